What follows belongs to an exercise in optimizing a design on an open flow for small area, a short achievable clock period and few clock cycles; a production flow would make more cautious choices. Only simulation tests tie the RTL to the original design; equivalence was not proved. The runs stand in the order in which they began. Some may have run side by side, so a run need not build on the results above it, and the first need not be the original design. Not every run is shown, and edits may drop behaviour that the tests do not exercise.

==> design/flow/design.v <==
module rv_mdu #(
  parameter int unsigned XLEN = 64
) (
  input  logic            clk,
  input  logic            rstn,
  input  logic            flush,
  input  logic            in_valid,
  output logic            in_ready,
  input  logic [3:0]      op,
  input  logic [XLEN-1:0] a,
  input  logic [XLEN-1:0] b,
  output logic            out_valid,
  input  logic            out_ready,
  output logic [XLEN-1:0] res
);
  typedef enum logic [2:0] {IDLE, SETUP, MUL, DIV, FIX, DONE} state_e;
  function automatic logic [6:0] lzc64(input logic [63:0] x);
    logic [31:0]      z1; logic [31:0]      c1;
    logic [15:0]      z2; logic [15:0][1:0] c2;
    logic [7:0]       z3; logic [7:0][2:0]  c3;
    logic [3:0]       z4; logic [3:0][3:0]  c4;
    logic [1:0]       z5; logic [1:0][4:0]  c5;
    logic             z6; logic [5:0]       c6;
    for (int i = 0; i < 32; i++) begin
      z1[i] = !x[2*i+1] && !x[2*i];
      c1[i] = !x[2*i+1];
    end
    for (int i = 0; i < 16; i++) begin
      z2[i] = z1[2*i+1] && z1[2*i];
      c2[i] = z1[2*i+1] ? {1'b1, c1[2*i]} : {1'b0, c1[2*i+1]};
    end
    for (int i = 0; i < 8; i++) begin
      z3[i] = z2[2*i+1] && z2[2*i];
      c3[i] = z2[2*i+1] ? {1'b1, c2[2*i]} : {1'b0, c2[2*i+1]};
    end
    for (int i = 0; i < 4; i++) begin
      z4[i] = z3[2*i+1] && z3[2*i];
      c4[i] = z3[2*i+1] ? {1'b1, c3[2*i]} : {1'b0, c3[2*i+1]};
    end
    for (int i = 0; i < 2; i++) begin
      z5[i] = z4[2*i+1] && z4[2*i];
      c5[i] = z4[2*i+1] ? {1'b1, c4[2*i]} : {1'b0, c4[2*i+1]};
    end
    z6 = z5[1] && z5[0];
    c6 = z5[1] ? {1'b1, c5[0]} : {1'b0, c5[1]};
    lzc64 = z6 ? 7'd64 : {1'b0, c6};
  endfunction
  state_e         st_q, st_d;
  logic           pend_q, pend_d;
  logic           rdy_q, vld_q;
  logic [6:0]     cnt_q, cnt_d;
  logic [3:0]     op_q, op_d;
  logic           rw_q, rw_d, neg_q, neg_d, fhi_q, fhi_d, fmh_q, fmh_d;
  logic [127:0]   r_q, r_d;
  logic [64:0]    d_q, d_d;
  logic           wop, isdiv, mlo, mhi, legal, sa_en, sb_en, sa, sb, bzero;
  logic [63:0]    mask, aw, bw, nega, negb, maga, magb;
  logic [6:0]     lza, lzb, lza_u;
  logic [4:0]     za, zb, zy;
  logic           ysel_a, sy, sx;
  logic [63:0]    ymag, xw, negx, magx, dmul;
  logic [7:0]     sd_raw;
  logic [5:0]     sd, sh_amt;
  logic [63:0]    sh_in;
  logic [64:0]    sh_out;
  logic [63:0]    fsrc, ninc_in;
  logic           ncin;
  always_comb begin
    wop    = op_q[3];
    isdiv  = op_q[2];
    mlo    = !op_q[2] && (op_q[1:0] == 2'b00);
    mhi    = !op_q[2] && (op_q[1:0] != 2'b00);
    legal  = !op_q[3] || op_q[2] || (op_q[1:0] == 2'b00);
    mask   = wop ? 64'h0000_0000_FFFF_FFFF : '1;
    aw     = r_q[127:64] & mask;
    bw     = d_q[63:0] & mask;
    if (op_q[2]) begin
      sa_en = !op_q[0];
      sb_en = !op_q[0];
    end else begin
      sa_en = (op_q[1:0] != 2'b11);
      sb_en = (op_q[1:0] == 2'b01) || (op_q[1:0] == 2'b00);
    end
    sa     = sa_en && (wop ? r_q[95] : r_q[127]);
    sb     = sb_en && (wop ? d_q[31] : d_q[63]);
    fsrc    = fhi_q ? r_q[127:64] : r_q[63:0];
    ninc_in = (st_q == FIX) ? fsrc : aw;
    ncin    = (st_q == FIX) ? (!fmh_q || (r_q[63:0] == '0)) : 1'b1;
    nega    = ~ninc_in + 64'(ncin);
    negb    = ~bw + 64'd1;
    maga   = (sa ? nega : aw) & mask;
    magb   = (sb ? negb : bw) & mask;
    bzero  = (bw == '0);
    lza    = lzc64((aw ^ {64{sa}}) & mask);
    lzb    = lzc64((bw ^ {64{sb}}) & mask);
    lza_u  = lza - 7'(sa);
    za     = lza_u[6:2];
    zb     = 5'((lzb - 7'(sb)) >> 2);
    ysel_a = (za >= zb);
    ymag   = ysel_a ? maga : magb;
    zy     = ysel_a ? za : zb;
    sy     = ysel_a ? sa : sb;
    sx     = ysel_a ? sb : sa;
    xw     = ysel_a ? bw : aw;
    negx   = ysel_a ? negb : nega;
    dmul   = (mlo ? sy : sx) ? negx : xw;
    sd_raw = 8'(lzb) - 8'(lza_u);
    sd     = sd_raw[7] ? 6'd0 : (sd_raw[6] ? 6'd63 : sd_raw[5:0]);
    sh_in  = isdiv ? magb : ymag;
    sh_amt = isdiv ? sd : {zy[3:0], 2'b00};
    sh_out = {1'b0, sh_in} << sh_amt;
  end
  logic [127:0] r_sh, mul_nx;
  logic [3:0]   nib;
  logic [65:0]  dif;
  logic         qbit;
  always_comb begin
    nib    = r_q[127:124];
    r_sh   = r_q << 4;
    mul_nx = r_sh
           + {64'b0, ({64{nib[0]}} & d_q[63:0])}
           + {63'b0, ({64{nib[1]}} & d_q[63:0]), 1'b0}
           + {62'b0, ({64{nib[2]}} & d_q[63:0]), 2'b0}
           + {61'b0, ({64{nib[3]}} & d_q[63:0]), 3'b0};
    dif    = {2'b0, r_q[63:0]} - {1'b0, d_q};
    qbit   = !dif[65];
  end
  logic acc_done;
  always_comb begin
    st_d   = st_q;
    pend_d = pend_q;
    cnt_d  = cnt_q;
    op_d   = op_q;
    rw_d   = rw_q;
    neg_d  = neg_q;
    fhi_d  = fhi_q;
    fmh_d  = fmh_q;
    r_d    = r_q;
    d_d    = d_q;
    acc_done = 1'b0;
    if (flush) begin
      st_d   = IDLE;
      pend_d = 1'b0;
    end else begin
      unique case (st_q)
        IDLE: if (in_valid) begin
          r_d[127:64] = a;
          d_d[63:0]   = b;
          op_d        = op;
          st_d        = SETUP;
        end
        SETUP: begin
          rw_d  = wop;
          fmh_d = mhi;
          if (!legal) begin
            r_d[63:0] = '0;
            st_d      = DONE;
          end else if (isdiv) begin
            r_d   = {{64{bzero}}, maga};
            d_d   = sh_out;
            cnt_d = 7'(sd) + 7'd1;
            neg_d = op_q[1] ? sa : (sa ^ sb) && !bzero;
            fhi_d = !op_q[1];
            if (bzero) st_d = (op_q[1] && !sa) ? DONE : FIX;
            else       st_d = DIV;
          end else begin
            r_d   = {sh_out[63:0], 64'b0};
            d_d   = {1'b0, dmul};
            cnt_d = 7'd16 - 7'(zy);
            neg_d = sa ^ sb;
            fhi_d = 1'b1;
            st_d  = (zy == 5'd16) ? DONE : MUL;
          end
        end
        MUL: begin
          r_d   = mul_nx;
          cnt_d = cnt_q - 7'd1;
          if (cnt_q == 7'd1) st_d = fmh_q ? FIX : DONE;
        end
        DIV: begin
          r_d   = {r_q[126:64], qbit, (qbit ? dif[63:0] : r_q[63:0])};
          d_d   = d_q >> 1;
          cnt_d = cnt_q - 7'd1;
          if (cnt_q == 7'd1) st_d = (fhi_q || neg_q) ? FIX : DONE;
        end
        FIX: begin
          r_d[63:0] = neg_q ? nega : fsrc;
          st_d      = DONE;
        end
        DONE: begin
          if (in_valid && !pend_q) begin
            r_d[127:64] = a;
            d_d[63:0]   = b;
            op_d        = op;
            acc_done    = 1'b1;
          end
          if (out_ready) begin
            st_d   = (pend_q || acc_done) ? SETUP : IDLE;
            pend_d = 1'b0;
          end else if (acc_done) begin
            pend_d = 1'b1;
          end
        end
        default: st_d = IDLE;
      endcase
    end
  end
  always_ff @(posedge clk or negedge rstn) begin
    if (!rstn) begin
      st_q   <= IDLE;
      pend_q <= 1'b0;
      rdy_q  <= 1'b1;
      vld_q  <= 1'b0;
    end else begin
      st_q   <= st_d;
      pend_q <= pend_d;
      rdy_q  <= (st_d == IDLE) || ((st_d == DONE) && !pend_d);
      vld_q  <= (st_d == DONE);
    end
  end
  always_ff @(posedge clk) begin
    cnt_q <= cnt_d;
    op_q  <= op_d;
    rw_q  <= rw_d;
    neg_q <= neg_d;
    fhi_q <= fhi_d;
    fmh_q <= fmh_d;
    r_q   <= r_d;
    d_q   <= d_d;
  end
  assign in_ready  = rdy_q;
  assign out_valid = vld_q;
  assign res       = rw_q ? {{32{r_q[31]}}, r_q[31:0]} : r_q[63:0];
endmodule
==> design/flow/run.sh <==
#!/bin/bash
# synth_recipe.tcl (not shown) runs the flow's synth.tcl, then flattens the netlist and writes it again
# the make line also repeats each setting of config.mk as NAME=value (left out here)
make -C /OpenROAD-flow-scripts/flow DESIGN_CONFIG=/design/flow/config.mk WORK_HOME=/design/flow/orfs CLKGATE_MAP_FILE= SYNTH_SCRIPT=/design/flow/synth_recipe.tcl finish
==> design/flow/config.mk <==
export PLATFORM = sky130hd
export DESIGN_NAME = rv_mdu
export DESIGN_NICKNAME = rv_mdu
export VERILOG_FILES = /design/flow/design.v
export SDC_FILE = /design/flow/constraint.sdc
export NUM_CORES = 4
export LEC_CHECK = 0
export CAP_MARGIN = 20
export CORE_MARGIN = 2
export CORE_UTILIZATION = 40
export SLEW_MARGIN = 20
==> design/flow/constraint.sdc <==
create_clock -name core_clock -period 10.0 [get_ports {clk}]
set_input_delay 2.0000 -clock core_clock [delete_from_list [all_inputs] [get_ports {clk}]]
set_output_delay 2.0000 -clock core_clock [all_outputs]
set_load 0.01 [all_outputs]
==> parameters.txt, run 1 <==
Parameter                              Value

Layout
  Most common cell after layout, fill and taps aside    sky130_fd_sc_hd__nor2_1
  Syn-to-layout area delta    15.1%
  Leading cell types in the layout, fill and taps excluded    sky130_fd_sc_hd__nor2_1, sky130_fd_sc_hd__nand2_1, sky130_fd_sc_hd__o21ai_0, sky130_fd_sc_hd__a21oi_1, sky130_fd_sc_hd__buf_4
  Post-route non-filler standard cell count    8094
  Nets@finish    7039
  Share of cells above drive strength 1    11.7%

Clocking
  Longest Clk Path Bufs    3
  Hold-fix buffers, CTS    0
  Clock latency reported for the late side of the worst-skew pair    0.66 ns
  Count of cells resized by post-cts repair    0
  Clock-pin transition on the worst setup and hold timing paths    0.07 ns
  Clock tree from TritonCTS    built
  Count of buffers added by post-CTS timing repair for setup    0
  Cts bufs inserted    35
  Total clock sinks    214
  Depth of the CTS H-tree    2
  Root Driver    sky130_fd_sc_hd__clkbuf_16

Synthesis
  Compound-Gate Fraction of Synth Area    30.9%
  Syn nets    6889
  Ys flop type    sky130_fd_sc_hd__edfxtp_1
  Combinational family with the most area after synthesis    compound AO/OA/AOI/OAI gates
  Simple-gate share of the synthesized area    24.0%
  Fraction of synthesized area in multiplexers    5.08%
  Async set-reset flop share out of synthesis    2.80%
  Flop and latch count out of synthesis    214
  Share of synthesized area occupied by flip-flops and latches    13.8%
  Combined area of all synthesized cells    46400 µm²
  Mapped Cells    6399
  Xor/xnor cell area share of the yosys netlist    6.84%
  Area share of fa/ha/maj cells after synthesis    12.6%
  Synth unique cells    122
  Avg Synthesized Cell Area    7.25 µm²
  Count of yosys warnings during synthesis    1
  Post-synth EDFFs    208

Global route
  First-pass GRT wire length    428000 µm
  All-Layer GR Usage    50.7%
  Met3 routing resource usage after global routing    16.5%
  Met1 usage    60.4%
  Met2 Track Usage GR    74.4%
  Highest-utilization routing layer at the global route stage    met2
  Antenna violations before repair    15
  Largest net degree at the start of global routing    111
  Number of global-route vias before repair    54318
  Aggregate global routing overflow    0

Drt
  Routed wire length per instance    38.3 µm
  Total DRC errors in the routed layout    0
  Total detailed-routing wirelength    310000 µm
  Number of nets still failing antenna checks after routing    0
  Via/cell ratio    7.21
  Count of TritonRoute iterations in the first routing pass    10
  Vias after detailed routing    58323
  Detailed router's first-iteration violation count    9204

STA
  Final-report max-slew violation count    0
  Setup tns final    0 ns
  Setup repair after global routing missed its margin    false
  Tcrit/Tclk final    96.7%
  Clock Skew    0.0556 ns
  Least-Margin Pin Slew    1.25 ns
  Highest clock rate    0.103 GHz
  Number of failing setup endpoints in the final timing report    0
  Final setup slack of the worst path    0.330 ns
  Min Clock Period, post-route    9.67 ns
  Fin. Hold Viols    0
  Relative slew slack    15.9%

Run
  Max Cap Viol    0

Placement
  Placed instance count    8022
  Input/output buffers    202
  Placer Congestion    1.16
  Worst Setup Slack post-DPL    0.687 ns
  Detailed-placement wirelength estimate    243000 µm

Critical path
  Crit path max-delay cell type    sky130_fd_sc_hd__inv_2
  Critical path arrival    10.04 ns
  Cell with the most instances on the worst path    sky130_fd_sc_hd__fa_1
  Worst Path Required    10.37 ns
  Critical setup path kind    reg -> reg
  Crit start category    flop
  Max FO, Critical Path    39
  Critical path's largest stage delay    0.88 ns
  Cell breakdown of the critical path    inv_2 > buf_4 > nor2_1 > fa_1 > fa_1 > fa_1 > ha_1 > o21a_1 > nor2_1 > or3_1 > o22a_1 > o31ai_1 > nand3b_1 > nand3_1 > o21ai_0 > buf_4 > a22o_1 > nand4_1 > nor3b_1 > nand3_1 > xnor2_1 > a221oi_1 > a21oi_1
  Type of element capturing the critical path    flop

Hold path
  Class of the most critical hold timing path    reg -> reg

Die
  Die width    345 µm
  Area inside the core boundary    115000 µm²
  Area of the die    119000 µm²
  Cell row count    124
  Initial cell density of the core    40.5%
  I/O pin total    203
  Height of the die    345 µm

Run status
  Status    complete, no violations
==> worst max-delay path: cells and delay by family (launching register included) <==
kind,cells,cell delay [ns]
AND/OR/NAND/NOR,8,2.48
buffers and inverters,3,1.62
XOR/XNOR,1,0.18
AO/OA/AOI/OAI,7,2.52
adder cells (fa/ha/maj),4,1.92
flip-flops,1,0.51
==> metal layers <==
layer / up-vias / share of wire, %
li1: 24111 / -
met5: - / 0.056
met3: 1327 / 12
met4: 14 / 10
met1: 28242 / 36
met2: 4629 / 41
==> final timing paths <==
kind	startpoint	to	slack, ns	cells past startpoint
setup / recovery	r_q[124]	r_q[122]	0.33	23
hold / removal	cnt_q[0]	cnt_q[0]	0.68	1
setup reg to reg	r_q[124]	r_q[122]	0.33	23
hold reg to reg	cnt_q[0]	cnt_q[0]	0.68	1
max in group asynchronous	rstn	rdy_q	8.09	1
min in group asynchronous	rstn	st_q[1]	1.62	1
==> synthesized netlist by cell type, types with 116 or more instances <==
cell	n	area (µm²)
sky130_fd_sc_hd__and2_1	159	995
sky130_fd_sc_hd__nor2_1	693	2600
sky130_fd_sc_hd__fa_1	189	3780
sky130_fd_sc_hd__o21ai_0	536	2680
sky130_fd_sc_hd__nor3_1	176	881
sky130_fd_sc_hd__ha_1	164	2050
sky130_fd_sc_hd__nand2_1	549	2060
sky130_fd_sc_hd__a21o_1	116	871
sky130_fd_sc_hd__edfxtp_1	208	6250
sky130_fd_sc_hd__mux2i_1	164	1640
sky130_fd_sc_hd__inv_1	156	586
sky130_fd_sc_hd__nand3_1	165	826
sky130_fd_sc_hd__xnor2_1	254	2220
sky130_fd_sc_hd__a21oi_1	535	2680
sky130_fd_sc_hd__clkbuf_1	431	1620
==> sequential cells by signal, summed over array words and instances, names as in the netlist <==
register	flops
d_q	65
rdy_q	1
pend_q	1
st_q	3
rw_q	1
cnt_q	7
vld_q	1
fmh_q	1
fhi_q	1
r_q	128
neg_q	1
op_q	4
==> through the flow <==
step / utilization [%] / area [µm²] / hold WS [ns]
after floorplan: - / 46400 / 0.594
after global placement: 45.5 / 52100 / 0.654
after detailed placement: 45.5 / 52200 / 0.667
after CTS: 46.5 / 53400 / 0.681
after global routing: 46.6 / 53400 / 0.729
final: 46.6 / 53400 / 0.680
==> area by class of cell <==
cell class                      count  area [µm²]
Fill cell                       11801       61200
Tap cell                         1512        1890
Clock buffer                       44         910
Antenna cell                        8        20.0
Timing Repair Buffer              714        6160
Multi-Input combinational cell   5406       37100
Sequential cell                   214        6400
Clock inverter                     18         265
Inverter                          178         668
==> logic make-up (layout without fill, tap and decap cells) <==
kind of cell / after synthesis / in the layout
AOI/OAI and AO/OA: 2187 / 2187
xor gates and xnor gates: 360 / 360
adders and majority gates: 353 / 353
buffers and inverters: 779 / 954
DFF: 214 / 214
muxes: 223 / 223
other: 0 / 8
and+or+nand+nor: 2283 / 2283
Testbench counts, summed over its fixed seeds: cycles 47,721.
Power of run 1 is not shown: the default activity estimate is doubtful for this run.
==> run 2: changes to the inputs <==
--- a/design/flow/design.v
+++ b/design/flow/design.v
@@ -15,3 +15,3 @@
 );
-  typedef enum logic [2:0] {IDLE, SETUP, MUL, DIV, FIX, DONE} state_e;
+  typedef enum logic [2:0] {IDLE, SETUP, MUL, DIV, FIX, DONE, DSET} state_e;
   function automatic logic [6:0] lzc64(input logic [63:0] x);
@@ -48,3 +48,2 @@
   state_e         st_q, st_d;
-  logic           pend_q, pend_d;
   logic           rdy_q, vld_q;
@@ -55,5 +54,24 @@
   logic [64:0]    d_q, d_d;
+  logic [6:0]     lza_q, lza_d, lzb_q, lzb_d;
+  logic        i_w, i_sa, i_sb;
+  logic [63:0] i_mask, i_ma, i_mb;
+  logic [6:0]  lzi_a, lzi_b;
+  always_comb begin
+    i_w    = op[3];
+    i_mask = i_w ? 64'h0000_0000_FFFF_FFFF : '1;
+    if (op[2]) begin
+      i_sa = !op[0] && (i_w ? a[31] : a[63]);
+      i_sb = !op[0] && (i_w ? b[31] : b[63]);
+    end else begin
+      i_sa = (op[1:0] != 2'b11) && (i_w ? a[31] : a[63]);
+      i_sb = ((op[1:0] == 2'b01) || (op[1:0] == 2'b00)) && (i_w ? b[31] : b[63]);
+    end
+    i_ma  = (a ^ {64{i_sa}}) & i_mask;
+    i_mb  = (b ^ {64{i_sb}}) & i_mask;
+    lzi_a = lzc64(i_sa ? {i_ma[62:0], 1'b1} : i_ma);
+    lzi_b = lzc64(i_mb);
+  end
   logic           wop, isdiv, mlo, mhi, legal, sa_en, sb_en, sa, sb, bzero;
   logic [63:0]    mask, aw, bw, nega, negb, maga, magb;
-  logic [6:0]     lza, lzb, lza_u;
+  logic [6:0]     lzb, lza_u;
   logic [4:0]     za, zb, zy;
@@ -93,5 +111,4 @@
     bzero  = (bw == '0);
-    lza    = lzc64((aw ^ {64{sa}}) & mask);
-    lzb    = lzc64((bw ^ {64{sb}}) & mask);
-    lza_u  = lza - 7'(sa);
+    lza_u  = lza_q;
+    lzb    = lzb_q;
     za     = lza_u[6:2];
@@ -112,21 +129,44 @@
   end
-  logic [127:0] r_sh, mul_nx;
+  function automatic logic [68:0] csa_s(input logic [68:0] x, y, z);
+    csa_s = x ^ y ^ z;
+  endfunction
+  function automatic logic [68:0] csa_c(input logic [68:0] x, y, z);
+    csa_c = {((x[67:0] & y[67:0]) | (x[67:0] & z[67:0]) | (y[67:0] & z[67:0])), 1'b0};
+  endfunction
   logic [3:0]   nib;
-  logic [65:0]  dif;
+  logic [68:0]  row0, pp0, pp1, pp2, pp3, s1, c1, s2, c2, s3, c3, add_x, add_y;
+  logic         add_ci;
+  logic [69:0]  sum;
+  logic [59:0]  hi_inc, hi_p1;
   logic         qbit;
   always_comb begin
-    nib    = r_q[127:124];
-    r_sh   = r_q << 4;
-    mul_nx = r_sh
-           + {64'b0, ({64{nib[0]}} & d_q[63:0])}
-           + {63'b0, ({64{nib[1]}} & d_q[63:0]), 1'b0}
-           + {62'b0, ({64{nib[2]}} & d_q[63:0]), 2'b0}
-           + {61'b0, ({64{nib[3]}} & d_q[63:0]), 3'b0};
-    dif    = {2'b0, r_q[63:0]} - {1'b0, d_q};
-    qbit   = !dif[65];
-  end
-  logic acc_done;
+    nib   = r_q[127:124];
+    row0  = {1'b0, r_q[63:0], 4'b0};
+    pp0   = {5'b0, {64{nib[0]}} & d_q[63:0]};
+    pp1   = {4'b0, {64{nib[1]}} & d_q[63:0], 1'b0};
+    pp2   = {3'b0, {64{nib[2]}} & d_q[63:0], 2'b0};
+    pp3   = {2'b0, {64{nib[3]}} & d_q[63:0], 3'b0};
+    s1    = csa_s(row0, pp0, pp1);
+    c1    = csa_c(row0, pp0, pp1);
+    s2    = csa_s(s1, c1, pp2);
+    c2    = csa_c(s1, c1, pp2);
+    s3    = csa_s(s2, c2, pp3);
+    c3    = csa_c(s2, c2, pp3);
+    if (st_q == DIV) begin
+      add_x  = {5'b0, r_q[63:0]};
+      add_y  = ~{4'b0, d_q};
+      add_ci = 1'b1;
+    end else begin
+      add_x  = s3;
+      add_y  = c3;
+      add_ci = 1'b0;
+    end
+    sum    = {1'b0, add_x} + {1'b0, add_y} + 70'(add_ci);
+    hi_p1  = r_q[123:64] + 60'd1;
+    hi_inc = sum[68] ? hi_p1 : r_q[123:64];
+    qbit   = sum[69];
+  end
+  logic acc, do_setup, fin;
   always_comb begin
     st_d   = st_q;
-    pend_d = pend_q;
     cnt_d  = cnt_q;
@@ -139,47 +179,53 @@
     d_d    = d_q;
-    acc_done = 1'b0;
+    lza_d  = lza_q;
+    lzb_d  = lzb_q;
+    acc      = in_valid && rdy_q && !flush;
+    do_setup = (st_q == SETUP) || ((st_q == DSET) && out_ready);
+    fin      = 1'b0;
     if (flush) begin
-      st_d   = IDLE;
-      pend_d = 1'b0;
-    end else begin
+      st_d = IDLE;
+    end else begin
+      if (do_setup) begin
+        rw_d  = wop;
+        fmh_d = mhi;
+        if (!legal) begin
+          r_d[63:0] = '0;
+          st_d      = DONE;
+        end else if (isdiv) begin
+          r_d   = {64'b0, ((!op_q[1] && (bzero || sd_raw[7])) ? {64{bzero}} : maga)};
+          d_d   = sh_out;
+          cnt_d = 7'(sd) + 7'd1;
+          neg_d = op_q[1] ? sa : (sa ^ sb);
+          fhi_d = 1'b0;
+          if (bzero || sd_raw[7]) st_d = (op_q[1] && sa) ? FIX : DONE;
+          else                    st_d = DIV;
+        end else begin
+          r_d   = {sh_out[63:0], 64'b0};
+          d_d   = {1'b0, dmul};
+          cnt_d = 7'd16 - 7'(zy);
+          neg_d = sa ^ sb;
+          fhi_d = 1'b1;
+          st_d  = (zy == 5'd16) ? DONE : MUL;
+        end
+      end
       unique case (st_q)
-        IDLE: if (in_valid) begin
-          r_d[127:64] = a;
-          d_d[63:0]   = b;
-          op_d        = op;
-          st_d        = SETUP;
-        end
-        SETUP: begin
-          rw_d  = wop;
-          fmh_d = mhi;
-          if (!legal) begin
-            r_d[63:0] = '0;
-            st_d      = DONE;
-          end else if (isdiv) begin
-            r_d   = {{64{bzero}}, maga};
-            d_d   = sh_out;
-            cnt_d = 7'(sd) + 7'd1;
-            neg_d = op_q[1] ? sa : (sa ^ sb) && !bzero;
-            fhi_d = !op_q[1];
-            if (bzero) st_d = (op_q[1] && !sa) ? DONE : FIX;
-            else       st_d = DIV;
-          end else begin
-            r_d   = {sh_out[63:0], 64'b0};
-            d_d   = {1'b0, dmul};
-            cnt_d = 7'd16 - 7'(zy);
-            neg_d = sa ^ sb;
-            fhi_d = 1'b1;
-            st_d  = (zy == 5'd16) ? DONE : MUL;
+        IDLE: if (in_valid) st_d = SETUP;
+        MUL: begin
+          r_d   = {hi_inc, sum[67:0]};
+          cnt_d = cnt_q - 7'd1;
+          if (cnt_q == 7'd1) begin
+            if (fmh_q) st_d = FIX;
+            else       fin  = 1'b1;
           end
         end
-        MUL: begin
-          r_d   = mul_nx;
-          cnt_d = cnt_q - 7'd1;
-          if (cnt_q == 7'd1) st_d = fmh_q ? FIX : DONE;
-        end
         DIV: begin
-          r_d   = {r_q[126:64], qbit, (qbit ? dif[63:0] : r_q[63:0])};
+          r_d[127:64] = {r_q[126:64], qbit};
+          if ((cnt_q == 7'd1) && !op_q[1]) r_d[63:0] = {r_q[126:64], qbit};
+          else                             r_d[63:0] = qbit ? sum[63:0] : r_q[63:0];
           d_d   = d_q >> 1;
           cnt_d = cnt_q - 7'd1;
-          if (cnt_q == 7'd1) st_d = (fhi_q || neg_q) ? FIX : DONE;
+          if (cnt_q == 7'd1) begin
+            if (neg_q) st_d = FIX;
+            else       fin  = 1'b1;
+          end
         end
@@ -187,20 +233,16 @@
           r_d[63:0] = neg_q ? nega : fsrc;
-          st_d      = DONE;
-        end
-        DONE: begin
-          if (in_valid && !pend_q) begin
-            r_d[127:64] = a;
-            d_d[63:0]   = b;
-            op_d        = op;
-            acc_done    = 1'b1;
-          end
-          if (out_ready) begin
-            st_d   = (pend_q || acc_done) ? SETUP : IDLE;
-            pend_d = 1'b0;
-          end else if (acc_done) begin
-            pend_d = 1'b1;
-          end
-        end
-        default: st_d = IDLE;
+          fin       = 1'b1;
+        end
+        DONE: if (out_ready) st_d = acc ? SETUP : IDLE;
+              else if (acc)  st_d = DSET;
+        default: ;
       endcase
+      if (fin) st_d = acc ? DSET : DONE;
+      if (acc) begin
+        r_d[127:64] = a;
+        d_d[63:0]   = b;
+        op_d        = op;
+        lza_d       = lzi_a;
+        lzb_d       = lzi_b;
+      end
     end
@@ -209,11 +251,11 @@
     if (!rstn) begin
-      st_q   <= IDLE;
-      pend_q <= 1'b0;
-      rdy_q  <= 1'b1;
-      vld_q  <= 1'b0;
-    end else begin
-      st_q   <= st_d;
-      pend_q <= pend_d;
-      rdy_q  <= (st_d == IDLE) || ((st_d == DONE) && !pend_d);
-      vld_q  <= (st_d == DONE);
+      st_q  <= IDLE;
+      rdy_q <= 1'b1;
+      vld_q <= 1'b0;
+    end else begin
+      st_q  <= st_d;
+      rdy_q <= (st_d == IDLE) || (st_d == DONE) || (st_d == FIX) ||
+               ((st_d == MUL) && (cnt_d == 7'd1) && !fmh_d) ||
+               ((st_d == DIV) && (cnt_d == 7'd1) && !neg_d);
+      vld_q <= (st_d == DONE) || (st_d == DSET);
     end
@@ -229,2 +271,4 @@
     d_q   <= d_d;
+    lza_q <= lza_d;
+    lzb_q <= lzb_d;
   end
--- a/design/flow/config.mk
+++ b/design/flow/config.mk
@@ -7,5 +7,6 @@
 export LEC_CHECK = 0
-export CAP_MARGIN = 20
+export CAP_MARGIN = 35
 export CORE_MARGIN = 2
-export CORE_UTILIZATION = 40
-export SLEW_MARGIN = 20
+export CORE_UTILIZATION = 70
+export SETUP_SLACK_MARGIN = 4
+export SLEW_MARGIN = 35
==> run 2 against run 1 <==
Net effect:
- the run now fails in global routing (5_1_grt)
- area after synthesis up 2.3%
- synthesized cell count up 7.3%
==> parameters.txt, run 2 <==
Parameter                              Value

Synthesis
  Async set-reset flop share out of synthesis    2.20%
  Share of synthesized area occupied by flip-flops and latches    14.1%
  Avg Synthesized Cell Area    6.92 µm²
  List of most frequent post-synthesis cells    sky130_fd_sc_hd__nand2_1, sky130_fd_sc_hd__nor2_1, sky130_fd_sc_hd__clkbuf_1, sky130_fd_sc_hd__o21ai_0, sky130_fd_sc_hd__a21oi_1
  Most used standard cell by instance count after synthesis    sky130_fd_sc_hd__nand2_1
  Combined area of all synthesized cells    47500 µm²
  Ys flop type    sky130_fd_sc_hd__edfxtp_1
  Syn nets    7285
  Leading post-synthesis cells by cell area    sky130_fd_sc_hd__edfxtp_1, sky130_fd_sc_hd__fa_1, sky130_fd_sc_hd__nand2_1
  Mapped Cells    6865
  Post-synthesis cell type with the largest combined area    sky130_fd_sc_hd__edfxtp_1
  Top cell type's share of synthesized area    13.5%
  Post-synth EDFFs    213
  Flop and latch count out of synthesis    227
  Count of yosys warnings during synthesis    1
  Synth unique cells    102

Placement
  Input/output buffers    202
  Placer Congestion    1.28
  Detailed-placement wirelength estimate    187000 µm

Die
  Die width    264 µm
  I/O pin total    203
  Initial cell density of the core    70.7%
  Height of the die    264 µm
  Cell row count    95

Run status
  Terminating stage of the flow    global routing (5_1_grt)
  Status    aborted with a tool error
  First error    [ERROR GRT-0232] Routing congestion too high. Check the congestion heatmap in the GUI.

Clocking
  Depth of the CTS H-tree    1
  Total clock sinks    227
  Cts bufs inserted    29
  Longest Clk Path Bufs    3
  Root Driver    sky130_fd_sc_hd__clkbuf_16

Global route
  Aggregate global routing overflow    14
  Largest net degree at the start of global routing    165
  All-Layer GR Usage    79.7%
[run 2: cell count changes after synthesis, sizes merged, moves of 33 or more]
cell,delta
buf,-61
clkbuf,+111
xnor2,-89
a31oi,+43
a222oi,-36
ha,-72
inv,+215
and2,+66
a21oi,-62
nor2,-113
o221ai,+33
nand2,+287
[run 2: metal layers]
metal  global-route usage (%)  GRT overflow
met1                     83.5             0
met2                     92.2             2
met3                     66.3             2
met4                     73.1            10
met5                     44.6             0
[run 2: how the worst max path moves through the flow]
stage,startpoint,endpoint,slack [ns],depth (start not counted)
after detailed placement,r_q[124],r_q[74],2.01,22
after floorplan,r_q[125],r_q[0],3.90,22
after CTS,r_q[16],d_q[38],3.86,19
after global placement,r_q[124],r_q[124],2.29,22
[run 2: logic make-up after synthesis]
family	share of synthesized area, %
simple gates	26.8
compound gates	31.2
buf+inv	8.37
fa+ha+maj	10.5
xor+xnor	5.04
flops	14.1
mux	4.00
[run 2: what timing repair did]
action	CTS
gates resized for setup	206
pin swaps	48
endpoints found under the setup margin	261
hold buffers	0
setup buffers	100
gates cloned	7
[run 2: stage by stage]
step	cells	area, µm²	worst slack (ns)	hold WS (ns)
2_1_floorplan	6865	47800	3.90	0.460
4_1_cts	7640	52700	3.86	0.512
3_3_place_gp	7478	49900	2.29	0.497
3_5_place_dp	7480	49900	2.01	0.501
Testbench counts for the RTL of run 2, summed over its fixed seeds: cycles 42,017.
==> run 3: changes to the inputs <==
==> design/flow/design.v (replaced) <==
module rv_mdu #(
  parameter int unsigned XLEN = 64
) (
  input  logic            clk,
  input  logic            rstn,
  input  logic            flush,
  input  logic            in_valid,
  output logic            in_ready,
  input  logic [3:0]      op,
  input  logic [XLEN-1:0] a,
  input  logic [XLEN-1:0] b,
  output logic            out_valid,
  input  logic            out_ready,
  output logic [XLEN-1:0] res
);
  typedef enum logic [1:0] {IDLE, MUL, DIV, FIX} state_e;
  function automatic logic [6:0] lzc64(input logic [63:0] x);
    logic [31:0]      z1; logic [31:0]      c1;
    logic [15:0]      z2; logic [15:0][1:0] c2;
    logic [7:0]       z3; logic [7:0][2:0]  c3;
    logic [3:0]       z4; logic [3:0][3:0]  c4;
    logic [1:0]       z5; logic [1:0][4:0]  c5;
    logic             z6; logic [5:0]       c6;
    for (int i = 0; i < 32; i++) begin
      z1[i] = !x[2*i+1] && !x[2*i];
      c1[i] = !x[2*i+1];
    end
    for (int i = 0; i < 16; i++) begin
      z2[i] = z1[2*i+1] && z1[2*i];
      c2[i] = z1[2*i+1] ? {1'b1, c1[2*i]} : {1'b0, c1[2*i+1]};
    end
    for (int i = 0; i < 8; i++) begin
      z3[i] = z2[2*i+1] && z2[2*i];
      c3[i] = z2[2*i+1] ? {1'b1, c2[2*i]} : {1'b0, c2[2*i+1]};
    end
    for (int i = 0; i < 4; i++) begin
      z4[i] = z3[2*i+1] && z3[2*i];
      c4[i] = z3[2*i+1] ? {1'b1, c3[2*i]} : {1'b0, c3[2*i+1]};
    end
    for (int i = 0; i < 2; i++) begin
      z5[i] = z4[2*i+1] && z4[2*i];
      c5[i] = z4[2*i+1] ? {1'b1, c4[2*i]} : {1'b0, c4[2*i+1]};
    end
    z6 = z5[1] && z5[0];
    c6 = z5[1] ? {1'b1, c5[0]} : {1'b0, c5[1]};
    lzc64 = z6 ? 7'd64 : {1'b0, c6};
  endfunction
  state_e         st_q, st_d;
  logic           full_q, vld_q;
  logic [6:0]     cnt_q, cnt_d;
  logic [3:0]     op_q, op_d, iop_q;
  logic           rw_q, rw_d, neg_q, neg_d, fhi_q, fhi_d, fmh_q, fmh_d;
  logic [127:0]   r_q, r_d;
  logic [65:0]    d_q, d_d;
  logic [63:0]    ia_q, ib_q;
  logic [6:0]     lza_q, lzb_q;
  logic           first_q, first_d, last_q;
  logic        i_w, i_sa, i_sb;
  logic [63:0] i_mask, i_ma, i_mb;
  logic [6:0]  lzi_a, lzi_b;
  always_comb begin
    i_w    = op[3];
    i_mask = i_w ? 64'h0000_0000_FFFF_FFFF : '1;
    if (op[2]) begin
      i_sa = !op[0] && (i_w ? a[31] : a[63]);
      i_sb = !op[0] && (i_w ? b[31] : b[63]);
    end else begin
      i_sa = (op[1:0] != 2'b11) && (i_w ? a[31] : a[63]);
      i_sb = ((op[1:0] == 2'b01) || (op[1:0] == 2'b00)) && (i_w ? b[31] : b[63]);
    end
    i_ma  = (a ^ {64{i_sa}}) & i_mask;
    i_mb  = (b ^ {64{i_sb}}) & i_mask;
    lzi_a = lzc64(i_sa ? {i_ma[62:0], 1'b1} : i_ma);
    lzi_b = lzc64(i_mb);
  end
  logic           wop, isdiv, mlo, mhi, legal, sa_en, sb_en, sa, sb, bzero, qzero;
  logic [63:0]    mask, aw, bw, nega, negb, maga, magb;
  logic [3:0]     za, zb, zy;
  logic           ysel_a, sy, sx;
  logic [63:0]    ymag, xw, negx, dmul;
  logic [7:0]     sd_raw;
  logic [5:0]     sd, sh_amt;
  logic [63:0]    sh_in;
  logic [65:0]    sh_out;
  always_comb begin
    wop    = iop_q[3];
    isdiv  = iop_q[2];
    mlo    = !iop_q[2] && (iop_q[1:0] == 2'b00);
    mhi    = !iop_q[2] && (iop_q[1:0] != 2'b00);
    legal  = !iop_q[3] || iop_q[2] || (iop_q[1:0] == 2'b00);
    mask   = wop ? 64'h0000_0000_FFFF_FFFF : '1;
    aw     = ia_q & mask;
    bw     = ib_q & mask;
    if (iop_q[2]) begin
      sa_en = !iop_q[0];
      sb_en = !iop_q[0];
    end else begin
      sa_en = (iop_q[1:0] != 2'b11);
      sb_en = (iop_q[1:0] == 2'b01) || (iop_q[1:0] == 2'b00);
    end
    sa     = sa_en && (wop ? ia_q[31] : ia_q[63]);
    sb     = sb_en && (wop ? ib_q[31] : ib_q[63]);
    nega   = ~aw + 64'd1;
    negb   = ~bw + 64'd1;
    maga   = (sa ? nega : aw) & mask;
    magb   = (sb ? negb : bw) & mask;
    bzero  = (bw == '0);
    za     = lza_q[6:3];
    zb     = 4'((lzb_q - 7'(sb)) >> 3);
    ysel_a = (za >= zb);
    ymag   = ysel_a ? maga : magb;
    zy     = ysel_a ? za : zb;
    sy     = ysel_a ? sa : sb;
    sx     = ysel_a ? sb : sa;
    xw     = ysel_a ? bw : aw;
    negx   = ysel_a ? negb : nega;
    dmul   = (mlo ? sy : sx) ? negx : xw;
    sd_raw = 8'(lzb_q) - 8'(lza_q);
    qzero  = sd_raw[7];
    sd     = sd_raw[7] ? 6'd0 : (sd_raw[6] ? 6'd63 : sd_raw[5:0]);
    sh_in  = isdiv ? magb : ymag;
    sh_amt = isdiv ? {sd[5:1], 1'b0} : {zy[2:0], 3'b000};
    sh_out = {2'b0, sh_in} << sh_amt;
  end
  function automatic logic [73:0] csa_s(input logic [73:0] x, y, z);
    csa_s = x ^ y ^ z;
  endfunction
  function automatic logic [73:0] csa_c(input logic [73:0] x, y, z);
    csa_c = {((x[72:0] & y[72:0]) | (x[72:0] & z[72:0]) | (y[72:0] & z[72:0])), 1'b0};
  endfunction
  function automatic logic [73:0] bpp(input logic [2:0] y, input logic [63:0] dv, input int k);
    logic one, two, neg;
    logic [73:0] m;
    one = y[1] ^ y[0];
    two = (y[2] && !y[1] && !y[0]) || (!y[2] && y[1] && y[0]);
    neg = y[2] && !(y[1] && y[0]);
    m   = ({74{one}} & {10'b0, dv}) | ({74{two}} & {9'b0, dv, 1'b0});
    bpp = ({74{neg}} ^ m) << (2 * k);
  endfunction
  logic [8:0]   yb;
  logic [3:0]   bneg;
  logic [73:0]  row0, pp0, pp1, pp2, pp3, s1, c1, s2, c2, s3, c3, sum;
  logic [55:0]  hi_inc, hi_p1, hi_m1;
  logic [69:0]  t1, t2, t3;
  logic [68:0]  u3;
  logic [69:0]  v3;
  logic         q1, q2, q3;
  logic [1:0]   qq;
  logic [63:0]  rem, rem4, qsh;
  logic [63:0]  fsrc, fneg;
  function automatic logic [69:0] bk70(input logic [69:0] x, y, input logic ci);
    logic [69:0] g, p, pp;
    logic [70:0] c;
    pp = x ^ y;
    g  = x & y;
    p  = pp;
    g[0] = g[0] | (p[0] & ci);
    for (int d = 1; d < 70; d = d * 2)
      for (int i = 2 * d - 1; i < 70; i = i + 2 * d) begin
        g[i] = g[i] | (p[i] & g[i - d]);
        p[i] = p[i] & p[i - d];
      end
    for (int d = 32; d >= 1; d = d / 2)
      for (int i = 3 * d - 1; i < 70; i = i + 2 * d) begin
        g[i] = g[i] | (p[i] & g[i - d]);
        p[i] = p[i] & p[i - d];
      end
    c[0] = ci;
    for (int i = 0; i < 70; i++) c[i + 1] = g[i];
    bk70 = pp ^ c[69:0];
  endfunction
  always_comb begin
    yb    = {r_q[127:120], r_q[119] && !last_q};
    for (int k = 0; k < 4; k++) bneg[k] = yb[2*k+2] && !(yb[2*k+1] && yb[2*k]);
    pp0   = bpp(yb[2:0], d_q[63:0], 0);
    pp1   = bpp(yb[4:2], d_q[63:0], 1);
    pp2   = bpp(yb[6:4], d_q[63:0], 2);
    pp3   = bpp(yb[8:6], d_q[63:0], 3);
    if (first_q) row0 = {2'b0, ({64{yb[8]}} & d_q[63:0]), 8'b0};
    else         row0 = {2'b0, r_q[63:0], 8'b0};
    row0[0] = bneg[0];
    row0[2] = bneg[1];
    row0[4] = bneg[2];
    row0[6] = bneg[3];
    s1    = csa_s(row0, pp0, pp1);
    c1    = csa_c(row0, pp0, pp1);
    s2    = csa_s(s1, c1, pp2);
    c2    = csa_c(s1, c1, pp2);
    s3    = csa_s(s2, c2, pp3);
    c3    = csa_c(s2, c2, pp3);
    sum    = s3 + c3;
    hi_p1  = r_q[119:64] + 56'd1;
    hi_m1  = r_q[119:64] - 56'd1;
    hi_inc = sum[73] ? hi_m1 : (sum[72] ? hi_p1 : r_q[119:64]);
    rem    = r_q[127:64];
    t1     = bk70({6'b0, rem}, ~{4'b0, d_q}, 1'b1);
    t2     = bk70({6'b0, rem}, ~{3'b0, d_q, 1'b0}, 1'b1);
    u3     = {5'b0, rem} ^ ~{3'b0, d_q} ^ ~{2'b0, d_q, 1'b0};
    v3     = {(({5'b0, rem} & ~{3'b0, d_q}) | ({5'b0, rem} & ~{2'b0, d_q, 1'b0}) |
               (~{3'b0, d_q} & ~{2'b0, d_q, 1'b0})), 1'b1};
    t3     = bk70({1'b0, u3}, {1'b0, v3[68:0]}, 1'b1);
    q1     = !t1[69];
    q2     = !t2[69];
    q3     = !t3[68];
    qq     = {q2, q3 || (q1 && !q2)};
    if (q3)      rem4 = t3[63:0];
    else if (q2) rem4 = t2[63:0];
    else if (q1) rem4 = t1[63:0];
    else         rem4 = rem;
    qsh    = {(first_q ? 62'b0 : r_q[61:0]), qq};
    fsrc   = fhi_q ? r_q[127:64] : r_q[63:0];
    fneg   = ~fsrc + 64'(!fmh_q || (r_q[63:0] == '0));
  end
  logic acc, take, stall, fin;
  always_comb begin
    st_d    = st_q;
    cnt_d   = cnt_q;
    op_d    = op_q;
    rw_d    = rw_q;
    neg_d   = neg_q;
    fhi_d   = fhi_q;
    fmh_d   = fmh_q;
    r_d     = r_q;
    d_d     = d_q;
    first_d = first_q;
    fin     = 1'b0;
    stall   = vld_q && !out_ready && (st_q != IDLE);
    if (!stall) begin
      first_d = 1'b0;
      unique case (st_q)
        MUL: begin
          r_d   = {hi_inc, sum[71:0]};
          cnt_d = cnt_q - 7'd1;
          if (cnt_q == 7'd1) begin
            if (fmh_q) st_d = FIX;
            else       fin  = 1'b1;
          end
        end
        DIV: begin
          r_d[127:64] = rem4;
          r_d[63:0]   = ((cnt_q == 7'd1) && op_q[1]) ? rem4 : qsh;
          d_d         = d_q >> 2;
          cnt_d       = cnt_q - 7'd1;
          if (cnt_q == 7'd1) begin
            if (neg_q) st_d = FIX;
            else       fin  = 1'b1;
          end
        end
        FIX: begin
          r_d[63:0] = neg_q ? fneg : fsrc;
          fin       = 1'b1;
        end
        default: ;
      endcase
      if (fin) begin
        rw_d = op_q[3];
        st_d = IDLE;
      end
    end
    take = full_q && ((st_q == IDLE) || fin);
    if (take) begin
      op_d    = iop_q;
      fmh_d   = mhi;
      first_d = 1'b1;
      if (!legal) begin
        r_d[127:64] = '0;
        neg_d       = 1'b0;
        fhi_d       = 1'b1;
        st_d        = FIX;
      end else if (isdiv) begin
        d_d   = sh_out;
        cnt_d = 7'(sd >> 1) + 7'd1;
        neg_d = iop_q[1] ? sa : (sa ^ sb);
        if (bzero || qzero) begin
          r_d[127:64] = iop_q[1] ? maga : {64{bzero}};
          neg_d       = iop_q[1] && sa;
          fhi_d       = 1'b1;
          st_d        = FIX;
        end else begin
          r_d[127:64] = maga;
          fhi_d       = 1'b0;
          st_d        = DIV;
        end
      end else begin
        r_d[127:64] = sh_out[63:0];
        d_d         = {2'b0, dmul};
        cnt_d       = 7'd8 - 7'(zy);
        neg_d       = sa ^ sb;
        fhi_d       = 1'b1;
        st_d        = (zy == 4'd8) ? FIX : MUL;
        if (zy == 4'd8) neg_d = 1'b0;
      end
    end
  end
  always_ff @(posedge clk or negedge rstn) begin
    if (!rstn) begin
      st_q   <= IDLE;
      full_q <= 1'b0;
      vld_q  <= 1'b0;
    end else if (flush) begin
      st_q   <= IDLE;
      full_q <= 1'b0;
      vld_q  <= 1'b0;
    end else begin
      st_q   <= st_d;
      full_q <= acc || (full_q && !take);
      vld_q  <= fin || (vld_q && !out_ready);
    end
  end
  always_ff @(posedge clk) begin
    cnt_q   <= cnt_d;
    op_q    <= op_d;
    rw_q    <= rw_d;
    neg_q   <= neg_d;
    fhi_q   <= fhi_d;
    fmh_q   <= fmh_d;
    r_q     <= r_d;
    d_q     <= d_d;
    first_q <= first_d;
    last_q  <= (cnt_d == 7'd1);
    if (acc) begin
      ia_q  <= a;
      ib_q  <= b;
      iop_q <= op;
      lza_q <= lzi_a;
      lzb_q <= lzi_b;
    end
  end
  assign in_ready  = !full_q || take;
  assign acc       = in_valid && in_ready && !flush;
  assign out_valid = vld_q;
  assign res       = rw_q ? {{32{r_q[31]}}, r_q[31:0]} : r_q[63:0];
endmodule
--- a/design/flow/config.mk
+++ b/design/flow/config.mk
@@ -9,3 +9,3 @@
 export CORE_MARGIN = 2
-export CORE_UTILIZATION = 70
+export CORE_UTILIZATION = 45
 export SETUP_SLACK_MARGIN = 4
==> run 3 against run 2 <==
Net effect:
- now clean on timing, DRC and antenna
- synthesized cell count increased by 18%
- area after synthesis increased by 32%
==> parameters.txt, run 3 <==
Parameter                              Value

Critical path
  Critical setup path kind    reg -> reg
  Max FO, Critical Path    8
  Critical path's largest stage delay    0.56 ns
  Worst Path Required    10.35 ns
  Type of element capturing the critical path    flop
  Crit path max-delay cell type    sky130_fd_sc_hd__fa_1
  Critical path arrival    7.46 ns
  Crit start category    flop

Synthesis
  Most used standard cell by instance count after synthesis    sky130_fd_sc_hd__nor2_1
  Syn nets    8898
  Compound-Gate Fraction of Synth Area    28.2%
  Fraction of synthesized area in multiplexers    3.62%
  Ys flop type    sky130_fd_sc_hd__edfxtp_1
  Xor/xnor cell area share of the yosys netlist    9.75%
  Leading post-synthesis cells by cell area    sky130_fd_sc_hd__edfxtp_1, sky130_fd_sc_hd__fa_1, sky130_fd_sc_hd__xnor2_1
  Flop and latch count out of synthesis    359
  Simple-gate share of the synthesized area    17.2%
  Area share of fa/ha/maj cells after synthesis    17.6%
  Async set-reset flop share out of synthesis    1.11%
  Count of yosys warnings during synthesis    1
  Combinational family with the most area after synthesis    compound AO/OA/AOI/OAI gates
  Avg Synthesized Cell Area    7.74 µm²
  Top cell type's share of synthesized area    13.4%
  Share of synthesized area occupied by flip-flops and latches    16.0%
  Synth unique cells    106
  Post-synthesis cell type with the largest combined area    sky130_fd_sc_hd__edfxtp_1
  Post-synth EDFFs    280
  Combined area of all synthesized cells    62600 µm²
  List of most frequent post-synthesis cells    sky130_fd_sc_hd__nor2_1, sky130_fd_sc_hd__o21ai_0, sky130_fd_sc_hd__a21oi_1, sky130_fd_sc_hd__inv_1, sky130_fd_sc_hd__nand2_1
  Mapped Cells    8096

Global route
  Number of global-route vias before repair    64306
  Aggregate global routing overflow    0
  First-pass GRT wire length    459000 µm
  Largest net degree at the start of global routing    143
  All-Layer GR Usage    43.8%
  Antenna violations before repair    17

Drt
  Detailed router's first-iteration violation count    9078
  Count of TritonRoute iterations in the first routing pass    7
  Routed wire length per instance    32.4 µm
  Total DRC errors in the routed layout    0
  Via/cell ratio    6.87
  Total detailed-routing wirelength    323000 µm
  Vias after detailed routing    68401
  Number of nets still failing antenna checks after routing    0

Clocking
  Depth of the CTS H-tree    2
  Longest Clk Path Bufs    3
  Hold-fix buffers, CTS    0
  Cts bufs inserted    45
  Clock tree from TritonCTS    built
  Root Driver    sky130_fd_sc_hd__clkbuf_16
  Clock latency reported for the late side of the worst-skew pair    0.67 ns
  Total clock sinks    359
  Clock-pin transition on the worst setup and hold timing paths    0.06 ns

STA
  Min Clock Period, post-route    7.11 ns
  Setup tns final    0 ns
  Relative slew slack    32.0%
  Hold WS    0.438 ns
  Final-report max-slew violation count    0
  Number of failing setup endpoints in the final timing report    0
  Fin. Hold Viols    0
  Tcrit/Tclk final    71.1%
  Least-Margin Pin Slew    1.01 ns
  Clock Skew    0.0542 ns
  Setup repair after global routing missed its margin    true
  Highest clock rate    0.141 GHz

Layout
  Most common cell after layout, fill and taps aside    sky130_fd_sc_hd__nor2_1
  Share of cells above drive strength 1    14.0%
  Most flops, register    r_q
  Post-route design area    73700 µm²
  Leading cell types in the layout, fill and taps excluded    sky130_fd_sc_hd__nor2_1, sky130_fd_sc_hd__o21ai_0, sky130_fd_sc_hd__a21oi_1, sky130_fd_sc_hd__inv_1, sky130_fd_sc_hd__nand2_1
  Nets@finish    8923
  Syn-to-layout area delta    17.7%
  Largest registers    r_q x128, d_q x66
  Number of flip-flops in the largest register    128
  Number of fill cells    13121

Die
  I/O pin total    203
  Initial cell density of the core    45.4%
  Cell row count    136
  Height of the die    377 µm
  Die width    377 µm
  Area of the die    142000 µm²
  Area inside the core boundary    138000 µm²

Placement
  Placer Congestion    1.04
  Detailed-placement wirelength estimate    243000 µm
  Post-detailed-placement cell area    66700 µm²
  Input/output buffers    202

Run
  Max Cap Viol    0

Run status
  Status    complete, no violations

Hold path
  Class of the most critical hold timing path    reg -> reg
[run 3: changes by cell type after synthesis, sizes merged, moves of 59 or more]
cell / before / now
xnor2: 168 / 483
nand2: 839 / 544
a22oi: 83 / 296
ha: 92 / 304
and2: 226 / 36
inv: 371 / 553
fa: 191 / 361
a21oi: 477 / 607
xor2: 105 / 214
o21ai: 558 / 628
edfxtp: 213 / 280
dfxtp: 9 / 75
nor3: 205 / 264
[run 3: logic make-up after synthesis]
kind of cell             count (synthesis)
buffers and inverters                 1219
AND/OR/NAND/NOR                       2228
flip-flops                             359
multiplexers                           219
adder cells (fa/ha/maj)                665
AO/OA/AOI/OAI                         2709
XOR/XNOR                               697
[run 3: what timing repair did]
item,CTS,global route
setup endpoints to repair,194,179
setup buffers,157,68
resized for setup,347,286
pin swaps,126,170
gates cloned,15,3
[run 3: metal layers]
layer | vias up | GRT usage, % | part of all wire, %
li1 | 29653 | - | -
met1 | 33110 | 53.9 | 37
met2 | 4468 | 67.5 | 43
met3 | 1148 | 9.90 | 11
met4 | 22 | 31.4 | 9.1
met5 | - | 0 | 0.048
[run 3: cell type report]
type / instances / area (µm²) / share of cell area (%)
Sequential cell: 359 / 10000 / 13.6
Timing Repair inverter: 1 / 8.76 / 0.0119
Clock inverter: 22 / 245 / 0.333
Timing Repair Buffer: 632 / 6180 / 8.38
Tap cell: 1794 / 2240 / 3.04
Antenna cell: 4 / 10.0 / 0.0136
Inverter: 556 / 2120 / 2.87
Clock buffer: 61 / 1330 / 1.80
Multi-Input combinational cell: 6526 / 51600 / 69.9
[run 3: worst max-delay path, delay by kind of cell, from the launching register on]
family                     cells  cell delay, ns
AOI/OAI and AO/OA              9            1.49
muxes                          1            0.28
DFF                            1            0.45
adders and majority gates      4            1.82
xor gates and xnor gates       1            0.17
and+or+nand+nor                6            1.29
buffers and inverters         10            1.27
[run 3: final timing paths]
check / start / endpoint / slack [ns] / cells after the start
max: r_q[121] / r_q[110] / 2.89 / 31
min: op_q[3] / rw_q / 0.44 / 0
max reg2reg: r_q[121] / r_q[110] / 2.89 / 31
min reg2reg: op_q[3] / rw_q / 0.44 / 0
max in group asynchronous: rstn / vld_q / 8.25 / 1
min in group asynchronous: rstn / st_q[1] / 1.58 / 1
[run 3: through the flow]
step | setup WS, ns | utilization [%] | cells
4_1_cts | 2.98 | 52.0 | 9880
6_report | 2.89 | 53.5 | 9955
3_5_place_dp | 1.29 | 48.4 | 9625
5_1_grt | 2.77 | 53.5 | 9953
2_1_floorplan | 3.57 | - | 8096
3_3_place_gp | 1.37 | 48.4 | 9624
Testbench counts for the RTL of run 3, summed over its fixed seeds: cycles 20,558.
Power of run 3 is not shown: default switching activity piles up to over one toggle a cycle in this logic, so the estimate is an artifact.
==> run 4: changes to the inputs <==
--- a/design/flow/design.v
+++ b/design/flow/design.v
@@ -56,3 +56,3 @@
   logic [6:0]     lza_q, lzb_q;
-  logic           first_q, first_d, last_q;
+  logic           first_q, first_d;
   logic        i_w, i_sa, i_sb;
@@ -130,13 +130,15 @@
   endfunction
-  function automatic logic [73:0] bpp(input logic [2:0] y, input logic [63:0] dv, input int k);
-    logic one, two, neg;
+  function automatic logic [11:0] bdec(input logic [8:0] y);
+    for (int k = 0; k < 4; k++) begin
+      bdec[3*k]   = y[2*k+1] ^ y[2*k];
+      bdec[3*k+1] = (y[2*k+2] && !y[2*k+1] && !y[2*k]) || (!y[2*k+2] && y[2*k+1] && y[2*k]);
+      bdec[3*k+2] = y[2*k+2] && !(y[2*k+1] && y[2*k]);
+    end
+  endfunction
+  function automatic logic [73:0] bpp(input logic [2:0] c, input logic [63:0] dv, input int k);
     logic [73:0] m;
-    one = y[1] ^ y[0];
-    two = (y[2] && !y[1] && !y[0]) || (!y[2] && y[1] && y[0]);
-    neg = y[2] && !(y[1] && y[0]);
-    m   = ({74{one}} & {10'b0, dv}) | ({74{two}} & {9'b0, dv, 1'b0});
-    bpp = ({74{neg}} ^ m) << (2 * k);
+    m   = ({74{c[0]}} & {10'b0, dv}) | ({74{c[1]}} & {9'b0, dv, 1'b0});
+    bpp = ({74{c[2]}} ^ m) << (2 * k);
   endfunction
-  logic [8:0]   yb;
-  logic [3:0]   bneg;
+  logic [11:0]  bc_q, bc_d;
   logic [73:0]  row0, pp0, pp1, pp2, pp3, s1, c1, s2, c2, s3, c3, sum;
@@ -172,14 +174,12 @@
   always_comb begin
-    yb    = {r_q[127:120], r_q[119] && !last_q};
-    for (int k = 0; k < 4; k++) bneg[k] = yb[2*k+2] && !(yb[2*k+1] && yb[2*k]);
-    pp0   = bpp(yb[2:0], d_q[63:0], 0);
-    pp1   = bpp(yb[4:2], d_q[63:0], 1);
-    pp2   = bpp(yb[6:4], d_q[63:0], 2);
-    pp3   = bpp(yb[8:6], d_q[63:0], 3);
-    if (first_q) row0 = {2'b0, ({64{yb[8]}} & d_q[63:0]), 8'b0};
+    pp0   = bpp(bc_q[2:0], d_q[63:0], 0);
+    pp1   = bpp(bc_q[5:3], d_q[63:0], 1);
+    pp2   = bpp(bc_q[8:6], d_q[63:0], 2);
+    pp3   = bpp(bc_q[11:9], d_q[63:0], 3);
+    if (first_q) row0 = {2'b0, ({64{r_q[127]}} & d_q[63:0]), 8'b0};
     else         row0 = {2'b0, r_q[63:0], 8'b0};
-    row0[0] = bneg[0];
-    row0[2] = bneg[1];
-    row0[4] = bneg[2];
-    row0[6] = bneg[3];
+    row0[0] = bc_q[2];
+    row0[2] = bc_q[5];
+    row0[4] = bc_q[8];
+    row0[6] = bc_q[11];
     s1    = csa_s(row0, pp0, pp1);
@@ -226,2 +226,3 @@
     fin     = 1'b0;
+    bc_d    = bdec({r_q[119:111] & {8'hFF, (cnt_q != 7'd2)}});
     stall   = vld_q && !out_ready && (st_q != IDLE);
@@ -286,2 +287,3 @@
         d_d         = {2'b0, dmul};
+        bc_d        = bdec({sh_out[63:55] & {8'hFF, (zy != 4'd7)}});
         cnt_d       = 7'd8 - 7'(zy);
@@ -317,5 +319,5 @@
     r_q     <= r_d;
+    bc_q    <= (stall && !take) ? bc_q : bc_d;
     d_q     <= d_d;
     first_q <= first_d;
-    last_q  <= (cnt_d == 7'd1);
     if (acc) begin
==> run 4 against run 3 <==
Net effect:
- register-to-register slack gained 0.62 ns
- still clean on timing, DRC and antenna
- critical path type unchanged
- synthesized cell count grew 1.1%
- clock skew shrank 0.016 ns
==> parameters.txt, run 4 <==
Parameter                              Value

Run status
  Status    complete, no violations

Hold path
  Worst hold path cell count    0
  Terminating pin of the worst hold path    rw_q
  Class of the most critical hold timing path    reg -> reg
  Hold_sp    op_q[3]

Critical path
  Depth of the most critical reg-to-reg path    28
  Worst Path Required    10.33 ns
  Largest delay contributor family on the critical path    adder cells
  Type of element capturing the critical path    flop
  Max FO, Critical Path    7
  Buffers and inverters on the worst path    9
  Reg2reg end    r_q[124]
  Crit path max-delay cell type    sky130_fd_sc_hd__or4b_4
  Crit start category    flop
  Critical setup path kind    reg -> reg
  Critical path arrival    6.82 ns
  Critical path's largest stage delay    0.54 ns
  R2R setup slack    3.51 ns
  Reg-to-reg critical path startpoint    r_q[127]

Run
  Max Cap Viol    0

Layout
  Number of fill cells    13587
  Leading cell types in the layout, fill and taps excluded    sky130_fd_sc_hd__nand2_1, sky130_fd_sc_hd__nor2_1, sky130_fd_sc_hd__a21oi_1, sky130_fd_sc_hd__inv_1, sky130_fd_sc_hd__o21ai_0
  Multi-input gate area    52200 µm²
  Share of cells above drive strength 1    13.8%
  Most common cell after layout, fill and taps aside    sky130_fd_sc_hd__nand2_1
  Register area    10400 µm²
  Nets@finish    8962
  Most flops, register    r_q
  Syn-to-layout area delta    16.2%
  Largest registers    r_q x128, d_q x66
  Number of flip-flops in the largest register    128

Synthesis
  Combinational family with the most area after synthesis    compound AO/OA/AOI/OAI gates
  Post-synthesis cell type with the largest combined area    sky130_fd_sc_hd__edfxtp_1
  Mapped Cells    8184
  Synth unique cells    114
  Avg Synthesized Cell Area    7.81 µm²
  Ys flop type    sky130_fd_sc_hd__edfxtp_1
  Share of synthesized area occupied by flip-flops and latches    16.2%
  Async set-reset flop share out of synthesis    1.08%
  Compound-Gate Fraction of Synth Area    28.1%
  Count of yosys warnings during synthesis    1
  Top cell type's share of synthesized area    13.7%
  Fraction of synthesized area in multiplexers    3.51%
  Combined area of all synthesized cells    63900 µm²
  Leading post-synthesis cells by cell area    sky130_fd_sc_hd__edfxtp_1, sky130_fd_sc_hd__fa_1, sky130_fd_sc_hd__xnor2_1
  Xor/xnor cell area share of the yosys netlist    9.59%
  Area share of fa/ha/maj cells after synthesis    17.4%
  List of most frequent post-synthesis cells    sky130_fd_sc_hd__nand2_1, sky130_fd_sc_hd__a21oi_1, sky130_fd_sc_hd__nor2_1, sky130_fd_sc_hd__inv_1, sky130_fd_sc_hd__o21ai_0
  Simple-gate share of the synthesized area    17.6%
  Post-synth EDFFs    292
  Most used standard cell by instance count after synthesis    sky130_fd_sc_hd__nand2_1
  Syn nets    8995
  Flop and latch count out of synthesis    370

Global route
  All-Layer GR Usage    42.6%
  Largest net degree at the start of global routing    141
  Aggregate global routing overflow    0
  Antenna violations before repair    9
  Number of global-route vias before repair    65368
  First-pass GRT wire length    460000 µm

STA
  Final-report max-slew violation count    0
  Clock Skew    0.0381 ns
  Setup repair after global routing missed its margin    true
  Relative slew slack    27.0%
  Min Clock Period, post-route    6.49 ns
  Tcrit/Tclk final    64.9%
  Setup tns final    0 ns
  Fin. Hold Viols    0
  Highest clock rate    0.154 GHz
  Least-Margin Pin Slew    1.08 ns
  Number of failing setup endpoints in the final timing report    0

Drt
  Total DRC errors in the routed layout    0
  Via/cell ratio    6.88
  Total detailed-routing wirelength    322000 µm
  Detailed router's first-iteration violation count    10350
  Count of TritonRoute iterations in the first routing pass    8
  Vias after detailed routing    69404
  Routed wire length per instance    31.9 µm
  Number of nets still failing antenna checks after routing    0

Clocking
  Cts bufs inserted    46
  Longest Clk Path Bufs    3
  Hold-fix buffers, CTS    0
  Clock-pin transition on the worst setup and hold timing paths    0.07 ns
  Clock tree from TritonCTS    built
  Root Driver    sky130_fd_sc_hd__clkbuf_16
  Total clock sinks    370
  Clock latency reported for the late side of the worst-skew pair    0.67 ns
  Depth of the CTS H-tree    2

Die
  Height of the die    381 µm
  Die width    381 µm
  Cell row count    138
  Area inside the core boundary    141000 µm²
  I/O pin total    203
  Area of the die    145000 µm²
  Initial cell density of the core    45.3%

Placement
  Input/output buffers    202
  Detailed-placement wirelength estimate    244000 µm
  Placer Congestion    1.05
-- run 4: changes by cell type in the layout (fill, tap and decap cells not counted), sizes merged, moves of 38 or more --
| cell | change |
|---|---|
| a211oi | -38 |
| o21ai | -57 |
| o22ai | -42 |
| buf | -50 |
| a21o | +65 |
| nand2 | +87 |
-- run 4: how the worst max path moves through the flow --
stage	start	end	slack [ns]	depth (start not counted)
after floorplan	out_ready	ia_q[0]	3.54	4
after global placement	bc_q[2]	r_q[85]	2.19	22
after detailed placement	bc_q[2]	r_q[85]	2.18	22
after CTS	bc_q[0]	r_q[118]	3.71	25
after global routing	r_q[127]	r_q[117]	3.42	27
final	r_q[127]	r_q[124]	3.51	28
-- run 4: layout make-up --
class / count / share of cell area, %
diodes: 10 / 0.0337
clock buffers: 58 / 1.70
clock inverters: 28 / 0.313
inverters: 558 / 2.83
multi-input cells: 6592 / 70.4
flip-flops and latches: 370 / 14.0
well taps: 1890 / 3.18
repair buffers: 583 / 7.56
-- run 4: logic make-up after synthesis --
family,count (synthesis)
multiplexers,216
AND/OR/NAND/NOR,2298
adder cells (fa/ha/maj),674
buffers and inverters,1227
flip-flops,370
AO/OA/AOI/OAI,2699
XOR/XNOR,700
-- run 4: what timing repair did --
item                       CTS  global route
setup endpoints to repair  202           142
cloned                      12             5
gates resized for setup    485           223
pin swaps                  121           135
setup buffers              106            68
-- run 4: per-stage QoR --
step	util (%)	instance area (µm²)	instances	hold slack [ns]	setup WS, ns
floorplan	-	64200	8184	0.400	3.54
global placement	47.8	67500	9799	0.449	2.19
detailed placement	47.9	67700	9801	0.441	2.18
CTS	51.4	72600	10005	0.453	3.71
global route	52.6	74200	10080	0.474	3.42
finish	52.6	74300	10089	0.449	3.51
-- run 4: worst register-to-register path, delay by kind of cell, from the launching register on --
| kind | cells | cell delay (ns) |
|---|---|---|
| xor gates and xnor gates | 1 | 0.11 |
| and+or+nand+nor | 6 | 1.23 |
| AOI/OAI and AO/OA | 8 | 1.34 |
| DFF | 1 | 0.44 |
| buffers and inverters | 9 | 1.25 |
| adders and majority gates | 4 | 1.80 |
-- run 4: metal layers --
metal  global-route usage (%)  vias up  routed length (µm)
li1                         -    29838                   -
met1                     53.5    33627              120000
met2                     64.5     4801              138000
met3                     8.97     1130               35300
met4                     30.9        8               29300
met5                    0.463        -                 139
Testbench counts for the RTL of run 4, summed over its fixed seeds: cycles 20,558.
Power of run 4 is left out for the same reason.
==> run 5: changes to the inputs <==
--- a/design/flow/config.mk
+++ b/design/flow/config.mk
@@ -9,3 +9,3 @@
 export CORE_MARGIN = 2
-export CORE_UTILIZATION = 45
+export CORE_UTILIZATION = 40
 export SETUP_SLACK_MARGIN = 4
==> run 5 against run 4 <==
Net effect:
- clock-buffer cell count rose by 4
- sequential share of layout area hardly changed
- setup slack improved by 0.034 ns
- still clean on timing, DRC and antenna
- die area grew 12%
- cell count grew 1.8%
- area after synthesis is the same
- first-iteration DRC count shrank 5.3%
==> parameters.txt, run 5 <==
Parameter                              Value

Synthesis
  Leading post-synthesis cells by cell area    sky130_fd_sc_hd__edfxtp_1, sky130_fd_sc_hd__fa_1, sky130_fd_sc_hd__xnor2_1
  Syn nets    8995
  Mapped Cells    8184
  Async set-reset flop share out of synthesis    1.08%
  Top cell type's share of synthesized area    13.7%
  Combined area of all synthesized cells    63900 µm²
  Share of synthesized area occupied by flip-flops and latches    16.2%
  Flop and latch count out of synthesis    370
  Post-synth EDFFs    292
  Ys flop type    sky130_fd_sc_hd__edfxtp_1
  Avg Synthesized Cell Area    7.81 µm²
  Synth unique cells    114
  Most used standard cell by instance count after synthesis    sky130_fd_sc_hd__nand2_1
  List of most frequent post-synthesis cells    sky130_fd_sc_hd__nand2_1, sky130_fd_sc_hd__a21oi_1, sky130_fd_sc_hd__nor2_1, sky130_fd_sc_hd__inv_1, sky130_fd_sc_hd__o21ai_0
  Count of yosys warnings during synthesis    1
  Post-synthesis cell type with the largest combined area    sky130_fd_sc_hd__edfxtp_1

Layout
  Number of flip-flops in the largest register    128
  Leading cell types in the layout, fill and taps excluded    sky130_fd_sc_hd__nand2_1, sky130_fd_sc_hd__nor2_1, sky130_fd_sc_hd__a21oi_1, sky130_fd_sc_hd__inv_1, sky130_fd_sc_hd__o21ai_0
  Most flops, register    r_q
  Number of fill cells    15624
  Share of cells above drive strength 1    13.4%
  Syn-to-layout area delta    16.7%
  Largest registers    r_q x128, d_q x66
  Most common cell after layout, fill and taps aside    sky130_fd_sc_hd__nand2_1
  Nets@finish    8970

Drt
  Via/cell ratio    6.77
  Number of nets still failing antenna checks after routing    0
  Count of TritonRoute iterations in the first routing pass    10
  Total detailed-routing wirelength    334000 µm
  Total DRC errors in the routed layout    0
  Routed wire length per instance    32.5 µm
  Vias after detailed routing    69575
  Detailed router's first-iteration violation count    9797

STA
  Fin. Hold Viols    0
  Relative slew slack    34.5%
  Tcrit/Tclk final    64.6%
  Final-report max-slew violation count    0
  Min Clock Period, post-route    6.46 ns
  Highest clock rate    0.155 GHz
  Clock Skew    0.0520 ns
  Number of failing setup endpoints in the final timing report    0
  Least-Margin Pin Slew    0.974 ns
  Setup tns final    0 ns
  Setup repair after global routing missed its margin    true

Critical path
  Critical path arrival    6.87 ns
  Crit path max-delay cell type    sky130_fd_sc_hd__fa_1
  Critical path's largest stage delay    0.51 ns
  Cell with the most instances on the worst path    sky130_fd_sc_hd__buf_4
  Crit start category    flop
  Worst Path Required    10.41 ns
  Type of element capturing the critical path    flop
  Max FO, Critical Path    9
  Critical setup path kind    reg -> reg
  Largest delay contributor family on the critical path    adder cells
  Buffers and inverters on the worst path    10

Clocking
  Root Driver    sky130_fd_sc_hd__clkbuf_16
  Depth of the CTS H-tree    2
  Longest Clk Path Bufs    3
  Clock-pin transition on the worst setup and hold timing paths    0.06 ns
  Clock latency reported for the late side of the worst-skew pair    0.68 ns
  Clock tree from TritonCTS    built
  Cts bufs inserted    46
  Total clock sinks    370
  Hold-fix buffers, CTS    0

Die
  Area inside the core boundary    159000 µm²
  Height of the die    404 µm
  Area of the die    163000 µm²
  Initial cell density of the core    40.3%
  I/O pin total    203
  Cell row count    146
  Die width    404 µm

Global route
  Number of global-route vias before repair    65782
  Largest net degree at the start of global routing    146
  All-Layer GR Usage    39.2%
  First-pass GRT wire length    472000 µm
  Aggregate global routing overflow    0
  Antenna violations before repair    11

Placement
  Detailed-placement wirelength estimate    249000 µm
  Placer Congestion    1.07
  Input/output buffers    202

Run status
  Status    complete, no violations

Hold path
  Class of the most critical hold timing path    reg -> reg

Run
  Max Cap Viol    0
==> run 5: cell counts after synthesis <==
Identical to the previous run, type by type.
==> run 5: final cells by class <==
class	count	area, µm²	share of cell area, %
Sequential cell	370	10400	14.0
Tap cell	2072	2590	3.48
Timing Repair Buffer	590	5910	7.92
Antenna cell	5	12.5	0.0168
Clock inverter	22	335	0.450
Clock buffer	62	1270	1.71
Multi-Input combinational cell	6593	51900	69.6
Inverter	558	2100	2.82
==> run 5: metrics by stage <==
stage	hold WS (ns)	util, %	worst slack [ns]	area (µm²)	std cells
floorplan	0.400	-	3.54	64200	8184
global placement	0.442	42.7	2.07	67800	9976
detailed placement	0.440	42.8	1.96	67900	9978
CTS	0.458	46.0	3.68	72900	10204
global route	0.464	47.0	3.38	74600	10268
finish	0.459	47.0	3.54	74600	10272
==> run 5: what timing repair did <==
| item | 4_1_cts | 5_1_grt |
|---|---|---|
| endpoints found under the hold margin | 0 | 0 |
| pin swaps | 84 | 91 |
| gates resized for setup | 413 | 204 |
| endpoints found under the setup margin | 207 | 125 |
| setup buffers | 123 | 55 |
| gates cloned | 19 | 8 |
==> run 5: cells by family (layout without fill, tap and decap cells) <==
kind of cell | after synthesis | after routing | share of synthesized area (%)
buffers and inverters | 1227 | 1232 | 7.58
DFF | 370 | 370 | 16.2
AOI/OAI and AO/OA | 2699 | 2702 | 28.1
muxes | 216 | 216 | 3.51
xor gates and xnor gates | 700 | 700 | 9.59
other | 0 | 5 | 0
and+or+nand+nor | 2298 | 2301 | 17.6
adders and majority gates | 674 | 674 | 17.4
==> run 5: path summary, 6_finish.rpt <==
path,slack [ns],endpoint,cells after the start,from
setup / recovery,3.54,r_q[104],27,bc_q[1]
hold / removal,0.46,rw_q,0,op_q[3]
setup reg to reg,3.54,r_q[104],27,bc_q[1]
hold reg to reg,0.46,rw_q,0,op_q[3]
max in group asynchronous,8.29,st_q[0],1,rstn
min in group asynchronous,1.55,vld_q,1,rstn
==> run 5: routing by layer <==
layer	share of wire, %	track usage, %	vias up	wire length [µm]
met1	38	49.8	33956	126000
met3	11	8.72	1016	36000
met4	8.2	26.0	14	27300
met5	0.031	0	-	104
met2	43	59.7	4728	144000
li1	-	-	29861	-
Power of run 5 is left out for the same reason.
==> run 6: changes to the inputs <==
--- a/design/flow/config.mk
+++ b/design/flow/config.mk
@@ -9,3 +9,4 @@
 export CORE_MARGIN = 2
-export CORE_UTILIZATION = 40
+export CORE_UTILIZATION = 45
+export PLACE_DENSITY = 0.7
 export SETUP_SLACK_MARGIN = 4
==> run 6 against run 5 <==
Net effect:
- area after synthesis stayed put
- highest routed layer unchanged
- sequential share of layout area about the same
- via count grew 1.2%
- still clean
- non-clock buffer count increased by 36
- clock-buffer cell count is the same
- register-to-register slack hardly changed
- first-iteration DRC count rose by 2.1%
- sequential cell count unchanged
- clock skew fell by 0.0099 ns
- fmax unchanged
- global-route usage up 5.0 points
==> parameters.txt, run 6 <==
Parameter                              Value

Critical path
  Largest delay contributor family on the critical path    adder cells
  Max FO, Critical Path    10
  Critical setup path kind    reg -> reg
  Crit path max-delay cell type    sky130_fd_sc_hd__edfxtp_1
  Critical path arrival    6.87 ns
  Depth of the most critical reg-to-reg path    22
  Type of element capturing the critical path    flop
  Crit start category    flop
  R2R setup slack    3.54 ns
  Cell breakdown of the critical path    inv_2 > fa_2 > fa_1 > inv_1 > fa_1 > ha_4 > and3_4 > a221oi_4 > o211ai_1 > buf_4 > nor3b_4 > buf_6 > o211ai_1 > buf_4 > a21oi_4 > o211a_4 > buf_4 > buf_4 > nor2_4 > nand3_1 > a22o_1 > a221o_1
  Reg-to-reg critical path startpoint    bc_q[11]
  Worst Path Required    10.42 ns
  Cell with the most instances on the worst path    sky130_fd_sc_hd__buf_4
  Buffers and inverters on the worst path    7
  Critical path's largest stage delay    0.57 ns
  Reg2reg end    r_q[113]

Clocking
  Root Driver    sky130_fd_sc_hd__clkbuf_16
  Cts bufs inserted    44
  Longest Clk Path Bufs    3
  Hold-fix buffers, CTS    0
  Clock latency reported for the late side of the worst-skew pair    0.67 ns
  Depth of the CTS H-tree    2
  Clock tree from TritonCTS    built
  Clock-pin transition on the worst setup and hold timing paths    0.06 ns
  Total clock sinks    370

Synthesis
  Share of synthesized area occupied by flip-flops and latches    16.2%
  Combined area of all synthesized cells    63900 µm²
  Ys flop type    sky130_fd_sc_hd__edfxtp_1
  List of most frequent post-synthesis cells    sky130_fd_sc_hd__nand2_1, sky130_fd_sc_hd__a21oi_1, sky130_fd_sc_hd__nor2_1, sky130_fd_sc_hd__inv_1, sky130_fd_sc_hd__o21ai_0
  Flop and latch count out of synthesis    370
  Mapped Cells    8184
  Count of yosys warnings during synthesis    1
  Avg Synthesized Cell Area    7.81 µm²
  Post-synth EDFFs    292
  Leading post-synthesis cells by cell area    sky130_fd_sc_hd__edfxtp_1, sky130_fd_sc_hd__fa_1, sky130_fd_sc_hd__xnor2_1
  Synth unique cells    114
  Top cell type's share of synthesized area    13.7%
  Syn nets    8995
  Most used standard cell by instance count after synthesis    sky130_fd_sc_hd__nand2_1
  Post-synthesis cell type with the largest combined area    sky130_fd_sc_hd__edfxtp_1
  Async set-reset flop share out of synthesis    1.08%

Drt
  Number of nets still failing antenna checks after routing    0
  Vias after detailed routing    70423
  Routed wire length per instance    33.2 µm
  Via/cell ratio    6.96
  Detailed router's first-iteration violation count    10002
  Count of TritonRoute iterations in the first routing pass    9
  Total detailed-routing wirelength    336000 µm
  Total DRC errors in the routed layout    0

STA
  Tcrit/Tclk final    64.6%
  Number of failing setup endpoints in the final timing report    0
  Final-report max-slew violation count    0
  Min Clock Period, post-route    6.46 ns
  Setup tns final    0 ns
  Clock Skew    0.0421 ns
  Setup repair after global routing missed its margin    true
  Fin. Hold Viols    0
  Relative slew slack    21.0%
  Highest clock rate    0.155 GHz
  Least-Margin Pin Slew    1.18 ns

Die
  Die width    381 µm
  Cell row count    138
  Area inside the core boundary    141000 µm²
  Height of the die    381 µm
  I/O pin total    203
  Area of the die    145000 µm²
  Initial cell density of the core    45.3%

Run
  Max Cap Viol    0

Layout
  Share of cells above drive strength 1    14.5%
  Register area    10400 µm²
  Leading cell types in the layout, fill and taps excluded    sky130_fd_sc_hd__nand2_1, sky130_fd_sc_hd__nor2_1, sky130_fd_sc_hd__a21oi_1, sky130_fd_sc_hd__inv_1, sky130_fd_sc_hd__o21ai_0
  Number of flip-flops in the largest register    128
  Most common cell after layout, fill and taps aside    sky130_fd_sc_hd__nand2_1
  Syn-to-layout area delta    16.8%
  Most flops, register    r_q
  Number of fill cells    13470
  Nets@finish    9005
  Largest registers    r_q x128, d_q x66
  Multi-input gate area    52200 µm²

Placement
  Detailed-placement wirelength estimate    254000 µm
  Input/output buffers    202
  Placer Congestion    1.05

Hold path
  Worst hold path cell count    0
  Terminating pin of the worst hold path    rw_q
  Hold_sp    op_q[3]
  Class of the most critical hold timing path    reg -> reg

Global route
  All-Layer GR Usage    44.2%
  Aggregate global routing overflow    0
  Antenna violations before repair    8
  Number of global-route vias before repair    66466
  Largest net degree at the start of global routing    141
  First-pass GRT wire length    475000 µm

Run status
  Status    complete, no violations
## run 6: cell counts after synthesis
No cell type changed its count.
## run 6: cells by family after synthesis
kind of cell | after synthesis | share of synthesized area (%)
buf+inv | 1227 | 7.58
xor+xnor | 700 | 9.59
simple gates | 2298 | 17.6
mux | 216 | 3.51
flops | 370 | 16.2
fa+ha+maj | 674 | 17.4
compound gates | 2699 | 28.1
## run 6: area by class of cell
class                      count  share of cell area, %
sequential                   370                   14.0
clock inverter                19                  0.216
antenna                        4                 0.0134
multi-input combinational   6594                   69.9
clock buffer                  62                   1.71
inverter                     558                   2.82
tap                         1890                   3.17
timing repair buffer         626                   8.13
## run 6: worst register-to-register path, stage by stage, from the launching register on
cell and delay [ns]:
sky130_fd_sc_hd__edfxtp_1 0.57, sky130_fd_sc_hd__inv_2 0.51, sky130_fd_sc_hd__fa_2 0.58, sky130_fd_sc_hd__fa_1 0.48, sky130_fd_sc_hd__inv_1 0.05, sky130_fd_sc_hd__fa_1 0.56, sky130_fd_sc_hd__ha_4 0.23, sky130_fd_sc_hd__and3_4 0.19
sky130_fd_sc_hd__a221oi_4 0.36, sky130_fd_sc_hd__o211ai_1 0.15, sky130_fd_sc_hd__buf_4 0.17, sky130_fd_sc_hd__nor3b_4 0.14, sky130_fd_sc_hd__buf_6 0.13, sky130_fd_sc_hd__o211ai_1 0.17, sky130_fd_sc_hd__buf_4 0.18, sky130_fd_sc_hd__a21oi_4 0.06
sky130_fd_sc_hd__o211a_4 0.28, sky130_fd_sc_hd__buf_4 0.16, sky130_fd_sc_hd__buf_4 0.14, sky130_fd_sc_hd__nor2_4 0.42, sky130_fd_sc_hd__nand3_1 0.14, sky130_fd_sc_hd__a22o_1 0.26, sky130_fd_sc_hd__a221o_1 0.29
## run 6: stage by stage
| step | util [%] | instance area [µm²] | instances | hold slack [ns] | setup slack (ns) |
|---|---|---|---|---|---|
| finish | 52.8 | 74600 | 10123 | 0.422 | 3.54 |
| CTS | 51.3 | 72400 | 10021 | 0.425 | 3.74 |
| global route | 52.8 | 74600 | 10119 | 0.439 | 3.43 |
| detailed placement | 48.0 | 67800 | 9818 | 0.412 | 2.01 |
| floorplan | - | 64200 | 8184 | 0.400 | 3.54 |
| global placement | 47.9 | 67700 | 9815 | 0.436 | 2.10 |
## run 6: worst max-delay path by stage
stage               slack (ns)  cells after the start       from        to
floorplan                 3.54                      4  out_ready   ia_q[0]
global placement          2.10                     20    bc_q[5]   r_q[81]
detailed placement        2.01                     21    bc_q[5]  r_q[120]
CTS                       3.74                     28   r_q[127]  r_q[117]
global route              3.43                     27    bc_q[4]  r_q[117]
finish                    3.54                     22   bc_q[11]  r_q[113]
## run 6: timing repair
action / CTS / global route
gates resized for setup: 446 / 299
setup buffers: 108 / 91
setup endpoints to repair: 164 / 125
pin swaps: 114 / 109
gates cloned: 14 / 6
## run 6: layer usage
| layer | share of wire [%] | GRT usage (%) |
|---|---|---|
| met5 | 0.025 | 0 |
| met4 | 9.7 | 33.2 |
| met3 | 12 | 10.7 |
| met2 | 43 | 67.6 |
| met1 | 36 | 53.8 |
Power of run 6 is left out for the same reason.

[static timing again, ports no longer ideal]
The flow's constraints put no driver on any port. The routed layouts listed below were extracted and timed again, unchanged, in two steps. Step 1, drivers: a clkbuf_16 drives clk and a buf_2 each remaining input, both assumed. Step 2 also shifts input and output timing later by t, the mid clock arrival at the registers, as if the neighbouring blocks saw the same clock. Slacks: ideal / step 1 / step 2; pairs: ideal / step 1.
run | shift t [ns] | slack for setup (ns) | latest minus earliest clock arrival (ns) | worst data-port slew with drivers (ns) | cell pins on the clock port's net
run 1 | 0.724 | 0.330 / 0.330 / 0.330 | 0.056 / 0.055 | 0.14 | 1
run 3 | 0.724 | 2.889 / 2.889 / 2.889 | 0.054 / 0.055 | 0.05 | 1
run 4 | 0.725 | 3.508 / 3.508 / 3.508 | 0.038 / 0.038 | 0.06 | 1
run 5 | 0.728 | 3.542 / 3.542 / 3.542 | 0.053 / 0.053 | 0.06 | 1
run 6 | 0.729 | 3.542 / 3.542 / 3.407 | 0.043 / 0.042 | 0.07 | 1
After both steps setup and hold are still met in every run listed. For run 6, which loses most, drivers alone change the setup slack by 0.000 ns; drivers and shift together by -0.135 ns.
